What follows belongs to an exercise in optimizing a design on an open flow for small area; a production flow would make more cautious choices.
Function was checked by simulation only, so behaviour that the tests miss may differ from the original.
Runs are listed by start time; runs that overlapped did not see each other's results, and the first one shown may already differ from the original design.
Some runs may be left out. An edit can pass the tests and still lose a function that they never use.
Power is estimated from default activity; no workload was simulated.

**run.sh**
```bash
#!/bin/bash
# synth_recipe.tcl (not shown) runs the flow's synth.tcl, then flattens the netlist and writes it again
# the make line also repeats each setting of config.mk as NAME=value (left out here)
make -C /OpenROAD-flow-scripts/flow DESIGN_CONFIG=/design/flow/config.mk WORK_HOME=/design/flow/orfs CLKGATE_MAP_FILE= SYNTH_SCRIPT=/design/flow/synth_recipe.tcl finish
```
**constraint.sdc**
```tcl
create_clock -name core_clock -period 5.0 [get_ports {clk}]
set_input_delay 1.0000 -clock core_clock [delete_from_list [all_inputs] [get_ports {clk}]]
set_output_delay 1.0000 -clock core_clock [all_outputs]
set_load 0.01 [all_outputs]
```
**design.v**
```verilog
module reg_file_sb #(
    parameter int XLEN = 32,
    parameter int AW   = 5
) (
    input  logic            clk,
    input  logic            rst,
    input  logic            write,
    input  logic [AW-1:0]   rd,
    input  logic [XLEN-1:0] write_data,
    input  logic            read_en,
    input  logic [AW-1:0]   rs1,
    input  logic [AW-1:0]   rs2,
    output logic [XLEN-1:0] out1,
    output logic [XLEN-1:0] out2,
    input  logic            issue_valid,
    input  logic [AW-1:0]   issue_rd,
    output logic            busy1,
    output logic            busy2
);
    localparam int NREGS = 2 ** AW;
    logic [XLEN-1:0]  r_regs [NREGS];
    logic [NREGS-1:0] r_pend;
    logic [XLEN-1:0]  r_out1;
    logic [XLEN-1:0]  r_out2;
    logic             w_wr_en;
    logic             w_iss_en;
    logic [XLEN-1:0]  w_rd1;
    logic [XLEN-1:0]  w_rd2;
    logic [NREGS-1:0] w_pend_nxt;
    assign w_wr_en  = write && (rd != '0);
    assign w_iss_en = issue_valid && (issue_rd != '0);
    always_comb begin
        w_rd1 = (rs1 == '0) ? '0 : r_regs[rs1];
        w_rd2 = (rs2 == '0) ? '0 : r_regs[rs2];
    end
    always_comb begin
        w_pend_nxt = r_pend;
        if (w_wr_en)  w_pend_nxt[rd]       = 1'b0;
        if (w_iss_en) w_pend_nxt[issue_rd] = 1'b1;
        w_pend_nxt[0] = 1'b0;
    end
    always_ff @(posedge clk or posedge rst) begin
        if (rst) begin
            for (int i = 0; i < NREGS; i++) r_regs[i] <= '0;
        end else if (w_wr_en) begin
            r_regs[rd] <= write_data;
        end
    end
    always_ff @(posedge clk or posedge rst) begin
        if (rst) begin
            r_out1 <= '0;
            r_out2 <= '0;
        end else if (read_en) begin
            r_out1 <= w_rd1;
            r_out2 <= w_rd2;
        end
    end
    always_ff @(posedge clk or posedge rst) begin
        if (rst) r_pend <= '0;
        else     r_pend <= w_pend_nxt;
    end
    assign out1 = r_out1;
    assign out2 = r_out2;
    assign busy1 = r_pend[rs1];
    assign busy2 = r_pend[rs2];
endmodule
```
**config.mk**
```make
export PLATFORM = sky130hd
export DESIGN_NAME = reg_file_sb
export DESIGN_NICKNAME = reg_file_sb
export VERILOG_FILES = /design/flow/design.v
export SDC_FILE = /design/flow/constraint.sdc
export NUM_CORES = 4
export LEC_CHECK = 0
export CAP_MARGIN = 20
export CORE_MARGIN = 2
export CORE_UTILIZATION = 40
export SLEW_MARGIN = 20
```
==> out/metrics.csv, run 1 <==
stage;metric;value;unit
status;status;finished clean;
sta;finalSetupTns;0;ps
clock_network;cts_setup_buffers;0;
synthesis;synth_comb_area_leader;multiplexers;
worst_setup_path;cpMaxStageDelayCell;mux4_2;
worst_setup_path;arrival;3380;ps
global_routing;grt_pass1_wl;391000;microns
synthesis;synth-main-ff-cell;dfrtp_1;
clock_network;ctsHoldBuffers;0;
synthesis;synth_top_area_share;0.494;
sta;finalCritPeriodShare;0.876;
placed_design;place_area;60100;sq um
detailed_routing;wl_per_cell;42.8;microns
sta;max_freq;228;MHz
sta;hold_viol_final;0;
worst_setup_path;critPathKind;input pin to output pin;
synthesis;synthesis.nets;4775;
sta;worst_slew_pin_slew;1370;ps
synthesis;syn_inst;4708;
sta;rsz0062_at_grt;false;
clock_network;cts_resized;0;
synthesis;synth_top_cell_by_area;dfrtp_1;
die;die_w;375;microns
final_layout;layout_commonest_cell;dfrtp_1;
synthesis;async_flop_share;1.00;
power;cellLeakagePower;0.0289;uW
worst_setup_path;endpoint_kind;output pin;
die;die_area;141000;sq um
final_layout;n_fill_cell;12527;
detailed_routing;viasPerCell;7.56;
detailed_routing;dr_total_vias;50608;
hold_path;hp-class;register to register;
detailed_routing;ant_nets;0;
synthesis;synth_edf_count;0;
clock_network;root_buffer;clkbuf_16;
synthesis;yosys.area_share.simple;0.110;
worst_setup_path;startpoint_type;input pin;
detailed_routing;dr.pass1.iters;14;
placed_design;portBuffers;122;
detailed_routing;drt_iter0_markers;10676;
sta;drv_slew;0;
detailed_routing;routed_wl;286000;microns
synthesis;synth_mux_area_frac;0.212;
global_routing;antenna_found_initial;37;
clock_network;tritoncts;built;
synthesis;synth-compound-area-share;0.141;
global_routing;grt_max_degree;134;
synthesis;ys_types;78;
worst_setup_path;path_common_cell;mux4_2;
sta;slew_headroom;0.0774;
synthesis;synth_seq_cells;1087;
clock_network;ctsLongestPathBuffers;3;
worst_setup_path;slowest_delay;580;ps
worst_setup_path;crit_chain;buf_2, mux4_2, mux4_2, mux2_2, clkdlybuf4s50_1;
power;p_per_area;398;nW/um^2
clock_network;clk_latency;810;ps
global_routing;grt_pass1_vias;47782;
worst_setup_path;crit_path_max_fanout;10;
final_layout;fin_area;64400;sq um
sta;finClkSkew;40.7;ps
job;cap_violations;0;
global_routing;track_usage;0.398;
synthesis;synth_fa_ha_area_frac;0.00227;
global_routing;grt_overflow;0;
die;io-pin-count;123;
placed_design;hpwl;175000;microns
power;ir_drop;0.000282;V
final_layout;final_cell_mix;1087 x dfrtp_1, 995 x mux2_2, 543 x a22oi_1;
final_layout;area_growth;16.9;%
synthesis;yosys-top-cells-area;dfrtp_1 49%, mux2_2 20%, a22oi_1 7.4%;
synthesis;syn_avg_cell_area;11.7;sq um
synthesis;synthXorXnorAreaFrac;0.00159;
die;rows;136;
clock_network;htreeDepth;3;
final_layout;fin_nets;4846;
worst_setup_path;cp.required;4000;ps
synthesis;ys_seq_area_frac;0.494;
die;fp.dieH;375;microns
clock_network;cts_buffers;119;
die;initial_core_util;0.402;
sta;setup_viol;0;
clock_network;cts.sink_count;1087;
worst_setup_path;critPathTopFamily;multiplexers;
final_layout;drive_above_1_share;0.345;
synthesis;syn-cell-area;55100;sq um
worst_setup_path;r2r_setup_slack;2430;ps
synthesis;yosys_warnings;2;
clock_network;clkTransAtPathRegs;60;ps
sta;layout_min_cycle_time;4380;ps
die;fp.coreArea;137000;sq um
detailed_routing;route.detailed.drc;0;
placed_design;gp_congestion;1.01;
worst_setup_path;path_buf_inv;2;
==> report_power, final <==
group | leakage [uW] | switching, uW | internal, uW
logic | 0.0130 | 1960 | 1950
clock network | 0.00201 | 3950 | 5510
registers | 0.0139 | 1710 | 10600
total | 0.0289 | 7610 | 18000
==> cell usage after synthesis, types with 7 or more instances <==
cell / n
mux2i_1: 7
nor2_1: 84
nand4_1: 125
and2_1: 7
o21ai_0: 142
buf_6: 17
buf_1: 57
a31o_2: 9
a211oi_1: 7
nand3b_1: 15
a32oi_1: 13
dfrtp_1: 1087
a22o_1: 18
nor4_1: 59
and3b_1: 7
nor2_2: 18
mux4_2: 18
mux2_2: 995
a221oi_1: 45
nand3_1: 95
a22oi_1: 543
nor2b_1: 12
buf_4: 16
a21oi_1: 28
inv_1: 14
ha_1: 10
clkbuf_1: 263
a2111oi_0: 116
nand2_1: 135
nor3b_1: 10
a31oi_1: 9
o22ai_1: 7
and3_1: 412
o2bb2ai_1: 57
buf_2: 122
nand2b_1: 13
nor3_1: 19
==> metal layers <==
layer / track usage / wire length, microns / share of wire
met5: 0.00480 / 257 / 0.00090
met4: 0.268 / 26400 / 0.092
met3: 0.185 / 45000 / 0.16
met2: 0.547 / 113000 / 0.40
met1: 0.495 / 102000 / 0.35
==> cell type report <==
| class | instances | area [sq um] | share of cell area |
|---|---|---|---|
| flip-flops and latches | 1087 | 27200 | 0.422 |
| well taps | 1794 | 2240 | 0.0348 |
| inverters | 15 | 61.3 | 0.000952 |
| clock buffers | 167 | 3450 | 0.0536 |
| diodes | 33 | 82.6 | 0.00128 |
| repair buffers | 426 | 4350 | 0.0675 |
| multi-input cells | 3130 | 26400 | 0.409 |
| clock inverters | 44 | 663 | 0.0103 |
==> worst register-to-register path, cell delays in order, from the launching register on <==
cell       delay (ps)
dfrtp_1           410
and3_1            150
a2111oi_0         580
nand4_1           270
nor4_1            730
buf_4             230
o2bb2ai_1          70
==> cell families (layout without fill, tap and decap cells) <==
family | Yosys count | in the layout
other cells | 0 | 33
fa+ha+maj | 10 | 10
flops | 1087 | 1087
compound gates | 1038 | 1038
mux | 1020 | 1020
buf+inv | 491 | 652
xor+xnor | 10 | 10
simple gates | 1052 | 1052
==> final timing paths <==
check | start | to | cells after the start
worst max-delay path | rs1[0] | busy1 | 5
worst min-delay path | r_out2[1] | r_out2[1] | 1
worst max register to register | r_regs[7][19] | r_out2[19] | 6
worst min register to register | r_out2[1] | r_out2[1] | 1
max in group asynchronous | rst | r_regs[16][8] | 3
min in group asynchronous | rst | r_pend[25] | 2
==> state kept, by name (all words and copies together), names as in the netlist <==
name,count
r_out1,32
r_out2,32
r_regs,992
r_pend,31
==> metrics by stage <==
stage / utilization / cells / setup slack (ps) / total power [uW] / hold slack, ps
floorplan: - / 4708 / -11000 / 14200 / 482
global placement: 0.437 / 6439 / 476 / 15900 / 470
detailed placement: 0.438 / 6445 / 390 / 16100 / 472
CTS: 0.468 / 6656 / 677 / 25400 / 491
global route: 0.469 / 6667 / 576 / 26300 / 505
finish: 0.470 / 6696 / 618 / 25600 / 485
==> run 2: changes to the inputs <==
==> design.v (replaced) <==
module rf_ao22 (
    input  logic a1, a2, b1, b2,
    output logic y
);
    assign y = (a1 & a2) | (b1 & b2);
endmodule
module rf_aoi222 (
    input  logic a1, a2, b1, b2, c1, c2,
    output logic y
);
    assign y = ~((a1 & a2) | (b1 & b2) | (c1 & c2));
endmodule
module rf_nand2 (
    input  logic a, b,
    output logic y
);
    assign y = ~(a & b);
endmodule
module rf_nand4 (
    input  logic a, b, c, d,
    output logic y
);
    assign y = ~(a & b & c & d);
endmodule
module rf_or3 (
    input  logic a, b, c,
    output logic y
);
    assign y = a | b | c;
endmodule
module rf_rdbit (
    input  logic [31:0] sel,
    input  logic [31:0] dat,
    output logic        y
);
    logic [9:0]  g;
    logic [2:0]  h;
    for (genvar k = 0; k < 10; k++) begin : g_aoi
        rf_aoi222 u (.a1(sel[3*k]),   .a2(dat[3*k]),
                     .b1(sel[3*k+1]), .b2(dat[3*k+1]),
                     .c1(sel[3*k+2]), .c2(dat[3*k+2]), .y(g[k]));
    end
    logic [1:0] n;
    rf_nand2 u_p0 (.a(sel[30]), .b(dat[30]), .y(n[0]));
    rf_nand2 u_p1 (.a(sel[31]), .b(dat[31]), .y(n[1]));
    rf_nand4 u_n0 (.a(g[0]), .b(g[1]), .c(g[2]),  .d(g[3]),  .y(h[0]));
    rf_nand4 u_n1 (.a(g[4]), .b(g[5]), .c(g[6]),  .d(g[7]),  .y(h[1]));
    rf_nand4 u_n2 (.a(g[8]), .b(g[9]), .c(n[0]),  .d(n[1]),  .y(h[2]));
    rf_or3   u_o  (.a(h[0]), .b(h[1]), .c(h[2]), .y(y));
endmodule
module reg_file_sb #(
    parameter int XLEN = 32,
    parameter int AW   = 5
) (
    input  logic            clk,
    input  logic            rst,
    input  logic            write,
    input  logic [AW-1:0]   rd,
    input  logic [XLEN-1:0] write_data,
    input  logic            read_en,
    input  logic [AW-1:0]   rs1,
    input  logic [AW-1:0]   rs2,
    output logic [XLEN-1:0] out1,
    output logic [XLEN-1:0] out2,
    input  logic            issue_valid,
    input  logic [AW-1:0]   issue_rd,
    output logic            busy1,
    output logic            busy2
);
    localparam int NREGS = 2 ** AW;
    logic [XLEN-1:0]  r_regs [1:NREGS-1];
    logic [NREGS-1:1] r_valid;
    logic [NREGS-1:1] r_pend;
    logic [XLEN-1:0]  r_out1;
    logic [XLEN-1:0]  r_out2;
    logic [NREGS-1:1] w_we;
    logic [NREGS-1:1] w_hold;
    logic [NREGS-1:1] w_iss;
    logic [NREGS-1:1] w_dec1;
    logic [NREGS-1:1] w_dec2;
    logic [31:0]      w_sel1;
    logic [31:0]      w_sel2;
    logic [XLEN-1:0]  w_nxt1;
    logic [XLEN-1:0]  w_nxt2;
    logic [XLEN-1:0]  w_d [1:NREGS-1];
    always_comb begin
        for (int i = 1; i < NREGS; i++) begin
            w_we[i]   = write && (rd == AW'(i));
            w_hold[i] = !w_we[i];
            w_iss[i]  = issue_valid && (issue_rd == AW'(i));
            w_dec1[i] = (rs1 == AW'(i));
            w_dec2[i] = (rs2 == AW'(i));
        end
    end
    always_comb begin
        for (int i = 1; i < NREGS; i++) begin
            w_sel1[i-1] = read_en && w_dec1[i] && r_valid[i];
            w_sel2[i-1] = read_en && w_dec2[i] && r_valid[i];
        end
        w_sel1[31] = !read_en;
        w_sel2[31] = !read_en;
    end
    for (genvar b = 0; b < XLEN; b++) begin : g_bit
        logic [31:0] dat1, dat2;
        for (genvar i = 1; i < NREGS; i++) begin : g_reg
            assign dat1[i-1] = r_regs[i][b];
            assign dat2[i-1] = r_regs[i][b];
            rf_ao22 u_wr (.a1(w_we[i]), .a2(write_data[b]),
                          .b1(w_hold[i]), .b2(r_regs[i][b]), .y(w_d[i][b]));
        end
        assign dat1[31] = r_out1[b];
        assign dat2[31] = r_out2[b];
        rf_rdbit u_rd1 (.sel(w_sel1), .dat(dat1), .y(w_nxt1[b]));
        rf_rdbit u_rd2 (.sel(w_sel2), .dat(dat2), .y(w_nxt2[b]));
    end
    always_ff @(posedge clk) begin
        for (int i = 1; i < NREGS; i++) r_regs[i] <= w_d[i];
    end
    always_ff @(posedge clk or posedge rst) begin
        if (rst) r_valid <= '0;
        else     r_valid <= r_valid | w_we;
    end
    always_ff @(posedge clk or posedge rst) begin
        if (rst) begin
            r_out1 <= '0;
            r_out2 <= '0;
        end else begin
            r_out1 <= w_nxt1;
            r_out2 <= w_nxt2;
        end
    end
    always_ff @(posedge clk or posedge rst) begin
        if (rst) r_pend <= '0;
        else     r_pend <= (r_pend & ~w_we) | w_iss;
    end
    always_comb begin
        busy1 = 1'b0;
        busy2 = 1'b0;
        for (int i = 1; i < NREGS; i++) begin
            busy1 = busy1 | (w_dec1[i] & r_pend[i]);
            busy2 = busy2 | (w_dec2[i] & r_pend[i]);
        end
    end
    assign out1 = r_out1;
    assign out2 = r_out2;
endmodule
--- a/config.mk
+++ b/config.mk
@@ -9,3 +9,4 @@
 export CORE_MARGIN = 2
 export CORE_UTILIZATION = 40
 export SLEW_MARGIN = 20
+export SYNTH_HIERARCHICAL = 1
==> run 2 against run 1 <==
Net effect:
- still clean
- maximum frequency is 6.3% lower
- total power fell by 7.6%
- die area fell by 22%
- critical path type unchanged
- critical endpoint unchanged
==> out/metrics.csv, run 2 <==
stage;metric;value;unit;change
status;status;finished clean;;
detailed_routing;routed_wl;191000;microns;-33%
detailed_routing;dr_total_vias;40929;;-19%
global_routing;grt_max_degree;81;;-40%
sta;rsz0062_at_grt;false;;
clock_network;clkTransAtPathRegs;60;ps;about the same
final_layout;largest-register;r_regs;;
global_routing;antenna_found_initial;3;;-92%
clock_network;tritoncts;built;;
final_layout;layout_commonest_cell;a22o_1;;
global_routing;track_usage;0.335;;-0.0628
clock_network;cts_setup_buffers;0;;unchanged
placed_design;gp_congestion;0.932;;-7.4%
hold_path;worstHoldPathCells;1;;unchanged
clock_network;cts_resized;0;;unchanged
synthesis;ys_types;49;;-37%
synthesis;synth_edf_count;0;;unchanged
worst_setup_path;crit_path_max_fanout;11;;+1
synthesis;synthTopCellsByCount;1003 x a22o_1, 992 x dfxtp_1, 640 x a222oi_1;;
die;fp.coreArea;105000;sq um;-23%
synthesis;syn_avg_cell_area;12.0;sq um;+2.6%
sta;setup_viol;0;;unchanged
die;io-pin-count;123;;unchanged
power;p_per_area;468;nW/um^2;+17%
synthesis;async_flop_share;0.113;;-0.887
hold_path;hp-class;register to register;;
clock_network;clk_latency;730;ps;-80 ps
worst_setup_path;critPathKind;input pin to output pin;;
detailed_routing;route.detailed.drc;0;;unchanged
clock_network;cts.sink_count;1118;;+2.9%
final_layout;area_growth;18.9;%;
clock_network;root_buffer;clkbuf_16;;
sta;max_freq;214;MHz;-6.3%
detailed_routing;drt_iter0_markers;8785;;-18%
synthesis;ys_seq_area_frac;0.540;;+0.0464
detailed_routing;top_layer;met4;;
worst_setup_path;r2r-end;r_out1[30];;
clock_network;cts_buffers;116;;-2.5%
detailed_routing;wl_met2;75200;microns;-34%
sta;finalCritPeriodShare;0.936;;+0.0594
final_layout;top_regs;r_regs x992, r_out1 x32, r_out2 x32;;
synthesis;post-synth-top-count-cell;a22o_1;;
sta;finalSetupTns;0;ps;unchanged
detailed_routing;dr.pass1.iters;22;;+8
synthesis;synth_seq_cells;1118;;+2.9%
synthesis;synth_top_area_share;0.466;;-0.0276
clock_network;htreeDepth;3;;unchanged
clock_network;ctsLongestPathBuffers;3;;unchanged
final_layout;fin_nets;3940;;-19%
sta;hold_viol_final;0;;unchanged
job;cap_violations;0;;unchanged
global_routing;grt_pass1_vias;38360;;-20%
detailed_routing;wl_met1;75700;microns;-26%
sta;finClkSkew;36.0;ps;-4.65 ps
die;die_w;330;microns;-12%
global_routing;grt_overflow;0;;unchanged
final_layout;n_fill_cell;9568;;-24%
clock_network;ctsHoldBuffers;0;;unchanged
worst_setup_path;r2r-start;r_valid[13];;
power;cellLeakagePower;0.0208;uW;-28%
sta;drv_slew;0;;unchanged
detailed_routing;viasPerCell;7.61;;+0.71%
die;fp.dieH;330;microns;-12%
worst_setup_path;cp.required;4000;ps;about the same
detailed_routing;wl_per_cell;35.6;microns;-17%
worst_setup_path;reg2reg_depth;4;;-2
placed_design;dp_cells;5156;;-20%
synthesis;synthesis.nets;3604;;-25%
hold_path;timing.hold.worst.start;r_valid[31];;
detailed_routing;ant_nets;0;;unchanged
die;rows;119;;-13%
placed_design;hpwl;110000;microns;-37%
synthesis;synth_top_cell_by_area;dfxtp_1;;
final_layout;fin_cells;5377;;-20%
sta;worst_slew_pin_slew;1250;ps;-127 ps
synthesis;syn-cell-area;42600;sq um;-23%
die;die_area;109000;sq um;-22%
power;ir_drop;0.000314;V;+11%
hold_path;min_delay_worst_endpoint;r_valid[31];;
worst_setup_path;startpoint_type;input pin;;
placed_design;portBuffers;122;;unchanged
synthesis;yosys-top-cells-area;dfxtp_1 47%, a22o_1 21%, a222oi_1 15%;;
synthesis;syn_inst;3547;;-25%
sta;slew_headroom;0.169;;+0.0917
synthesis;yosys_warnings;10;;+8
final_layout;largest_register_ffs;992;;unchanged
worst_setup_path;endpoint_kind;output pin;;
sta;layout_min_cycle_time;4680;ps;+297 ps
die;initial_core_util;0.404;;+0.00247
synthesis;synth-main-ff-cell;dfxtp_1;;
worst_setup_path;r2r_setup_slack;2450;ps;+20 ps
final_layout;drive_above_1_share;0.111;;-0.234
worst_setup_path;arrival;3680;ps;+300 ps
global_routing;grt_pass1_wl;270000;microns;-31%
final_layout;final_cell_mix;1003 x a22o_1, 992 x dfxtp_1, 640 x a222oi_1;;
detailed_routing;wl_met3;27700;microns;-38%
-- run 2: routing by layer --
layer	track usage	vias up
met3	0.103	644
met4	0.194	0
met5	0.00130	-
li1	-	16686
met1	0.467	20067
met2	0.455	3532
-- run 2: cells by family (layout without fill, tap and decap cells) --
logic type | after synthesis | in the layout | synth area share
simple gates | 627 | 627 | 0.0793
flops | 1118 | 1118 | 0.540
compound gates | 1699 | 1699 | 0.366
buf+inv | 91 | 527 | 0.0110
mux | 12 | 12 | 0.00358
other cells | 0 | 3 | 0
-- run 2: layout make-up --
class / instances / area (sq um) / share of cell area
Tap cell: 1391 / 1740 / 0.0344
Antenna cell: 3 / 7.51 / 0.000148
Clock inverter: 31 / 382 / 0.00753
Multi-Input combinational cell: 2338 / 19300 / 0.381
Clock buffer: 187 / 3560 / 0.0703
Timing Repair Buffer: 272 / 2520 / 0.0497
Sequential cell: 1118 / 23000 / 0.454
Inverter: 37 / 144 / 0.00284
-- run 2: where the power goes --
part | total (uW) | internal, uW | switching (uW)
Combinational | 2510 | 1480 | 1030
Sequential | 12300 | 10700 | 1530
Clock | 8930 | 5130 | 3800
-- run 2: per-module statistics from Yosys, one instance, submodules excluded, excerpt --
module / copies in the design / flip-flops and latches / area [sq um] / cells
rf_nand4: 192 / 0 / 6.26 / 1
rf_aoi222: 640 / 0 / 10.0 / 1
rf_or3: 64 / 0 / 6.26 / 1
reg_file_sb: 1 / 1118 / 25400 / 1531
rf_nand2: 128 / 0 / 3.75 / 1
rf_ao22: 992 / 0 / 8.76 / 1
-- run 2: through the flow --
stage | worst slack (ps) | instance area (sq um) | utilization | total power, uW | hold slack (ps)
after global routing | 152 | 50600 | 0.480 | 24500 | 495
final | 321 | 50700 | 0.480 | 23700 | 477
after detailed placement | 335 | 46700 | 0.443 | 14800 | 462
after global placement | 304 | 46700 | 0.443 | 14700 | 457
after floorplan | 313 | 42600 | - | 13600 | 440
after CTS | 326 | 50600 | 0.480 | 23600 | 475
-- run 2: worst max path at each step --
stage,startpoint,endpoint,slack (ps),cells after the start
after floorplan,rs1[0],r_out1[0],310,7
after global placement,rs1[2],busy1,300,7
after detailed placement,rs1[3],busy1,340,7
after CTS,rs1[3],busy1,330,7
after global routing,rs1[3],busy1,150,7
final,rs1[3],busy1,320,7
-- run 2: critical path, cell delays in order --
cell and delay [ps]:
clkdlybuf4s50_1 620, nor2b_1 780, a32oi_1 220, o221ai_1 230, a22oi_1 90, o2111ai_1 140, clkdlybuf4s50_1 600
==> run 3: changes to the inputs <==
==> flow/run.sh (new file) <==
#!/bin/bash
# Standard ORFS layout (standard.sh), with two changes:
#  - port buffers use the smallest buffer cell (one buffer per port, as usual);
#  - CTS inserts no dummy loads for level balancing.
# Every ORFS step keeps its own log under orfs/logs; make's output goes to
# flow_make.log in the work folder.
set -euo pipefail
cd "$(dirname "$0")/.."
CTS="-sink_clustering_enable -repair_clock_nets -dont_use_dummy_load"
CTS="$CTS -sink_clustering_size 14 -sink_clustering_max_diameter 60"
CTS="$CTS -buf_list sky130_fd_sc_hd__clkbuf_8"
bash standard.sh finish \
    "CTS_ARGS=$CTS" \
    "BUFFER_PORTS_ARGS=-buffer_cell sky130_fd_sc_hd__buf_1" \
    > flow_make.log 2>&1
==> standard.sh (new file) <==
#!/bin/bash
# synth_recipe.tcl (not shown) runs the flow's synth.tcl, then flattens the netlist and writes it again
# the make line also repeats each setting of config.mk as NAME=value (left out here)
make -C /OpenROAD-flow-scripts/flow DESIGN_CONFIG=/design/flow/config.mk WORK_HOME=/design/flow/orfs CLKGATE_MAP_FILE= SYNTH_SCRIPT=/design/flow/synth_recipe.tcl "${@:-finish}"
--- a/config.mk
+++ b/config.mk
@@ -7,6 +7,6 @@
 export LEC_CHECK = 0
 export CAP_MARGIN = 20
 export CORE_MARGIN = 2
-export CORE_UTILIZATION = 40
+export CORE_UTILIZATION = 65
 export SLEW_MARGIN = 20
 export SYNTH_HIERARCHICAL = 1
removed: run.sh
==> run 3 against run 2 <==
Net effect:
- still clean
- via count rose by 5.0%
- critical path depth did not move
- synthesized cell count did not move
- critical path type unchanged
- largest power group unchanged
- highest routed layer is now met5
==> out/metrics.csv, run 3 <==
stage;metric;value;unit;change
global_routing;grt_max_degree;65;;-20%
power;p_per_area;416;nW/um^2;-11%
detailed_routing;dr_total_vias;42958;;+5.0%
die;initial_core_util;0.660;;+0.256
worst_setup_path;cp.required;4000;ps;about the same
synthesis;synth_top_area_share;0.466;;unchanged
worst_setup_path;cpMaxStageDelayCell;buf_1;;
placed_design;gp_congestion;1.07;;+15%
die;rows;93;;-22%
die;die_area;67600;sq um;-38%
sta;layout_min_cycle_time;3950;ps;-728 ps
detailed_routing;wl_per_cell;39.6;microns;+11%
clock_network;htreeDepth;3;;unchanged
sta;finalCritPeriodShare;0.790;;-0.146
sta;layout_setup_ws;1050;ps;+728 ps
worst_setup_path;endpoint_kind;output pin;;
global_routing;grt_pass1_wl;268000;microns;-0.59%
placed_design;hpwl;107000;microns;-2.8%
clock_network;ctsLongestPathBuffers;3;;unchanged
final_layout;fin_nets;3939;;-0.025%
sta;setup_viol;0;;unchanged
final_layout;area_growth;9.01;%;
sta;drv_slew;0;;unchanged
synthesis;synthTopCellsByCount;1003 x a22o_1, 992 x dfxtp_1, 640 x a222oi_1;;
synthesis;synth_edf_count;0;;unchanged
die;fp.coreArea;64600;sq um;-39%
worst_setup_path;path_common_cell;buf_1;;
clock_network;cts_setup_buffers;0;;unchanged
clock_network;clkTransAtPathRegs;90;ps;+30 ps
synthesis;synth_seq_cells;1118;;unchanged
worst_setup_path;crit_chain;buf_1, mux4_2, nand2_1, o311ai_1, a221o_1, a211o_1, buf_1;;
power;switching_share;0.292;;+0.0236
synthesis;yosys_warnings;10;;unchanged
clock_network;cts_resized;0;;unchanged
final_layout;top_regs;r_regs x992, r_out1 x32, r_out2 x32;;
final_layout;largest-register;r_regs;;
sta;hold_viol_final;0;;unchanged
power;switching_power;5630;uW;-11%
die;die_w;260;microns;-21%
global_routing;grt_pass1_vias;41814;;+9.0%
sta;worst_slew_pin_slew;1230;ps;-12.7 ps
clock_network;cts_buffers;92;;-21%
power;clkPwrFrac;0.235;;-0.142
power;p_int;13700;uW;-21%
synthesis;yosys-top-cells-area;dfxtp_1 47%, a22o_1 21%, a222oi_1 15%;;
detailed_routing;viasPerCell;9.05;;+19%
synthesis;ys_seq_area_frac;0.540;;unchanged
detailed_routing;routed_wl;188000;microns;-1.9%
job;cap_violations;0;;unchanged
global_routing;grt_overflow;0;;unchanged
worst_setup_path;critPathKind;input pin to output pin;;
sta;rsz0062_at_grt;false;;
die;io-pin-count;123;;unchanged
sta;finalSetupTns;0;ps;unchanged
global_routing;antenna_found_initial;12;;+9
power;seqPwrFrac;0.638;;+0.121
power;cellLeakagePower;0.0193;uW;-7.0%
final_layout;layout_commonest_cell;a22o_1;;
final_layout;n_fill_cell;4633;;-52%
clock_network;cts.sink_count;1118;;unchanged
synthesis;synth_top_cell_by_area;dfxtp_1;;
worst_setup_path;startpoint_type;input pin;;
worst_setup_path;arrival;2950;ps;-730 ps
synthesis;synth-main-ff-cell;dfxtp_1;;
synthesis;syn-cell-area;42600;sq um;unchanged
synthesis;ys_types;49;;unchanged
placed_design;portBuffers;122;;unchanged
final_layout;largest_register_ffs;992;;unchanged
clock_network;tritoncts;built;;
final_layout;final_cell_mix;1003 x a22o_1, 992 x dfxtp_1, 640 x a222oi_1;;
clock_network;root_buffer;clkbuf_8;;
global_routing;track_usage;0.532;;+0.196
synthesis;synthesis.nets;3604;;unchanged
synthesis;syn_inst;3547;;unchanged
clock_network;ctsHoldBuffers;0;;unchanged
final_layout;drive_above_1_share;0.0729;;-0.0383
synthesis;post-synth-top-count-cell;a22o_1;;
detailed_routing;route.detailed.drc;0;;unchanged
sta;finClkSkew;46.4;ps;+10.3 ps
clock_network;clk_latency;760;ps;+30 ps
worst_setup_path;crit_path_max_fanout;16;;+5
detailed_routing;drt_iter0_markers;12490;;+42%
worst_setup_path;slowest_delay;590;ps;-190 ps
hold_path;hp-class;input pin to async pin;;
sta;max_freq;253;MHz;+18%
die;fp.dieH;260;microns;-21%
sta;slew_headroom;0.178;;+0.00850
power;ir_drop;0.000310;V;-1.0%
synthesis;syn_avg_cell_area;12.0;sq um;unchanged
power;combPwrFrac;0.127;;+0.021
detailed_routing;dr.pass1.iters;14;;-36%
synthesis;async_flop_share;0.113;;unchanged
status;status;finished clean;;
placed_design;place_ws;914;ps;+579 ps
detailed_routing;ant_nets;0;;unchanged
run 3: layout make-up:
cell class                      count  area (sq um)  area share
Tap cell                          855          1070      0.0230
Sequential cell                  1118         23000       0.496
Clock buffer                       92          1270      0.0273
Inverter                           37           144     0.00310
Timing Repair Buffer              295          1780      0.0383
Antenna cell                       11          27.5    0.000593
Multi-Input combinational cell   2338         19100       0.412
run 3: stage by stage:
step           utilization  total power [uW]  area (sq um)  std cells  hold slack (ps)
6_report             0.719             19300         46400       4746              353
5_1_grt              0.719             19800         46400       4736              388
4_1_cts              0.718             19000         46400       4734              367
3_5_place_dp         0.699             14700         45100       4642              460
3_3_place_gp         0.699             14400         45100       4642              458
2_1_floorplan            -             13600         42600       3547              440
run 3: per-module statistics from Yosys, one instance, submodules excluded, a selection:
module	cell area, sq um	cells	flops+latches
rf_nand4	6.26	1	0
reg_file_sb	25400	1531	1118
rf_aoi222	10.0	1	0
rf_nand2	3.75	1	0
rf_or3	6.26	1	0
rf_ao22	8.76	1	0
run 3: power groups by stage:
stage / Clock (uW) / Sequential (uW) / Combinational, uW
floorplan: 0 / 11900 / 1720
global placement: 0 / 12200 / 2240
detailed placement: 0 / 12400 / 2370
CTS: 4460 / 12200 / 2380
global route: 4780 / 12400 / 2610
finish: 4540 / 12300 / 2460
run 3: cell families after synthesis:
family                 share of synthesized area
and+or+nand+nor                           0.0793
buffers and inverters                     0.0110
AOI/OAI and AO/OA                          0.366
muxes                                    0.00358
DFF                                        0.540
run 3: final timing paths:
kind,slack (ps),from,endpoint,cells past startpoint
min in group core_clock,480,r_valid[2],r_valid[2],1
worst min register to register,480,r_valid[2],r_valid[2],1
worst max register to register,2250,r_valid[17],r_out1[31],5
max in group asynchronous,3610,rst,r_valid[25],3
worst min-delay path,350,rst,r_valid[3],2
worst max-delay path,1050,rs2[4],busy2,7
run 3: layer usage:
metal | track usage | wire (microns)
met5 | 0.0107 | 45
met3 | 0.230 | 34700
met4 | 0.423 | 19500
met2 | 0.744 | 74700
met1 | 0.636 | 58800
run 3: critical path: cells and delay by family:
kind / cells / cell delay (ps)
AO/OA/AOI/OAI: 3 / 750
buffers and inverters: 2 / 730
multiplexers: 1 / 410
AND/OR/NAND/NOR: 1 / 70
==> run 4: changes to the inputs <==
--- a/config.mk
+++ b/config.mk
@@ -7,6 +7,6 @@
 export LEC_CHECK = 0
 export CAP_MARGIN = 20
 export CORE_MARGIN = 2
-export CORE_UTILIZATION = 65
+export CORE_UTILIZATION = 50
 export SLEW_MARGIN = 20
 export SYNTH_HIERARCHICAL = 1
==> run 4 against run 3 <==
Net effect:
- routed wire length grew 7.7%
- global-route usage shrank 9.0 points
- cell count up 5.9%
- critical path type unchanged
- register-to-register slack got worse by 50 ps
- maximum frequency decreased by 1.1%
- largest power group unchanged
- highest routed layer unchanged
==> out/metrics.csv, run 4 <==
stage;metric;value;unit;change
clock_network;clkTransAtPathRegs;90;ps;about the same
synthesis;ys_seq_area_frac;0.540;;unchanged
synthesis;post-synth-top-count-cell;a22o_1;;
global_routing;antenna_found_initial;8;;-4
synthesis;syn_avg_cell_area;12.0;sq um;unchanged
worst_setup_path;crit_path_max_fanout;9;;-7
job;cap_violations;0;;unchanged
final_layout;fin_cells;5027;;+5.9%
synthesis;synth_fa_ha_area_frac;0;;unchanged
global_routing;grt_pass1_vias;40150;;-4.0%
global_routing;grt.met2_usage;0.639;;-0.106
sta;drv_slew;0;;unchanged
global_routing;track_usage;0.442;;-0.0895
worst_setup_path;arrival;3000;ps;+50 ps
global_routing;globalRouteMet3Util;0.121;;-0.108
sta;max_freq;250;MHz;-1.1%
global_routing;grtUsageMet1;0.561;;-0.0749
sta;worst_slew_pin_slew;1190;ps;-39.9 ps
global_routing;grt_max_degree;70;;+7.7%
global_routing;busiest_layer;met2;;
sta;finClkSkew;71.8;ps;+25.5 ps
die;rows;107;;+15%
placed_design;gp_congestion;1.01;;-5.8%
power;ir_drop;0.000256;V;-18%
sta;finalCritPeriodShare;0.799;;+0.00905
sta;setup_viol;0;;unchanged
power;cellLeakagePower;0.0193;uW;about the same
synthesis;async_flop_share;0.113;;unchanged
clock_network;ctsHoldBuffers;0;;unchanged
die;fp.dieH;296;microns;+14%
placed_design;dp_cells;4917;;+5.9%
final_layout;drive_above_1_share;0.0837;;+0.0107
synthesis;yosys-top-cells-area;dfxtp_1 47%, a22o_1 21%, a222oi_1 15%;;
clock_network;cts_resized;0;;unchanged
detailed_routing;ant_nets;0;;unchanged
synthesis;syn-cell-area;42600;sq um;unchanged
detailed_routing;drt_iter0_markers;9438;;-24%
sta;rsz0062_at_grt;false;;
clock_network;cts_buffers;100;;+8.7%
detailed_routing;dr_total_vias;42061;;-2.1%
detailed_routing;route.detailed.drc;0;;unchanged
die;io-pin-count;123;;unchanged
detailed_routing;wl_per_cell;40.3;microns;+1.7%
clock_network;tritoncts;built;;
die;die_w;296;microns;+14%
clock_network;root_buffer;clkbuf_8;;
clock_network;cts.sink_count;1118;;unchanged
synthesis;synth_mux_area_frac;0.00358;;unchanged
global_routing;grt_overflow;0;;unchanged
synthesis;synth_top_area_share;0.466;;unchanged
synthesis;yosys_warnings;10;;unchanged
final_layout;area_growth;10.2;%;
final_layout;fin_nets;3932;;-0.18%
die;fp.coreArea;84700;sq um;+31%
placed_design;portBuffers;122;;unchanged
sta;hold_viol_final;0;;unchanged
clock_network;clk_latency;770;ps;about the same
final_layout;largest_register_ffs;992;;unchanged
synthesis;ys_types;49;;unchanged
clock_network;ctsLongestPathBuffers;3;;unchanged
placed_design;hpwl;117000;microns;+10%
synthesis;synth_top_cell_by_area;dfxtp_1;;
final_layout;largest-register;r_regs;;
synthesis;synthesis.nets;3604;;unchanged
worst_setup_path;startpoint_type;input pin;;
clock_network;htreeDepth;3;;unchanged
synthesis;syn_inst;3547;;unchanged
synthesis;synthTopCellsByCount;1003 x a22o_1, 992 x dfxtp_1, 640 x a222oi_1;;
sta;layout_min_cycle_time;4000;ps;+45.3 ps
global_routing;grt_pass1_wl;282000;microns;+5.2%
sta;slew_headroom;0.204;;+0.0266
synthesis;synth_seq_cells;1118;;unchanged
synthesis;synth-main-ff-cell;dfxtp_1;;
worst_setup_path;critPathKind;input pin to output pin;;
power;p_per_area;417;nW/um^2;+0.19%
die;initial_core_util;0.503;;-0.157
detailed_routing;dr.pass1.iters;14;;unchanged
synthesis;synth-compound-area-share;0.366;;unchanged
status;status;finished clean;;
synthesis;synth_comb_area_leader;compound AO/OA/AOI/OAI gates;;
sta;finalSetupTns;0;ps;unchanged
final_layout;final_cell_mix;1003 x a22o_1, 992 x dfxtp_1, 640 x a222oi_1;;
worst_setup_path;cp.required;4000;ps;about the same
synthesis;synth_edf_count;0;;unchanged
detailed_routing;routed_wl;202000;microns;+7.7%
die;die_area;87500;sq um;+30%
hold_path;hp-class;input pin to async pin;;
synthesis;yosys.area_share.simple;0.0793;;unchanged
synthesis;synthXorXnorAreaFrac;0;;unchanged
detailed_routing;viasPerCell;8.37;;-7.6%
worst_setup_path;endpoint_kind;output pin;;
final_layout;layout_commonest_cell;a22o_1;;
clock_network;cts_setup_buffers;0;;unchanged
final_layout;top_regs;r_regs x992, r_out1 x32, r_out2 x32;;
run 4: per-stage QoR:
stage | cell area, sq um | util | total power, uW | worst slack [ps] | hold WS (ps)
floorplan | 42600 | - | 13600 | 313 | 440
global placement | 45600 | 0.538 | 14600 | 875 | 455
detailed placement | 45600 | 0.538 | 14800 | 914 | 461
CTS | 46900 | 0.554 | 19400 | 1060 | 412
global route | 46900 | 0.554 | 20200 | 883 | 443
finish | 47000 | 0.554 | 19600 | 1000 | 402
run 4: path summary, 6_finish.rpt:
kind / from / to / slack, ps / depth (start not counted)
setup / recovery: rs1[2] / busy1 / 1000 / 7
hold / removal: rst / r_pend[3] / 400 / 2
setup reg to reg: r_valid[4] / r_out1[0] / 2200 / 4
hold reg to reg: r_valid[12] / r_valid[12] / 480 / 1
max in group asynchronous: rst / r_out1[26] / 3450 / 3
min in group core_clock: r_valid[12] / r_valid[12] / 480 / 1
run 4: power breakdown:
group | switching [uW] | leakage, uW | total (uW) | internal (uW)
Sequential | 1580 | 0.00986 | 12300 | 10700
Combinational | 1140 | 0.00876 | 2470 | 1330
Clock | 3030 | 0.000719 | 4810 | 1780
run 4: logic make-up after synthesis:
family                 Yosys count
buffers and inverters           91
muxes                           12
AOI/OAI and AO/OA             1699
and+or+nand+nor                627
DFF                           1118
run 4: worst max-delay path, stage by stage:
cell       delay (ps)
buf_1             290
nor2b_1           850
a32oi_1           200
o21ai_0           190
a22oi_1           110
o2111ai_1         160
buf_1             190
run 4: area by class of cell:
class,count,area (sq um)
fill,7335,37800
sequential,1118,23000
inverter,37,144
tap,1144,1430
multi-input combinational,2338,19200
timing repair buffer,280,1740
antenna,10,25.0
clock buffer,100,1380
run 4: per-module statistics from Yosys, one instance, submodules excluded, a selection:
module	area (sq um)	copies in the design	cells inside	flip-flops and latches
reg_file_sb	25400	1	1531	1118
rf_ao22	8.76	992	1	0
rf_aoi222	10.0	640	1	0
rf_nand2	3.75	128	1	0
rf_nand4	6.26	192	1	0
rf_or3	6.26	64	1	0
run 4: layer usage:
layer / vias up / routed length (microns)
li1: 16560 / -
met1: 20542 / 71400
met2: 4078 / 83900
met3: 879 / 29200
met4: 2 / 17800
met5: - / 16
==> run 5: changes to the inputs <==
--- a/flow/run.sh
+++ b/flow/run.sh
@@ -7,7 +7,7 @@
 set -euo pipefail
 cd "$(dirname "$0")/.."
 CTS="-sink_clustering_enable -repair_clock_nets -dont_use_dummy_load"
-CTS="$CTS -sink_clustering_size 14 -sink_clustering_max_diameter 60"
+CTS="$CTS -sink_clustering_size 16 -sink_clustering_max_diameter 60"
 CTS="$CTS -buf_list sky130_fd_sc_hd__clkbuf_8"
 bash standard.sh finish \
     "CTS_ARGS=$CTS" \
==> run 5 against run 4 <==
Net effect:
- critical path depth stayed put
- die area stayed put
- setup slack worse by 2.5 ps
- register-to-register slack hardly changed
- routed wire length is 0.14% higher
- maximum frequency hardly changed
- via count is 0.22% lower
- clock power is 2% lower
- global-route usage hardly changed
- sequential power hardly changed
- clock skew is 3.6 ps lower
- highest routed layer unchanged
==> out/metrics.csv, run 5 <==
stage;metric;value;unit;change
status;status;finished clean;;
worst_setup_path;cp.required;4000;ps;about the same
clock_network;ctsLongestPathBuffers;3;;unchanged
die;fp.coreArea;84700;sq um;unchanged
synthesis;post-synth-top-count-cell;a22o_1;;
synthesis;yosys.area_share.simple;0.0793;;unchanged
final_layout;layout_commonest_cell;a22o_1;;
detailed_routing;ant_nets;0;;unchanged
final_layout;fin_nets;3928;;-0.10%
detailed_routing;wl_per_cell;40.4;microns;+0.32%
worst_setup_path;r2r-end;r_out1[0];;
global_routing;track_usage;0.442;;about the same
die;rows;107;;unchanged
synthesis;synthXorXnorAreaFrac;0;;unchanged
final_layout;multi_input_area;19200;sq um;unchanged
synthesis;synth_fa_ha_area_frac;0;;unchanged
synthesis;synth_edf_count;0;;unchanged
synthesis;yosys-top-cells-area;dfxtp_1 47%, a22o_1 21%, a222oi_1 15%;;
worst_setup_path;cp-startpoint;rs1[2];;
sta;finalCritPeriodShare;0.800;;about the same
sta;worst_slew_pin_slew;1180;ps;-9.17 ps
clock_network;tritoncts;built;;
worst_setup_path;path_buf_inv;2;;unchanged
global_routing;grt_pass1_vias;40182;;+0.080%
worst_setup_path;critPathKind;input pin to output pin;;
worst_setup_path;r2r-start;r_valid[4];;
clock_network;clk_latency;770;ps;about the same
final_layout;n_fill_cell;7360;;+0.34%
sta;drv_slew;0;;unchanged
worst_setup_path;cp.depth;7;;unchanged
die;fp.dieH;296;microns;unchanged
detailed_routing;dr.pass1.iters;13;;-1
placed_design;hpwl;117000;microns;unchanged
hold_path;hp-class;input pin to async pin;;
synthesis;ys_seq_area_frac;0.540;;unchanged
worst_setup_path;arrival;3000;ps;about the same
synthesis;syn_avg_cell_area;12.0;sq um;unchanged
power;ir_drop;0.000244;V;-4.4%
worst_setup_path;slowest_delay;840;ps;about the same
worst_setup_path;endpoint_kind;output pin;;
worst_setup_path;cpMaxStageDelayCell;nor2b_1;;
sta;setup_viol;0;;unchanged
synthesis;synth-main-ff-cell;dfxtp_1;;
detailed_routing;routed_wl;203000;microns;+0.14%
detailed_routing;drt_iter0_markers;9651;;+2.3%
final_layout;fin_area;46900;sq um;-0.14%
placed_design;gp_congestion;1.01;;unchanged
sta;max_freq;250;MHz;about the same
worst_setup_path;critPathTopFamily;simple AND/OR/NAND/NOR gates;;
detailed_routing;viasPerCell;8.36;;about the same
worst_setup_path;path_common_cell;buf_1;;
final_layout;final_cell_mix;1003 x a22o_1, 992 x dfxtp_1, 640 x a222oi_1;;
synthesis;synthesis.nets;3604;;unchanged
placed_design;place_area;45600;sq um;unchanged
worst_setup_path;cp-endpoint;busy1;;
clock_network;cts_setup_buffers;0;;unchanged
synthesis;syn_inst;3547;;unchanged
synthesis;synth_comb_area_leader;compound AO/OA/AOI/OAI gates;;
synthesis;synthTopCellsByCount;1003 x a22o_1, 992 x dfxtp_1, 640 x a222oi_1;;
synthesis;synth_seq_cells;1118;;unchanged
final_layout;largest_register_ffs;992;;unchanged
power;p_per_area;415;nW/um^2;-0.35%
worst_setup_path;crit_path_max_fanout;9;;unchanged
synthesis;async_flop_share;0.113;;unchanged
detailed_routing;route.detailed.drc;0;;unchanged
die;die_w;296;microns;unchanged
clock_network;root_buffer;clkbuf_8;;
final_layout;area_growth;10.1;%;
synthesis;synth_mux_area_frac;0.00358;;unchanged
sta;slew_headroom;0.210;;+0.00611
worst_setup_path;r2r_setup_slack;2210;ps;about the same
worst_setup_path;crit_chain;buf_1, nor2b_1, a32oi_1, o21ai_0, a22oi_1, o2111ai_1, buf_1;;
final_layout;drive_above_1_share;0.0827;;-0.000947
synthesis;synth_top_cell_by_area;dfxtp_1;;
die;initial_core_util;0.503;;unchanged
clock_network;cts.sink_count;1118;;unchanged
clock_network;cts_resized;0;;unchanged
sta;finClkSkew;68.2;ps;-3.60 ps
power;finalPower;19500;uW;-0.49%
synthesis;synth-compound-area-share;0.366;;unchanged
final_layout;seq_area;23000;sq um;unchanged
sta;layout_min_cycle_time;4000;ps;+2.52 ps
final_layout;top_regs;r_regs x992, r_out1 x32, r_out2 x32;;
detailed_routing;dr_total_vias;41967;;-0.22%
sta;hold_viol_final;0;;unchanged
synthesis;ys_types;49;;unchanged
sta;rsz0062_at_grt;false;;
clock_network;ctsHoldBuffers;0;;unchanged
synthesis;yosys_warnings;10;;unchanged
clock_network;htreeDepth;3;;unchanged
clock_network;clkTransAtPathRegs;100;ps;about the same
synthesis;syn-cell-area;42600;sq um;unchanged
worst_setup_path;reg2reg_depth;4;;unchanged
final_layout;fin_util;0.553;;-0.000797
job;cap_violations;0;;unchanged
global_routing;grt_pass1_wl;282000;microns;about the same
global_routing;antenna_found_initial;11;;+3
final_layout;largest-register;r_regs;;
global_routing;grt_max_degree;70;;unchanged
global_routing;grt_overflow;0;;unchanged
placed_design;portBuffers;122;;unchanged
synthesis;synth_top_area_share;0.466;;unchanged
power;cellLeakagePower;0.0193;uW;-0.15%
worst_setup_path;startpoint_type;input pin;;
die;io-pin-count;123;;unchanged
die;die_area;87500;sq um;unchanged
clock_network;cts_buffers;96;;-4.0%
sta;finalSetupTns;0;ps;unchanged
-- run 5: cell count changes in the layout (fill, tap and decap cells not counted) --
cell	previous run	this run
clkbuf_8	100	96
diode_2	10	5
-- run 5: layout make-up --
cell class | count | area share
inverters | 37 | 0.00307
diodes | 5 | 0.000267
repair buffers | 280 | 0.0372
clock buffers | 96 | 0.0282
flip-flops and latches | 1118 | 0.491
well taps | 1144 | 0.0305
multi-input cells | 2338 | 0.410
-- run 5: through the flow --
| step | hold WS, ps | setup slack, ps | std cells |
|---|---|---|---|
| 3_3_place_gp | 455 | 875 | 4917 |
| 3_5_place_dp | 461 | 914 | 4917 |
| 2_1_floorplan | 440 | 313 | 3547 |
| 6_report | 401 | 1000 | 5018 |
| 5_1_grt | 444 | 883 | 5014 |
| 4_1_cts | 411 | 1060 | 5013 |
-- run 5: Yosys stat by module (local to each module, per instance), a selection --
| module | area, sq um | copies in the design | cells |
|---|---|---|---|
| rf_nand2 | 3.75 | 128 | 1 |
| rf_ao22 | 8.76 | 992 | 1 |
| rf_nand4 | 6.26 | 192 | 1 |
| rf_or3 | 6.26 | 64 | 1 |
| rf_aoi222 | 10.0 | 640 | 1 |
| reg_file_sb | 25400 | 1 | 1531 |
-- run 5: how the worst min path moves through the flow --
stage | from | depth (start not counted) | endpoint
floorplan | r_valid[5] | 1 | r_valid[5]
global placement | r_valid[12] | 1 | r_valid[12]
detailed placement | r_valid[12] | 1 | r_valid[12]
CTS | rst | 2 | r_out2[24]
global route | rst | 2 | r_pend[7]
finish | rst | 2 | r_pend[3]
-- run 5: power by group --
group / internal [uW] / total [uW] / switching [uW] / leakage [uW]
Clock: 1710 / 4710 / 3000 / 0.000690
Combinational: 1330 / 2470 / 1150 / 0.00876
Sequential: 10700 / 12300 / 1580 / 0.00986
Total: 13700 / 19500 / 5720 / 0.0193
-- run 5: cells by family after synthesis --
family                 after synthesis
AOI/OAI and AO/OA                 1699
buffers and inverters               91
DFF                               1118
muxes                               12
and+or+nand+nor                    627
-- run 5: routing by layer --
layer | part of all wire | track usage
met4 | 0.090 | 0.350
met1 | 0.35 | 0.565
met5 | 0.00019 | 0
met2 | 0.41 | 0.633
met3 | 0.14 | 0.117
==> run 6: changes to the inputs <==
--- a/design.v
+++ b/design.v
@@ -78,8 +78,8 @@
     logic [NREGS-1:1] w_iss;
     logic [NREGS-1:1] w_dec1;
     logic [NREGS-1:1] w_dec2;
-    logic [31:0]      w_sel1;
-    logic [31:0]      w_sel2;
+    logic [NREGS-1:0] w_sel1;
+    logic [NREGS-1:0] w_sel2;
     logic [XLEN-1:0]  w_nxt1;
     logic [XLEN-1:0]  w_nxt2;
     logic [XLEN-1:0]  w_d [1:NREGS-1];
@@ -97,21 +97,26 @@
             w_sel1[i-1] = read_en && w_dec1[i] && r_valid[i];
             w_sel2[i-1] = read_en && w_dec2[i] && r_valid[i];
         end
-        w_sel1[31] = !read_en;
-        w_sel2[31] = !read_en;
+        w_sel1[NREGS-1] = !read_en;
+        w_sel2[NREGS-1] = !read_en;
     end
     for (genvar b = 0; b < XLEN; b++) begin : g_bit
-        logic [31:0] dat1, dat2;
+        logic [NREGS-1:0] dat1, dat2;
         for (genvar i = 1; i < NREGS; i++) begin : g_reg
             assign dat1[i-1] = r_regs[i][b];
             assign dat2[i-1] = r_regs[i][b];
             rf_ao22 u_wr (.a1(w_we[i]), .a2(write_data[b]),
                           .b1(w_hold[i]), .b2(r_regs[i][b]), .y(w_d[i][b]));
         end
-        assign dat1[31] = r_out1[b];
-        assign dat2[31] = r_out2[b];
-        rf_rdbit u_rd1 (.sel(w_sel1), .dat(dat1), .y(w_nxt1[b]));
-        rf_rdbit u_rd2 (.sel(w_sel2), .dat(dat2), .y(w_nxt2[b]));
+        assign dat1[NREGS-1] = r_out1[b];
+        assign dat2[NREGS-1] = r_out2[b];
+        if (NREGS == 32) begin : g_tree
+            rf_rdbit u_rd1 (.sel(w_sel1), .dat(dat1), .y(w_nxt1[b]));
+            rf_rdbit u_rd2 (.sel(w_sel2), .dat(dat2), .y(w_nxt2[b]));
+        end else begin : g_flat
+            assign w_nxt1[b] = |(w_sel1 & dat1);
+            assign w_nxt2[b] = |(w_sel2 & dat2);
+        end
     end
     always_ff @(posedge clk) begin
         for (int i = 1; i < NREGS; i++) r_regs[i] <= w_d[i];
--- a/flow/run.sh
+++ b/flow/run.sh
@@ -7,7 +7,7 @@
 set -euo pipefail
 cd "$(dirname "$0")/.."
 CTS="-sink_clustering_enable -repair_clock_nets -dont_use_dummy_load"
-CTS="$CTS -sink_clustering_size 16 -sink_clustering_max_diameter 60"
+CTS="$CTS -sink_clustering_size 14 -sink_clustering_max_diameter 60"
 CTS="$CTS -buf_list sky130_fd_sc_hd__clkbuf_8"
 bash standard.sh finish \
     "CTS_ARGS=$CTS" \
==> run 6 against run 5 <==
Net effect:
- critical path depth did not move
- via count rose by 0.22%
- area after synthesis did not move
==> out/metrics.csv, run 6 <==
stage;metric;value;unit;change
clock_network;cts_setup_buffers;0;;unchanged
detailed_routing;route.detailed.drc;0;;unchanged
synthesis;synth_edf_count;0;;unchanged
placed_design;portBuffers;122;;unchanged
clock_network;ctsLongestPathBuffers;3;;unchanged
worst_setup_path;crit_path_max_fanout;9;;unchanged
placed_design;gp_congestion;1.01;;unchanged
power;p_per_area;417;nW/um^2;+0.35%
synthesis;synth_seq_cells;1118;;unchanged
final_layout;final_cell_mix;1003 x a22o_1, 992 x dfxtp_1, 640 x a222oi_1;;
final_layout;drive_above_1_share;0.0837;;+0.000947
synthesis;async_flop_share;0.113;;unchanged
detailed_routing;dr_total_vias;42061;;+0.22%
synthesis;synth_top_area_share;0.466;;unchanged
sta;max_freq;250;MHz;about the same
clock_network;clk_latency;770;ps;about the same
hold_path;hp-class;input pin to async pin;;
clock_network;tritoncts;built;;
synthesis;syn_avg_cell_area;12.0;sq um;unchanged
final_layout;fin_util;0.554;;+0.000797
sta;slew_headroom;0.204;;-0.00611
synthesis;synthesis.nets;3604;;unchanged
final_layout;fin_area;47000;sq um;+0.14%
sta;hold_viol_final;0;;unchanged
worst_setup_path;r2r-end;r_out1[0];;
placed_design;place_ws;914;ps;unchanged
sta;finClkSkew;71.8;ps;+3.60 ps
synthesis;ys_types;49;;unchanged
synthesis;synth-main-ff-cell;dfxtp_1;;
detailed_routing;wl_per_cell;40.3;microns;-0.32%
sta;finalSetupTns;0;ps;unchanged
die;io-pin-count;123;;unchanged
job;cap_violations;0;;unchanged
synthesis;yosys-top-cells-area;dfxtp_1 47%, a22o_1 21%, a222oi_1 15%;;
worst_setup_path;r2r-start;r_valid[4];;
final_layout;n_fill_cell;7335;;-0.34%
final_layout;fin_nets;3932;;+0.10%
die;die_area;87500;sq um;unchanged
synthesis;syn_inst;3547;;unchanged
synthesis;syn-cell-area;42600;sq um;unchanged
clock_network;root_buffer;clkbuf_8;;
worst_setup_path;arrival;3000;ps;about the same
placed_design;place_area;45600;sq um;unchanged
sta;setup_viol;0;;unchanged
die;fp.coreArea;84700;sq um;unchanged
detailed_routing;ant_nets;0;;unchanged
sta;finalCritPeriodShare;0.799;;about the same
worst_setup_path;cp.required;4000;ps;about the same
worst_setup_path;startpoint_type;input pin;;
clock_network;cts_buffers;100;;+4.2%
synthesis;ys_seq_area_frac;0.540;;unchanged
synthesis;synth_top_cell_by_area;dfxtp_1;;
die;initial_core_util;0.503;;unchanged
sta;layout_setup_ws;1000;ps;+2.52 ps
sta;drv_slew;0;;unchanged
global_routing;grt_pass1_vias;40150;;-0.080%
status;status;finished clean;;
synthesis;synthTopCellsByCount;1003 x a22o_1, 992 x dfxtp_1, 640 x a222oi_1;;
final_layout;largest_register_ffs;992;;unchanged
detailed_routing;viasPerCell;8.37;;about the same
detailed_routing;drt_iter0_markers;9438;;-2.2%
global_routing;grt_pass1_wl;282000;microns;about the same
final_layout;largest-register;r_regs;;
final_layout;top_regs;r_regs x992, r_out1 x32, r_out2 x32;;
global_routing;grt_overflow;0;;unchanged
die;die_w;296;microns;unchanged
final_layout;layout_commonest_cell;a22o_1;;
global_routing;antenna_found_initial;8;;-3
power;finalPower;19600;uW;+0.50%
final_layout;area_growth;10.2;%;
detailed_routing;dr.pass1.iters;14;;+1
clock_network;htreeDepth;3;;unchanged
global_routing;grt_max_degree;70;;unchanged
sta;layout_min_cycle_time;4000;ps;-2.52 ps
global_routing;track_usage;0.442;;about the same
detailed_routing;routed_wl;202000;microns;-0.14%
synthesis;yosys_warnings;10;;unchanged
worst_setup_path;critPathKind;input pin to output pin;;
worst_setup_path;reg2reg_depth;4;;unchanged
die;fp.dieH;296;microns;unchanged
power;cellLeakagePower;0.0193;uW;+0.15%
clock_network;clkTransAtPathRegs;90;ps;about the same
die;rows;107;;unchanged
worst_setup_path;cp-endpoint;busy1;;
sta;rsz0062_at_grt;false;;
clock_network;cts_resized;0;;unchanged
sta;worst_slew_pin_slew;1190;ps;+9.17 ps
worst_setup_path;endpoint_kind;output pin;;
worst_setup_path;r2r_setup_slack;2200;ps;about the same
synthesis;post-synth-top-count-cell;a22o_1;;
clock_network;cts.sink_count;1118;;unchanged
power;ir_drop;0.000256;V;+4.6%
worst_setup_path;cp-startpoint;rs1[2];;
clock_network;ctsHoldBuffers;0;;unchanged
placed_design;hpwl;117000;microns;unchanged
run 6: cell count changes in the layout (fill, tap and decap cells not counted):
| cell | before | now |
|---|---|---|
| clkbuf_8 | 96 | 100 |
| diode_2 | 5 | 10 |
run 6: worst min-delay path by stage:
stage | start | to | slack (ps) | cells after the start
finish | rst | r_pend[3] | 400 | 2
global route | rst | r_valid[4] | 440 | 2
CTS | rst | r_out2[24] | 410 | 2
detailed placement | r_valid[12] | r_valid[12] | 460 | 1
global placement | r_valid[12] | r_valid[12] | 450 | 1
floorplan | r_valid[5] | r_valid[5] | 440 | 1
run 6: modules after synthesis (local to each module, per instance), a selection:
module	cells	area [sq um]	times used	flops+latches
rf_aoi222	1	10.0	640	0
rf_nand2	1	3.75	128	0
reg_file_sb	1531	25400	1	1118
rf_nand4	1	6.26	192	0
rf_ao22	1	8.76	992	0
rf_or3	1	6.26	64	0
run 6: report_power, final:
part           internal [uW]  switching, uW
Sequential             10700           1580
Combinational           1330           1140
Clock                   1780           3030
run 6: kinds of logic after synthesis:
group | count (synthesis) | synth area share
compound gates | 1699 | 0.366
flops | 1118 | 0.540
simple gates | 627 | 0.0793
buf+inv | 91 | 0.0110
mux | 12 | 0.00358
run 6: final cells by class:
type,count,area (sq um),share of cell area
sequential,1118,23000,0.490
multi-input combinational,2338,19200,0.409
timing repair buffer,280,1740,0.0371
tap,1144,1430,0.0305
clock buffer,100,1380,0.0293
inverter,37,144,0.00306
antenna,10,25.0,0.000533
run 6: through the flow:
| stage | instances | hold WS (ps) |
|---|---|---|
| finish | 5027 | 402 |
| global route | 5018 | 443 |
| CTS | 5017 | 412 |
| detailed placement | 4917 | 461 |
| global placement | 4917 | 455 |
| floorplan | 3547 | 440 |
run 6: routing by layer:
metal  global-route usage  vias up  part of all wire
met5                    0        -          0.000079
met4                0.339        2             0.088
met3                0.121      879              0.14
met2                0.639     4078              0.41
met1                0.561    20542              0.35
li1                     -    16560                 -
run 6: critical path: stages:
cell	delay, ps
buf_1	290
nor2b_1	850
a32oi_1	200
o21ai_0	190
a22oi_1	110
o2111ai_1	160
buf_1	190
==> run 7: changes to the inputs <==
--- a/flow/run.sh
+++ b/flow/run.sh
@@ -7,7 +7,7 @@
 set -euo pipefail
 cd "$(dirname "$0")/.."
 CTS="-sink_clustering_enable -repair_clock_nets -dont_use_dummy_load"
-CTS="$CTS -sink_clustering_size 14 -sink_clustering_max_diameter 60"
+CTS="$CTS -sink_clustering_size 16 -sink_clustering_max_diameter 60"
 CTS="$CTS -buf_list sky130_fd_sc_hd__clkbuf_8"
 bash standard.sh finish \
     "CTS_ARGS=$CTS" \
==> run 7 against run 6 <==
Net effect:
- register-to-register slack hardly changed
- die area stayed put
- routed wire length is 0.14% higher
- cell area is 0.14% lower
- critical path depth stayed put
- clock skew is 3.6 ps lower
- count of clock-buffer cells in the layout is 4 lower
- setup slack worse by 2.5 ps
- critical path type unchanged
- critical endpoint unchanged
- highest routed layer unchanged
==> out/metrics.csv, run 7 <==
stage;metric;value;unit;change
power;cellLeakagePower;0.0193;uW;-0.15%
worst_setup_path;cp.required;4000;ps;about the same
global_routing;antenna_found_initial;11;;+3
sta;setup_viol;0;;unchanged
detailed_routing;dr.pass1.iters;13;;-1
final_layout;largest-register;r_regs;;
clock_network;root_buffer;clkbuf_8;;
placed_design;portBuffers;122;;unchanged
clock_network;ctsHoldBuffers;0;;unchanged
detailed_routing;wl_per_cell;40.4;microns;+0.32%
die;die_area;87500;sq um;unchanged
synthesis;synth_top_cell_by_area;dfxtp_1;;
placed_design;hpwl;117000;microns;unchanged
sta;rsz0062_at_grt;false;;
job;cap_violations;0;;unchanged
worst_setup_path;r2r-start;r_valid[4];;
power;ir_drop;0.000244;V;-4.4%
worst_setup_path;reg2reg_depth;4;;unchanged
global_routing;track_usage;0.442;;about the same
synthesis;synth-main-ff-cell;dfxtp_1;;
clock_network;cts.sink_count;1118;;unchanged
global_routing;grt_overflow;0;;unchanged
die;io-pin-count;123;;unchanged
final_layout;fin_nets;3928;;-0.10%
placed_design;gp_congestion;1.01;;unchanged
synthesis;yosys_warnings;10;;unchanged
worst_setup_path;startpoint_type;input pin;;
detailed_routing;routed_wl;203000;microns;+0.14%
clock_network;htreeDepth;3;;unchanged
sta;drv_slew;0;;unchanged
worst_setup_path;crit_path_max_fanout;9;;unchanged
sta;finalSetupTns;0;ps;unchanged
worst_setup_path;r2r_setup_slack;2210;ps;about the same
sta;layout_min_cycle_time;4000;ps;+2.52 ps
status;status;finished clean;;
sta;slew_headroom;0.210;;+0.00611
sta;max_freq;250;MHz;about the same
sta;worst_slew_pin_slew;1180;ps;-9.17 ps
clock_network;ctsLongestPathBuffers;3;;unchanged
final_layout;final_cell_mix;1003 x a22o_1, 992 x dfxtp_1, 640 x a222oi_1;;
synthesis;synthesis.nets;3604;;unchanged
sta;finalCritPeriodShare;0.800;;about the same
clock_network;cts_buffers;96;;-4.0%
synthesis;syn_inst;3547;;unchanged
worst_setup_path;endpoint_kind;output pin;;
synthesis;post-synth-top-count-cell;a22o_1;;
final_layout;layout_commonest_cell;a22o_1;;
clock_network;tritoncts;built;;
final_layout;fin_util;0.553;;-0.000797
synthesis;synth_seq_cells;1118;;unchanged
die;die_w;296;microns;unchanged
detailed_routing;route.detailed.drc;0;;unchanged
clock_network;cts_setup_buffers;0;;unchanged
final_layout;area_growth;10.1;%;
detailed_routing;dr_total_vias;41967;;-0.22%
worst_setup_path;critPathKind;input pin to output pin;;
detailed_routing;drt_iter0_markers;9651;;+2.3%
global_routing;grt_pass1_vias;40182;;+0.080%
synthesis;async_flop_share;0.113;;unchanged
synthesis;synth_top_area_share;0.466;;unchanged
sta;finClkSkew;68.2;ps;-3.60 ps
die;fp.dieH;296;microns;unchanged
power;p_per_area;415;nW/um^2;-0.35%
global_routing;grt_pass1_wl;282000;microns;about the same
synthesis;syn-cell-area;42600;sq um;unchanged
sta;hold_viol_final;0;;unchanged
synthesis;synth_edf_count;0;;unchanged
clock_network;clk_latency;770;ps;about the same
die;initial_core_util;0.503;;unchanged
synthesis;synthTopCellsByCount;1003 x a22o_1, 992 x dfxtp_1, 640 x a222oi_1;;
worst_setup_path;cp-startpoint;rs1[2];;
final_layout;drive_above_1_share;0.0827;;-0.000947
synthesis;ys_seq_area_frac;0.540;;unchanged
final_layout;largest_register_ffs;992;;unchanged
hold_path;hp-class;input pin to async pin;;
worst_setup_path;r2r-end;r_out1[0];;
clock_network;cts_resized;0;;unchanged
synthesis;ys_types;49;;unchanged
global_routing;grt_max_degree;70;;unchanged
worst_setup_path;arrival;3000;ps;about the same
detailed_routing;viasPerCell;8.36;;about the same
clock_network;clkTransAtPathRegs;100;ps;about the same
detailed_routing;ant_nets;0;;unchanged
synthesis;syn_avg_cell_area;12.0;sq um;unchanged
die;rows;107;;unchanged
synthesis;yosys-top-cells-area;dfxtp_1 47%, a22o_1 21%, a222oi_1 15%;;
final_layout;n_fill_cell;7360;;+0.34%
final_layout;top_regs;r_regs x992, r_out1 x32, r_out2 x32;;
die;fp.coreArea;84700;sq um;unchanged
==> run 7: cell counts after synthesis <==
No cell type changed its count.
==> run 7: cell families (layout without fill, tap and decap cells) <==
group / count (synthesis) / in the layout / share of synthesized area
AO/OA/AOI/OAI: 1699 / 1699 / 0.366
buffers and inverters: 91 / 413 / 0.0110
flip-flops: 1118 / 1118 / 0.540
multiplexers: 12 / 12 / 0.00358
other: 0 / 5 / 0
AND/OR/NAND/NOR: 627 / 627 / 0.0793
==> run 7: report_power, final <==
| part | switching, uW | leakage (uW) | total, uW | internal, uW |
|---|---|---|---|---|
| Sequential | 1580 | 0.00986 | 12300 | 10700 |
| Clock | 3000 | 0.000690 | 4710 | 1710 |
| Combinational | 1150 | 0.00876 | 2470 | 1330 |
==> run 7: how the worst max path moves through the flow <==
stage / cells after the start / slack (ps) / to
global route: 7 / 880 / busy1
CTS: 7 / 1060 / busy1
floorplan: 7 / 310 / r_out1[0]
global placement: 6 / 870 / r_out1[30]
finish: 7 / 1000 / busy1
detailed placement: 6 / 910 / r_out1[30]
==> run 7: cell type report <==
| type | instances | area (sq um) | area share |
|---|---|---|---|
| flip-flops and latches | 1118 | 23000 | 0.491 |
| inverters | 37 | 144 | 0.00307 |
| well taps | 1144 | 1430 | 0.0305 |
| repair buffers | 280 | 1740 | 0.0372 |
| multi-input cells | 2338 | 19200 | 0.410 |
| clock buffers | 96 | 1320 | 0.0282 |
| diodes | 5 | 12.5 | 0.000267 |
==> run 7: critical path, cell delays in order <==
cell,delay [ps]
buf_1,290
nor2b_1,840
a32oi_1,200
o21ai_0,190
a22oi_1,110
o2111ai_1,170
buf_1,190
==> run 7: per-module statistics from Yosys, one instance, submodules excluded, excerpt <==
module       flip-flops and latches  times used
reg_file_sb                    1118           1
rf_aoi222                         0         640
rf_ao22                           0         992
rf_nand4                          0         192
rf_or3                            0          64
rf_nand2                          0         128
==> run 7: routing by layer <==
metal,track usage,routed length (microns)
met1,0.565,71900
met2,0.633,83700
met3,0.117,28900
met4,0.350,18200
met5,0,39
==> run 7: per-stage QoR <==
step	hold slack (ps)	instances	total power [uW]	area, sq um	worst slack, ps
floorplan	440	3547	13600	42600	313
global placement	455	4917	14600	45600	875
detailed placement	461	4917	14800	45600	914
CTS	411	5013	19300	46900	1060
global route	444	5014	20100	46900	883
finish	401	5018	19500	46900	1000
==> run 8: changes to the inputs <==
--- a/config.mk
+++ b/config.mk
@@ -8,5 +8,6 @@
 export CAP_MARGIN = 20
 export CORE_MARGIN = 2
 export CORE_UTILIZATION = 50
+export PLACE_DENSITY = 0.8
 export SLEW_MARGIN = 20
 export SYNTH_HIERARCHICAL = 1
==> run 8 against run 7 <==
Net effect:
- cell area decreased by 0.58%
- sequential cell count unchanged
- utilization decreased by 0.32 points
- maximum frequency increased by 2.8%
- global-route usage decreased by 5.1 points
- die area unchanged
- setup slack improved by 110 ps
- worst hold slack got worse by 170 ps
- synthesized cell count unchanged
- sequential power about the same
- clock skew increased by 2.1 ps
==> out/metrics.csv, run 8 <==
stage;metric;value;unit;change
status;status;finished clean;;
sta;slew_headroom;0.215;;+0.00448
sta;hold_viol_final;0;;unchanged
synthesis;synth-main-ff-cell;dfxtp_1;;
global_routing;busiest_layer;met2;;
synthesis;yosys_warnings;10;;unchanged
sta;finClkSkew;70.4;ps;+2.14 ps
clock_network;cts.sink_count;1118;;unchanged
worst_setup_path;startpoint_type;input pin;;
global_routing;antenna_found_initial;11;;unchanged
final_layout;area_growth;9.44;%;
global_routing;globalRouteMet3Util;0.165;;+0.0480
worst_setup_path;cpMaxStageDelayCell;buf_1;;
worst_setup_path;path_common_cell;buf_1;;
synthesis;yosys-top-cells-area;dfxtp_1 47%, a22o_1 21%, a222oi_1 15%;;
clock_network;ctsHoldBuffers;0;;unchanged
worst_setup_path;reg2reg_depth;4;;unchanged
synthesis;synth_top_area_share;0.466;;unchanged
final_layout;fin_area;46600;sq um;-0.58%
clock_network;clk_latency;770;ps;about the same
clock_network;clkTransAtPathRegs;100;ps;about the same
die;die_area;87500;sq um;unchanged
job;cap_violations;0;;unchanged
clock_network;cts_resized;0;;unchanged
synthesis;syn_inst;3547;;unchanged
worst_setup_path;r2r-end;r_out1[19];;
die;die_w;296;microns;unchanged
synthesis;ys_types;49;;unchanged
die;rows;107;;unchanged
sta;setup_viol;0;;unchanged
sta;finalSetupTns;0;ps;unchanged
sta;drv_slew;0;;unchanged
sta;worst_slew_pin_slew;1180;ps;-6.73 ps
sta;max_freq;257;MHz;+2.8%
clock_network;cts_setup_buffers;0;;unchanged
synthesis;synth_top_cell_by_area;dfxtp_1;;
worst_setup_path;r2r-start;r_valid[12];;
clock_network;htreeDepth;3;;unchanged
worst_setup_path;arrival;2890;ps;-110 ps
final_layout;drive_above_1_share;0.0788;;-0.00391
die;fp.dieH;296;microns;unchanged
worst_setup_path;critPathKind;input pin to output pin;;
synthesis;post-synth-top-count-cell;a22o_1;;
final_layout;top_regs;r_regs x992, r_out1 x32, r_out2 x32;;
worst_setup_path;r2r_setup_slack;2390;ps;+180 ps
synthesis;async_flop_share;0.113;;unchanged
placed_design;place_area;45400;sq um;-0.29%
worst_setup_path;crit_chain;buf_1, buf_4, mux4_2, nand2_1, o311ai_1, a221o_1, a211o_1, buf_1;;
worst_setup_path;crit_path_max_fanout;11;;+2
power;cellLeakagePower;0.0191;uW;-0.86%
power;ir_drop;0.000239;V;-2.3%
global_routing;grt_pass1_vias;39029;;-2.9%
detailed_routing;routed_wl;179000;microns;-12%
clock_network;cts_buffers;82;;-15%
clock_network;root_buffer;clkbuf_8;;
detailed_routing;dr_total_vias;41765;;-0.48%
detailed_routing;dr.pass1.iters;15;;+2
detailed_routing;route.detailed.drc;0;;unchanged
global_routing;track_usage;0.392;;-0.0506
clock_network;ctsLongestPathBuffers;3;;unchanged
worst_setup_path;endpoint_kind;output pin;;
synthesis;ys_seq_area_frac;0.540;;unchanged
power;p_per_area;407;nW/um^2;-2.0%
detailed_routing;drt_iter0_markers;11510;;+19%
placed_design;hpwl;102000;microns;-13%
die;initial_core_util;0.503;;unchanged
placed_design;gp_congestion;0.985;;-2.6%
global_routing;grt_max_degree;96;;+37%
synthesis;synth_edf_count;0;;unchanged
die;fp.coreArea;84700;sq um;unchanged
synthesis;synth_seq_cells;1118;;unchanged
synthesis;synthesis.nets;3604;;unchanged
sta;rsz0062_at_grt;false;;
final_layout;largest_register_ffs;992;;unchanged
final_layout;final_cell_mix;1003 x a22o_1, 992 x dfxtp_1, 640 x a222oi_1;;
detailed_routing;wl_per_cell;35.8;microns;-11%
synthesis;synthTopCellsByCount;1003 x a22o_1, 992 x dfxtp_1, 640 x a222oi_1;;
synthesis;syn_avg_cell_area;12.0;sq um;unchanged
global_routing;grtUsageMet1;0.511;;-0.0538
die;io-pin-count;123;;unchanged
final_layout;layout_commonest_cell;a22o_1;;
global_routing;grt.met2_usage;0.520;;-0.113
detailed_routing;viasPerCell;8.36;;about the same
placed_design;portBuffers;122;;unchanged
detailed_routing;ant_nets;0;;unchanged
worst_setup_path;slowest_delay;420;ps;-420 ps
synthesis;syn-cell-area;42600;sq um;unchanged
final_layout;fin_nets;3904;;-0.61%
sta;layout_min_cycle_time;3890;ps;-109 ps
global_routing;grt_pass1_wl;257000;microns;-8.9%
sta;finalCritPeriodShare;0.778;;-0.0218
hold_path;hp-class;input pin to async pin;;
global_routing;grt_overflow;0;;unchanged
final_layout;largest-register;r_regs;;
clock_network;tritoncts;built;;
worst_setup_path;cp.required;4000;ps;about the same
==> run 8: worst max-delay path by stage <==
stage,start,endpoint,slack [ps],cells after the start
5_1_grt,rs1[2],busy1,940,7
3_3_place_gp,rs2[4],busy2,1150,8
4_1_cts,rs2[4],busy2,1170,8
2_1_floorplan,rs1[0],r_out1[0],310,7
3_5_place_dp,rs1[3],r_out1[8],1140,7
6_report,rs2[4],busy2,1110,8
==> run 8: cells by family (layout without fill, tap and decap cells) <==
kind of cell,Yosys count,count (layout),synth area share
AO/OA/AOI/OAI,1699,1699,0.366
flip-flops,1118,1118,0.540
AND/OR/NAND/NOR,627,627,0.0793
buffers and inverters,91,389,0.0110
multiplexers,12,12,0.00358
other,0,8,0
==> run 8: worst max-delay path, delay by kind of cell <==
family	cells	cell delay [ps]
AO/OA/AOI/OAI	3	730
buffers and inverters	3	800
multiplexers	1	290
AND/OR/NAND/NOR	1	70
==> run 8: layer usage <==
layer	wire (microns)	vias up
li1	-	16494
met1	62200	19847
met2	68500	4422
met3	32700	994
met4	15700	8
met5	42	-
==> run 8: report_power, final <==
group          switching, uW  total, uW  internal [uW]
sequential              1560      12300          10700
combinational           1050       2370           1320
clock                   2850       4330           1470
total                   5470      19000          13500
==> run 8: through the flow <==
stage | setup slack [ps] | utilization | hold slack, ps | total power [uW] | cells
6_report | 1110 | 0.550 | 229 | 19000 | 4997
5_1_grt | 943 | 0.550 | 247 | 19600 | 4992
4_1_cts | 1170 | 0.549 | 476 | 18700 | 4987
3_5_place_dp | 1140 | 0.536 | 461 | 14600 | 4905
3_3_place_gp | 1150 | 0.536 | 457 | 14500 | 4905
2_1_floorplan | 313 | - | 440 | 13600 | 3547
==> run 8: modules after synthesis (local to each module, per instance), a selection <==
module,flops+latches,copies in the design,cells,cell area [sq um]
reg_file_sb,1118,1,1531,25400
rf_aoi222,0,640,1,10.0
rf_ao22,0,992,1,8.76
rf_nand4,0,192,1,6.26
rf_or3,0,64,1,6.26
rf_nand2,0,128,1,3.75
==> run 8: area by class of cell <==
class | count | area (sq um)
tap | 1144 | 1430
sequential | 1118 | 23000
antenna | 8 | 20.0
fill | 7235 | 38100
timing repair buffer | 270 | 1650
multi-input combinational | 2338 | 19200
inverter | 37 | 144
clock buffer | 82 | 1130

==> re-timing with driven ports <==
No port has a modelled driver above. Below, the same layouts with a new extraction and two added sets of constraints.
Step 1 assumes that a clkbuf_16 drives the clock port and a buf_2 every other input.
Step 2 moves the port delays by t, midway between the first and last clock arrival at a register: inputs arrive t later, outputs are due t later. That takes back most of the time a late clock gives input paths.
a / b / c = ideal / step 1 / step 2; a / b = the first two.
| run | shift t [ns] | slack for setup (ns) | hold WS [ns] | latest minus earliest clock arrival (ns) | slew at the worst register clock pin (ns) |
|---|---|---|---|---|---|
| run 1 | 0.879 | 0.618 / 0.514 / 0.079 | 0.485 / 0.485 / 0.485 | 0.046 / 0.046 | 0.08 / 0.08 |
| run 2 | 0.790 | 0.321 / 0.296 / 0.296 | 0.477 / 0.477 / 0.477 | 0.038 / 0.037 | 0.07 / 0.07 |
| run 3 | 0.791 | 1.048 / 1.018 / 0.588 | 0.353 / 0.313 / 0.481 | 0.079 / 0.079 | 0.10 / 0.10 |
| run 4 | 0.806 | 1.003 / 0.970 / 0.656 | 0.402 / 0.354 / 0.477 | 0.081 / 0.081 | 0.10 / 0.10 |
| run 5 | 0.804 | 1.001 / 0.969 / 0.648 | 0.401 / 0.350 / 0.482 | 0.096 / 0.096 | 0.11 / 0.11 |
| run 6 | 0.806 | 1.003 / 0.970 / 0.656 | 0.402 / 0.354 / 0.477 | 0.081 / 0.081 | 0.10 / 0.10 |
| run 7 | 0.804 | 1.001 / 0.969 / 0.648 | 0.401 / 0.350 / 0.482 | 0.096 / 0.096 | 0.11 / 0.11 |
| run 8 | 0.803 | 1.110 / 1.081 / 0.859 | 0.229 / 0.181 / 0.481 | 0.077 / 0.077 | 0.11 / 0.11 |
After both steps setup and hold are still met in every run listed. For run 1, which loses most, drivers alone change the setup slack by -0.104 ns; drivers and shift together by -0.539 ns.
